What follows belongs to an exercise in optimizing a design on an open flow for small area, a short achievable clock period and few clock cycles per item; a production flow would make more cautious choices. RTL that was checked went through simulation tests only; none was proved equivalent to the original. Order is by start time. A run may have started before the one above it ended, and the first run may already hold edits. Not every run is shown, and edits may drop behaviour that the tests do not exercise. No functional check of the RTL was part of run 3. No activity file was given, so power comes from the tool's default toggle rates.

## flow/design.v

```verilog
`timescale 1ns / 1ps
package gmr_pkg;
  localparam int unsigned MAX_REGIONS_DEF = 16;
  localparam int unsigned KIND_W   = 2;
  localparam int unsigned ADDR_W   = 64;
  localparam int unsigned STATUS_W = 3;
  localparam int unsigned RIDX_W   = 4;
  localparam int unsigned PSL_W    = 5;
  localparam int unsigned ENTRY_W = 2 * ADDR_W + 1;
  localparam int unsigned CFG_IDX_W  = 2;
  localparam int unsigned CFG_DATA_W = 32;
  localparam logic [CFG_IDX_W-1:0] CFG_PAGE_SIZE_LOG2 = 2'd0;
  localparam logic [CFG_IDX_W-1:0] CFG_ADDS_ALLOWED   = 2'd1;
  localparam logic [PSL_W-1:0]     PSL_RESET          = 5'd12;
  localparam logic [KIND_W-1:0] KIND_ADD   = 2'd0;
  localparam logic [KIND_W-1:0] KIND_MAP   = 2'd1;
  localparam logic [KIND_W-1:0] KIND_CLEAR = 2'd2;
  localparam logic [STATUS_W-1:0] ST_OK       = 3'd0;
  localparam logic [STATUS_W-1:0] ST_INVALID  = 3'd1;
  localparam logic [STATUS_W-1:0] ST_BUSY     = 3'd2;
  localparam logic [STATUS_W-1:0] ST_OVERFLOW = 3'd3;
  localparam logic [STATUS_W-1:0] ST_FULL     = 3'd4;
  localparam logic [STATUS_W-1:0] ST_UNMAPPED = 3'd5;
  typedef struct packed {
    logic [STATUS_W-1:0] status;
    logic [RIDX_W-1:0]   region_index;
    logic [ADDR_W-1:0]   offset;
    logic [ADDR_W-1:0]   granted_length;
    logic                full_span;
  } res_t;
endpackage
`timescale 1ns / 1ps
module gmr_ram #(
  parameter int unsigned Width = 8,
  parameter int unsigned Depth = 16
) (
  input  logic                                    clk_i,
  input  logic                                    we_i,
  input  logic [$clog2(Depth > 1 ? Depth : 2)-1:0] waddr_i,
  input  logic [Width-1:0]                        wdata_i,
  input  logic [$clog2(Depth > 1 ? Depth : 2)-1:0] raddr_i,
  output logic [Width-1:0]                        rdata_o
);
  logic [Width-1:0] mem_q [Depth];
  logic [Width-1:0] rdata_q;
  always_ff @(posedge clk_i) begin
    if (we_i) begin
      mem_q[waddr_i] <= wdata_i;
    end
    rdata_q <= mem_q[raddr_i];
  end
  assign rdata_o = rdata_q;
endmodule
`timescale 1ns / 1ps
module guest_memory_region_map_unit #(
  parameter int unsigned MaxRegions = gmr_pkg::MAX_REGIONS_DEF
) (
  input  logic                             clk_i,
  input  logic                             rst_ni,
  input  logic                             in_valid_i,
  output logic                             in_stall_o,
  input  logic [gmr_pkg::KIND_W-1:0]       kind_i,
  input  logic [gmr_pkg::ADDR_W-1:0]       address_i,
  input  logic [gmr_pkg::ADDR_W-1:0]       length_i,
  input  logic                             write_access_i,
  input  logic                             read_only_i,
  output logic                             out_valid_o,
  input  logic                             out_stall_i,
  output logic [gmr_pkg::STATUS_W-1:0]     status_o,
  output logic [gmr_pkg::RIDX_W-1:0]       region_index_o,
  output logic [gmr_pkg::ADDR_W-1:0]       offset_o,
  output logic [gmr_pkg::ADDR_W-1:0]       granted_length_o,
  output logic                             full_span_o,
  input  logic                             cfg_valid_i,
  output logic                             cfg_ready_o,
  input  logic [gmr_pkg::CFG_IDX_W-1:0]    cfg_index_i,
  input  logic [gmr_pkg::CFG_DATA_W-1:0]   cfg_data_i
);
  localparam int unsigned IdxW = $clog2(MaxRegions > 1 ? MaxRegions : 2);
  localparam int unsigned CntW = $clog2(MaxRegions + 1);
  localparam logic [3:0] S_IDLE = 4'd0;
  localparam logic [3:0] S_PRE  = 4'd1;
  localparam logic [3:0] S_TOT  = 4'd2;
  localparam logic [3:0] S_WALK = 4'd3;
  localparam logic [3:0] S_FIN  = 4'd4;
  localparam logic [3:0] S_OFF  = 4'd5;
  localparam logic [3:0] S_AVL  = 4'd6;
  localparam logic [3:0] S_GNT  = 4'd7;
  localparam logic [3:0] S_DONE = 4'd8;
  logic [3:0]       state_q, state_d;
  logic [CntW-1:0]  used_q, used_d;
  logic [gmr_pkg::ADDR_W-1:0] total_q, total_d;
  logic [gmr_pkg::PSL_W-1:0] psl_q, psl_d;
  logic             adds_q, adds_d;
  logic [CntW-1:0]  cnt_q, cnt_d;
  logic             rvalid_q, rvalid_d;
  logic             found_q, found_d;
  logic             out_valid_q, out_valid_d;
  logic [gmr_pkg::KIND_W-1:0] kind_q, kind_d;
  logic [gmr_pkg::ADDR_W-1:0] addr_q, addr_d;
  logic [gmr_pkg::ADDR_W-1:0] len_q, len_d;
  logic              wr_q, wr_d;
  logic              ro_q, ro_d;
  logic [gmr_pkg::ADDR_W-1:0] end_q, end_d;
  logic              wrap_q, wrap_d;
  logic [gmr_pkg::ADDR_W-1:0] tot_new_q, tot_new_d;
  logic [CntW-1:0]   ridx_q, ridx_d;
  logic [gmr_pkg::ADDR_W-1:0] hit_base_q, hit_base_d;
  logic [gmr_pkg::ADDR_W-1:0] hit_end_q, hit_end_d;
  logic              hit_lock_q, hit_lock_d;
  logic [CntW-1:0]   hit_idx_q, hit_idx_d;
  logic [gmr_pkg::ADDR_W-1:0] off_q, off_d;
  logic [gmr_pkg::ADDR_W-1:0] avail_q, avail_d;
  gmr_pkg::res_t              res_q, res_d;
  gmr_pkg::res_t              out_q, out_d;
  logic [gmr_pkg::ADDR_W-1:0] op_a, op_b;
  logic              op_cin;
  logic [gmr_pkg::ADDR_W:0]   sum;
  logic               ram_we;
  logic [IdxW-1:0]    ram_waddr, ram_raddr;
  logic [gmr_pkg::ENTRY_W-1:0] ram_wdata, ram_rdata;
  logic [gmr_pkg::ADDR_W-1:0]  rd_base, rd_end;
  logic               rd_lock;
  logic              match, hit_now, issue;
  logic [gmr_pkg::ADDR_W-1:0] mask;
  logic              misaligned;
  logic              accept;
  assign accept     = in_valid_i && !in_stall_o;
  assign in_stall_o = (state_q != S_IDLE);
  assign cfg_ready_o = 1'b1;
  always_comb begin
    op_a   = addr_q;
    op_b   = len_q;
    op_cin = 1'b0;
    unique case (state_q)
      S_TOT: begin
        op_a = total_q;
      end
      S_OFF: begin
        op_b   = ~hit_base_q;
        op_cin = 1'b1;
      end
      S_AVL: begin
        op_a   = hit_end_q;
        op_b   = ~addr_q;
        op_cin = 1'b1;
      end
      default: begin
      end
    endcase
  end
  assign sum = {1'b0, op_a} + {1'b0, op_b} + {{gmr_pkg::ADDR_W{1'b0}}, op_cin};
  assign mask       = (64'd1 << psl_q) - 64'd1;
  assign misaligned = ((addr_q | len_q) & mask) != '0;
  assign rd_base = ram_rdata[gmr_pkg::ENTRY_W-1 -: gmr_pkg::ADDR_W];
  assign rd_end  = ram_rdata[gmr_pkg::ADDR_W:1];
  assign rd_lock = ram_rdata[0];
  always_comb begin
    if (kind_q == gmr_pkg::KIND_ADD) begin
      match = (addr_q < rd_end) && (rd_base < end_q);
    end else begin
      match = (addr_q >= rd_base) && (addr_q < rd_end);
    end
  end
  assign hit_now = rvalid_q && match;
  assign issue   = (state_q == S_WALK) && (cnt_q != used_q) && !hit_now;
  assign ram_raddr = cnt_q[IdxW-1:0];
  assign ram_waddr = used_q[IdxW-1:0];
  assign ram_wdata = {addr_q, end_q, ro_q};
  always_comb begin
    state_d     = state_q;
    used_d      = used_q;
    total_d     = total_q;
    psl_d       = psl_q;
    adds_d      = adds_q;
    cnt_d       = cnt_q;
    rvalid_d    = 1'b0;
    found_d     = found_q;
    out_valid_d = out_valid_q;
    kind_d      = kind_q;
    addr_d      = addr_q;
    len_d       = len_q;
    wr_d        = wr_q;
    ro_d        = ro_q;
    end_d       = end_q;
    wrap_d      = wrap_q;
    tot_new_d   = tot_new_q;
    ridx_d      = ridx_q;
    hit_base_d  = hit_base_q;
    hit_end_d   = hit_end_q;
    hit_lock_d  = hit_lock_q;
    hit_idx_d   = hit_idx_q;
    off_d       = off_q;
    avail_d     = avail_q;
    res_d       = res_q;
    out_d       = out_q;
    ram_we      = 1'b0;
    if (cfg_valid_i) begin
      unique case (cfg_index_i)
        gmr_pkg::CFG_PAGE_SIZE_LOG2: psl_d  = cfg_data_i[gmr_pkg::PSL_W-1:0];
        gmr_pkg::CFG_ADDS_ALLOWED:   adds_d = cfg_data_i[0];
        default: begin
        end
      endcase
    end
    if (out_valid_q && !out_stall_i) begin
      out_valid_d = 1'b0;
    end
    unique case (state_q)
      S_IDLE: begin
        if (accept) begin
          kind_d  = kind_i;
          addr_d  = address_i;
          len_d   = length_i;
          wr_d    = write_access_i;
          ro_d    = read_only_i;
          state_d = S_PRE;
        end
      end
      S_PRE: begin
        end_d   = sum[gmr_pkg::ADDR_W-1:0];
        wrap_d  = sum[gmr_pkg::ADDR_W];
        res_d   = '0;
        cnt_d   = '0;
        found_d = 1'b0;
        if (kind_q == gmr_pkg::KIND_ADD) begin
          state_d = S_TOT;
        end else if (kind_q == gmr_pkg::KIND_MAP) begin
          if (len_q == '0 || sum[gmr_pkg::ADDR_W]) begin
            res_d.status = gmr_pkg::ST_INVALID;
            state_d      = S_DONE;
          end else begin
            state_d = S_WALK;
          end
        end else if (kind_q == gmr_pkg::KIND_CLEAR) begin
          used_d       = '0;
          total_d      = '0;
          res_d.status = gmr_pkg::ST_OK;
          state_d      = S_DONE;
        end else begin
          res_d.status = gmr_pkg::ST_INVALID;
          state_d      = S_DONE;
        end
      end
      S_TOT: begin
        tot_new_d = sum[gmr_pkg::ADDR_W-1:0];
        priority if (len_q == '0) begin
          res_d.status = gmr_pkg::ST_INVALID;
          state_d      = S_DONE;
        end else if (!adds_q) begin
          res_d.status = gmr_pkg::ST_BUSY;
          state_d      = S_DONE;
        end else if (sum[gmr_pkg::ADDR_W] || wrap_q) begin
          res_d.status = gmr_pkg::ST_OVERFLOW;
          state_d      = S_DONE;
        end else if (misaligned) begin
          res_d.status = gmr_pkg::ST_INVALID;
          state_d      = S_DONE;
        end else begin
          state_d = S_WALK;
        end
      end
      S_WALK: begin
        if (issue) begin
          cnt_d    = cnt_q + CntW'(1);
          rvalid_d = 1'b1;
          ridx_d   = cnt_q;
        end
        if (hit_now) begin
          found_d    = 1'b1;
          hit_base_d = rd_base;
          hit_end_d  = rd_end;
          hit_lock_d = rd_lock;
          hit_idx_d  = ridx_q;
          state_d    = S_FIN;
        end else if (cnt_q == used_q) begin
          state_d = S_FIN;
        end
      end
      S_FIN: begin
        state_d = S_DONE;
        if (kind_q == gmr_pkg::KIND_ADD) begin
          priority if (found_q) begin
            res_d.status = gmr_pkg::ST_BUSY;
          end else if (used_q >= CntW'(MaxRegions)) begin
            res_d.status = gmr_pkg::ST_FULL;
          end else begin
            ram_we             = 1'b1;
            used_d             = used_q + CntW'(1);
            total_d            = tot_new_q;
            res_d.status       = gmr_pkg::ST_OK;
            res_d.region_index = gmr_pkg::RIDX_W'(used_q);
          end
        end else begin
          priority if (!found_q) begin
            res_d.status = gmr_pkg::ST_UNMAPPED;
          end else if (wr_q && hit_lock_q) begin
            res_d.status = gmr_pkg::ST_INVALID;
          end else begin
            state_d = S_OFF;
          end
        end
      end
      S_OFF: begin
        off_d   = sum[gmr_pkg::ADDR_W-1:0];
        state_d = S_AVL;
      end
      S_AVL: begin
        avail_d = sum[gmr_pkg::ADDR_W-1:0];
        state_d = S_GNT;
      end
      S_GNT: begin
        res_d.status         = gmr_pkg::ST_OK;
        res_d.region_index   = gmr_pkg::RIDX_W'(hit_idx_q);
        res_d.offset         = off_q;
        res_d.granted_length = (len_q < avail_q) ? len_q : avail_q;
        res_d.full_span      = (len_q <= avail_q);
        state_d              = S_DONE;
      end
      S_DONE: begin
        if (!out_valid_q || !out_stall_i) begin
          out_d       = res_q;
          out_valid_d = 1'b1;
          state_d     = S_IDLE;
        end
      end
      default: begin
        state_d = S_IDLE;
      end
    endcase
  end
  always_ff @(posedge clk_i or negedge rst_ni) begin
    if (!rst_ni) begin
      state_q     <= S_IDLE;
      used_q      <= '0;
      total_q     <= '0;
      psl_q       <= gmr_pkg::PSL_RESET;
      adds_q      <= 1'b1;
      cnt_q       <= '0;
      rvalid_q    <= 1'b0;
      found_q     <= 1'b0;
      out_valid_q <= 1'b0;
    end else begin
      state_q     <= state_d;
      used_q      <= used_d;
      total_q     <= total_d;
      psl_q       <= psl_d;
      adds_q      <= adds_d;
      cnt_q       <= cnt_d;
      rvalid_q    <= rvalid_d;
      found_q     <= found_d;
      out_valid_q <= out_valid_d;
    end
  end
  always_ff @(posedge clk_i) begin
    kind_q     <= kind_d;
    addr_q     <= addr_d;
    len_q      <= len_d;
    wr_q       <= wr_d;
    ro_q       <= ro_d;
    end_q      <= end_d;
    wrap_q     <= wrap_d;
    tot_new_q  <= tot_new_d;
    ridx_q     <= ridx_d;
    hit_base_q <= hit_base_d;
    hit_end_q  <= hit_end_d;
    hit_lock_q <= hit_lock_d;
    hit_idx_q  <= hit_idx_d;
    off_q      <= off_d;
    avail_q    <= avail_d;
    res_q      <= res_d;
    out_q      <= out_d;
  end
  gmr_ram #(
    .Width (gmr_pkg::ENTRY_W),
    .Depth (MaxRegions)
  ) u_table (
    .clk_i   (clk_i),
    .we_i    (ram_we),
    .waddr_i (ram_waddr),
    .wdata_i (ram_wdata),
    .raddr_i (ram_raddr),
    .rdata_o (ram_rdata)
  );
  assign out_valid_o      = out_valid_q;
  assign status_o         = out_q.status;
  assign region_index_o   = out_q.region_index;
  assign offset_o         = out_q.offset;
  assign granted_length_o = out_q.granted_length;
  assign full_span_o      = out_q.full_span;
endmodule
```

## flow/run.sh

```bash
#!/bin/bash
# synth_recipe.tcl (not shown) runs the flow's synth.tcl, then flattens the netlist and writes it again
# the make line also repeats each setting of config.mk as NAME=value (left out here)
make -C /OpenROAD-flow-scripts/flow DESIGN_CONFIG=/design/flow/config.mk WORK_HOME=/design/flow/orfs CLKGATE_MAP_FILE= SYNTH_SCRIPT=/design/flow/synth_recipe.tcl finish
```

## flow/config.mk

```make
export PLATFORM = sky130hd
export DESIGN_NAME = guest_memory_region_map_unit
export DESIGN_NICKNAME = guest_memory_region_map_unit
export VERILOG_FILES = /design/flow/design.v
export SDC_FILE = /design/flow/constraint.sdc
export NUM_CORES = 4
export LEC_CHECK = 0
export CAP_MARGIN = 20
export CORE_MARGIN = 2
export CORE_UTILIZATION = 40
export SLEW_MARGIN = 20
```

## flow/constraint.sdc

```tcl
create_clock -name core_clock -period 8.5 [get_ports {clk_i}]
set_input_delay 1.7000 -clock core_clock [delete_from_list [all_inputs] [get_ports {clk_i}]]
set_output_delay 1.7000 -clock core_clock [all_outputs]
set_load 0.01 [all_outputs]
```

==> out/results.ini, run 1 <==
[run_status]
status = finished clean

[clock_tree]
cts.reportedPaths.clkPinSlew_ns = 0.06
post-cts-setup-buffers = 0
clk_path_buf_depth = 4
cts_inserted_buffers = 328
insertion_delay_ns = 0.93
cts.htree.levels = 5
post_cts_resize_count = 0
tritoncts = done
ctsHoldBuffers = 0
cts-root-buf = clkbuf_16
cts_sinks = 3078

[timing]
relSlewSlack_pct = 16.49
period_needed_ns = 7.315
hold_viol = 0
period_share_pct = 86.06
layout_setup_ws_ns = 1.185
rsz0062_at_grt = no
tightest_slew_ns = 1.233
holdWs_ns = 0.4087
fmaxAchievable_ghz = 0.1367
fin_setup_tns_ns = 0
setup_violations = 0
fin_skew_ns = 0.06639
slew_viol_final = 0

[die]
core-area_mm2 = 0.3030
rows = 202
die_w_um = 555.8
io_pins = 310
initial_core_util_pct = 40.20
die_y_um = 555.8
dieArea_mm2 = 0.3090

[logic_synthesis]
netlist-cell-type-count = 97
synthTopCellsByArea = edfxtp_1 (71%), mux4_2 (12%), ha_1 (3.3%)
ys_warn_count = 2
async_flop_share_pct = 2.827
mappedNetlistArea_mm2 = 0.1218
synth_compound_area_share_pct = 4.503
syn_inst = 6324
yosysSeqAreaShare_pct = 74.46
synth_mux_area_share_pct = 12.03
synth-seq-cells = 3078
synth_xor_area_share_pct = 0.4458
yosysTopAreaCell = edfxtp_1
synth_fp_nets = 6821
synth_comb_area_leader = multiplexers
synth_edf_count = 2862
synth_ff_type = edfxtp_1
synth-simple-area-share_pct = 3.419
syn_area_per_cell_um2 = 19.26
synth_adder_area_share_pct = 3.361
synth_top_area_share_pct = 70.55

[global_route]
globalRouteTotalUtil_pct = 21.70
antenna_found_initial = 15
grt_first_pass_wirelength_um = 479700
grt_max_degree = 128
grt_pass1_vias = 64390
grt.overflow.total = 0

[route]
first_pass_iters = 5
wirelength_um = 340100
vias_per_cell = 5.809
ant_nets = 0
post_drt_wl_per_cell_um = 30.77
vias = 64220
drt-initial-drc-count = 7452
drc = 0

[setup_path]
r2r_start = state_q[3]$_DFFE_PN0P_
r2r_cells = 17
critPathCaptureType = register
path_class = register to register
arrival_ns = 7.90
cp_max_fo = 33
r2r_slack_ns = 1.19
startpoint_type = register
required_ns = 9.08
reg2reg_to = avail_q[44]$_DFFE_PN_

[finish]
fillers = 25140
multi_input_area_mm2 = 0.02912
nets = 7290
regArea_mm2 = 0.09072
areaGrowthSynthToFinish_pct = 15.81
drive_gt1_share_pct = 19.31

[power_and_ir_drop]
ir_drop_uv = 269.4
power_density_mw_per_mm2 = 304.7
power.leakage_nw = 46.46

[min_path]
worstHoldPathType = register to register
hold_start = res_q[40]$_SDFFCE_PP0P_
hold_path_depth = 0
hold_path_end = out_q[40]$_DFFE_PP_

[job]
drv_cap = 0

[placed_design]
io_buffers = 281
dp_hpwl_um = 203200
place.gp.congestion = 0.9494
pre_cts_ws_ns = 1.432

## registers in the layout (all words and copies together), names as in the netlist, 129 cells and up
signal,cells
res_q,136
u_table.mem_q,2064
u_table.rdata_q,129
out_q,136
## layer usage
metal	global-route usage (%)	routed length (um)	share of wire, %
met1	29.73	139200	41
met2	34.77	161400	47
met3	2.835	22880	6.7
met4	9.677	16570	4.9
met5	0	0	0
## synthesized netlist by cell type, types with 16 or more instances
| master | count |
|---|---|
| o31ai_1 | 69 |
| dfxtp_1 | 129 |
| xnor2_1 | 36 |
| o21ai_1 | 16 |
| nor3_1 | 30 |
| nand4_1 | 51 |
| a21o_1 | 83 |
| nand2_1 | 172 |
| o21ai_0 | 100 |
| and3_1 | 30 |
| a22o_1 | 68 |
| o22ai_1 | 74 |
| and2_1 | 80 |
| nand2b_1 | 19 |
| dfrtp_1 | 84 |
| buf_1 | 61 |
| nor2_1 | 238 |
| a211oi_1 | 20 |
| clkbuf_1 | 204 |
| nor4_1 | 27 |
| a21oi_1 | 160 |
| xor2_1 | 26 |
| edfxtp_1 | 2862 |
| mux4_2 | 645 |
| nand3_1 | 118 |
| nor2b_1 | 21 |
| ha_1 | 324 |
| o221ai_1 | 66 |
| inv_1 | 283 |
## kinds of logic after synthesis
group,after synthesis
AO/OA/AOI/OAI,791
XOR/XNOR,62
adder cells (fa/ha/maj),326
buffers and inverters,567
flip-flops,3078
multiplexers,657
other,1
AND/OR/NAND/NOR,842
## worst max path at each step
stage                           startpoint                       to  slack (ns)  cells past startpoint
detailed placement  state_q[3]$_DFFE_PN0P_      off_q[44]$_DFFE_PN_        1.43                     17
global placement    state_q[3]$_DFFE_PN0P_      off_q[44]$_DFFE_PN_        1.45                     17
CTS                 state_q[3]$_DFFE_PN0P_    avail_q[44]$_DFFE_PN_        1.30                     17
floorplan             addr_q[27]$_DFFE_PP_  hit_base_q[0]$_DFFE_PP_        1.14                      9
global route        state_q[3]$_DFFE_PN0P_  tot_new_q[57]$_DFFE_PN_        0.95                     18
finish              state_q[3]$_DFFE_PN0P_    avail_q[44]$_DFFE_PN_        1.19                     17
## per-stage QoR
stage	utilization, %	power (mW)	cells	area, um2
2_1_floorplan	-	24.74	6324	121800
4_1_cts	46.54	43.15	11050	141000
3_3_place_gp	42.90	28.51	10440	130000
5_1_grt	46.55	44.40	11050	141100
6_report	46.55	42.98	11060	141100
3_5_place_dp	42.92	28.73	10440	130100
## cells in the final DEF (no fill, tap or decap), types with 66 or more instances in the layout
cell type           n
clkbuf_16         329
a22o_1             68
dfxtp_1           129
clkbuf_1           72
clkdlybuf4s50_1   280
nand2_1           168
a21o_1             83
dfrtp_1            80
inv_1             279
edfxtp_1         2862
o31ai_1            68
buf_4             117
o221ai_1           66
o21ai_0           100
nand3_1           117
o22ai_1            74
mux4_2            645
nor2_1            235
a21oi_1           159
and2_1             68
ha_1              324
## report_power, final
part,switching [mW],internal (mW)
clock,6.13,8.27
sequential,1.56,19.6
combinational,5.26,2.19
total,13.0,30.0
## area by class of cell
type / count / area share, %
sequential: 3078 / 64.31
multi-input combinational: 2679 / 20.64
clock buffer: 434 / 6.349
tap: 3978 / 3.528
timing repair buffer: 422 / 2.968
clock inverter: 177 / 1.435
inverter: 284 / 0.7627
antenna: 3 / 0.005321
## worst max-delay path, stage by stage, from the launching register on
cell,delay [ns]
dfrtp_1,0.50
nor2b_1,0.52
nand2_4,0.42
inv_4,0.57
nor2_4,0.11
buf_4,0.28
nand2_1,0.13
o221ai_1,0.12
ha_1,0.42
a21o_1,0.17
a31oi_1,0.18
o31ai_1,0.61
a31oi_1,0.45
o2bb2ai_1,0.78
nor2_1,0.15
o21ai_0,0.60
a21oi_1,0.19
xnor2_1,0.70
Testbench counts, summed over its fixed seeds: cycles 53,357, items 3,808.
==> inputs of run 2 (changes only) <==
==> flow/design.v (replaced) <==
`timescale 1ns / 1ps
package gmr_pkg;
  localparam int unsigned MAX_REGIONS_DEF = 16;
  localparam int unsigned KIND_W   = 2;
  localparam int unsigned ADDR_W   = 64;
  localparam int unsigned STATUS_W = 3;
  localparam int unsigned RIDX_W   = 4;
  localparam int unsigned PSL_W    = 5;
  localparam int unsigned ENTRY_W = 2 * ADDR_W + 1;
  localparam int unsigned CFG_IDX_W  = 2;
  localparam int unsigned CFG_DATA_W = 32;
  localparam logic [CFG_IDX_W-1:0] CFG_PAGE_SIZE_LOG2 = 2'd0;
  localparam logic [CFG_IDX_W-1:0] CFG_ADDS_ALLOWED   = 2'd1;
  localparam logic [PSL_W-1:0]     PSL_RESET          = 5'd12;
  localparam logic [KIND_W-1:0] KIND_ADD   = 2'd0;
  localparam logic [KIND_W-1:0] KIND_MAP   = 2'd1;
  localparam logic [KIND_W-1:0] KIND_CLEAR = 2'd2;
  localparam logic [STATUS_W-1:0] ST_OK       = 3'd0;
  localparam logic [STATUS_W-1:0] ST_INVALID  = 3'd1;
  localparam logic [STATUS_W-1:0] ST_BUSY     = 3'd2;
  localparam logic [STATUS_W-1:0] ST_OVERFLOW = 3'd3;
  localparam logic [STATUS_W-1:0] ST_FULL     = 3'd4;
  localparam logic [STATUS_W-1:0] ST_UNMAPPED = 3'd5;
  typedef struct packed {
    logic [STATUS_W-1:0] status;
    logic [RIDX_W-1:0]   region_index;
    logic [ADDR_W-1:0]   offset;
    logic [ADDR_W-1:0]   granted_length;
    logic                full_span;
  } res_t;
endpackage
`timescale 1ns / 1ps
module gmr_ram #(
  parameter int unsigned Width = 8,
  parameter int unsigned Depth = 16
) (
  input  logic                                    clk_i,
  input  logic                                    we_i,
  input  logic [$clog2(Depth > 1 ? Depth : 2)-1:0] waddr_i,
  input  logic [Width-1:0]                        wdata_i,
  input  logic [$clog2(Depth > 1 ? Depth : 2)-1:0] raddr_i,
  output logic [Width-1:0]                        rdata_o
);
  logic [Width-1:0] mem_q [Depth];
  logic [Width-1:0] rdata_q;
  always_ff @(posedge clk_i) begin
    if (we_i) begin
      mem_q[waddr_i] <= wdata_i;
    end
    rdata_q <= mem_q[raddr_i];
  end
  assign rdata_o = rdata_q;
endmodule
`timescale 1ns / 1ps
module guest_memory_region_map_unit #(
  parameter int unsigned MaxRegions = gmr_pkg::MAX_REGIONS_DEF
) (
  input  logic                             clk_i,
  input  logic                             rst_ni,
  input  logic                             in_valid_i,
  output logic                             in_stall_o,
  input  logic [gmr_pkg::KIND_W-1:0]       kind_i,
  input  logic [gmr_pkg::ADDR_W-1:0]       address_i,
  input  logic [gmr_pkg::ADDR_W-1:0]       length_i,
  input  logic                             write_access_i,
  input  logic                             read_only_i,
  output logic                             out_valid_o,
  input  logic                             out_stall_i,
  output logic [gmr_pkg::STATUS_W-1:0]     status_o,
  output logic [gmr_pkg::RIDX_W-1:0]       region_index_o,
  output logic [gmr_pkg::ADDR_W-1:0]       offset_o,
  output logic [gmr_pkg::ADDR_W-1:0]       granted_length_o,
  output logic                             full_span_o,
  input  logic                             cfg_valid_i,
  output logic                             cfg_ready_o,
  input  logic [gmr_pkg::CFG_IDX_W-1:0]    cfg_index_i,
  input  logic [gmr_pkg::CFG_DATA_W-1:0]   cfg_data_i
);
  localparam int unsigned AW   = gmr_pkg::ADDR_W;
  localparam int unsigned IdxW = $clog2(MaxRegions > 1 ? MaxRegions : 2);
  localparam int unsigned CntW = $clog2(MaxRegions + 1);
  logic [gmr_pkg::PSL_W-1:0] psl_q;
  logic                      adds_q;
  logic en;
  logic                       r0_v;
  logic [gmr_pkg::KIND_W-1:0] r0_kind;
  logic [AW-1:0]              r0_addr, r0_len;
  logic                       r0_wr, r0_ro;
  logic                       r1_v;
  logic [gmr_pkg::KIND_W-1:0] r1_kind;
  logic [AW-1:0]              r1_addr, r1_len, r1_end, r1_key;
  logic                       r1_wr, r1_ro, r1_lz, r1_wrap, r1_mis;
  logic                         r2_v, r2_map;
  logic [MaxRegions-1:0]        r2_hit;
  logic [AW-1:0]                r2_addr, r2_len, r2_end;
  logic                         r2_wr;
  logic [gmr_pkg::STATUS_W-1:0] r2_st;
  logic [gmr_pkg::RIDX_W-1:0]   r2_idx;
  logic [AW-1:0]         tb_base [MaxRegions];
  logic [AW-1:0]         tb_end  [MaxRegions];
  logic [MaxRegions-1:0] tb_ro;
  logic [CntW-1:0]       used_q;
  logic [AW-1:0]         total_q;
  logic          o_v, s_v;
  gmr_pkg::res_t o_res, s_res, res_new;
  assign en          = !s_v;
  assign in_stall_o  = s_v;
  assign cfg_ready_o = 1'b1;
  always_ff @(posedge clk_i or negedge rst_ni) begin
    if (!rst_ni) begin
      psl_q  <= gmr_pkg::PSL_RESET;
      adds_q <= 1'b1;
    end else if (cfg_valid_i) begin
      if (cfg_index_i == gmr_pkg::CFG_PAGE_SIZE_LOG2) psl_q <= cfg_data_i[gmr_pkg::PSL_W-1:0];
      if (cfg_index_i == gmr_pkg::CFG_ADDS_ALLOWED)   adds_q <= cfg_data_i[0];
    end
  end
  always_ff @(posedge clk_i or negedge rst_ni) begin
    if (!rst_ni) r0_v <= 1'b0;
    else if (en)  r0_v <= in_valid_i;
  end
  always_ff @(posedge clk_i) begin
    if (en) begin
      r0_kind <= kind_i;
      r0_addr <= address_i;
      r0_len  <= length_i;
      r0_wr   <= write_access_i;
      r0_ro   <= read_only_i;
    end
  end
  logic [AW:0]   s1_sum;
  logic [AW-1:0] s1_mask;
  assign s1_sum  = {1'b0, r0_addr} + {1'b0, r0_len};
  assign s1_mask = (AW'(1) << psl_q) - AW'(1);
  always_ff @(posedge clk_i or negedge rst_ni) begin
    if (!rst_ni) r1_v <= 1'b0;
    else if (en)  r1_v <= r0_v;
  end
  always_ff @(posedge clk_i) begin
    if (en) begin
      r1_kind <= r0_kind;
      r1_addr <= r0_addr;
      r1_len  <= r0_len;
      r1_end  <= s1_sum[AW-1:0];
      r1_key  <= (r0_kind == gmr_pkg::KIND_MAP) ? r0_addr : s1_sum[AW-1:0];
      r1_wr   <= r0_wr;
      r1_ro   <= r0_ro;
      r1_lz   <= (r0_len == '0);
      r1_wrap <= s1_sum[AW];
      r1_mis  <= ((r0_addr | r0_len) & s1_mask) != '0;
    end
  end
  logic                  s2_map;
  logic [MaxRegions-1:0] s2_match;
  logic                  s2_any;
  logic [AW:0]           s2_tot;
  logic                  s2_add_ok;
  logic [gmr_pkg::STATUS_W-1:0] s2_st;
  logic [gmr_pkg::RIDX_W-1:0]   s2_idx;
  assign s2_map = (r1_kind == gmr_pkg::KIND_MAP);
  always_comb begin
    for (int i = 0; i < MaxRegions; i++) begin
      s2_match[i] = (CntW'(i) < used_q) && (r1_addr < tb_end[i]) &&
                    ({tb_base[i], 1'b0} < {r1_key, s2_map});
    end
  end
  assign s2_any = |s2_match;
  assign s2_tot = {1'b0, total_q} + {1'b0, r1_len};
  always_comb begin
    s2_add_ok = 1'b0;
    s2_st     = gmr_pkg::ST_OK;
    s2_idx    = '0;
    unique case (r1_kind)
      gmr_pkg::KIND_ADD: begin
        priority if (r1_lz)                s2_st = gmr_pkg::ST_INVALID;
        else if (!adds_q)                  s2_st = gmr_pkg::ST_BUSY;
        else if (s2_tot[AW] || r1_wrap)    s2_st = gmr_pkg::ST_OVERFLOW;
        else if (r1_mis)                   s2_st = gmr_pkg::ST_INVALID;
        else if (s2_any)                   s2_st = gmr_pkg::ST_BUSY;
        else if (used_q >= CntW'(MaxRegions)) s2_st = gmr_pkg::ST_FULL;
        else begin
          s2_add_ok = 1'b1;
          s2_idx    = gmr_pkg::RIDX_W'(used_q);
        end
      end
      gmr_pkg::KIND_MAP: begin
        if (r1_lz || r1_wrap) s2_st = gmr_pkg::ST_INVALID;
      end
      gmr_pkg::KIND_CLEAR: begin
      end
      default: s2_st = gmr_pkg::ST_INVALID;
    endcase
  end
  always_ff @(posedge clk_i or negedge rst_ni) begin
    if (!rst_ni) begin
      used_q  <= '0;
      total_q <= '0;
    end else if (en && r1_v) begin
      if (r1_kind == gmr_pkg::KIND_CLEAR) begin
        used_q  <= '0;
        total_q <= '0;
      end else if (s2_add_ok) begin
        used_q  <= used_q + CntW'(1);
        total_q <= s2_tot[AW-1:0];
      end
    end
  end
  always_ff @(posedge clk_i) begin
    for (int i = 0; i < MaxRegions; i++) begin
      if (en && r1_v && s2_add_ok && used_q[IdxW-1:0] == IdxW'(i)) begin
        tb_base[i] <= r1_addr;
        tb_end[i]  <= r1_key;
        tb_ro[i]   <= r1_ro;
      end
    end
  end
  always_ff @(posedge clk_i or negedge rst_ni) begin
    if (!rst_ni) r2_v <= 1'b0;
    else if (en)  r2_v <= r1_v;
  end
  always_ff @(posedge clk_i) begin
    if (en) begin
      r2_map  <= s2_map && !r1_lz && !r1_wrap;
      r2_hit  <= s2_match;
      r2_addr <= r1_addr;
      r2_len  <= r1_len;
      r2_end  <= r1_end;
      r2_wr   <= r1_wr;
      r2_st   <= s2_st;
      r2_idx  <= s2_idx;
    end
  end
  logic [AW-1:0]              s3_base, s3_end, s3_off, s3_avail;
  logic                       s3_ro, s3_any, s3_full;
  logic [gmr_pkg::RIDX_W-1:0] s3_idx;
  always_comb begin
    s3_base = '0;
    s3_end  = '0;
    s3_ro   = 1'b0;
    s3_idx  = '0;
    for (int i = 0; i < MaxRegions; i++) begin
      s3_base = s3_base | (tb_base[i] & {AW{r2_hit[i]}});
      s3_end  = s3_end  | (tb_end[i]  & {AW{r2_hit[i]}});
      s3_ro   = s3_ro   | (tb_ro[i] & r2_hit[i]);
      s3_idx  = s3_idx  | (gmr_pkg::RIDX_W'(i) & {gmr_pkg::RIDX_W{r2_hit[i]}});
    end
  end
  assign s3_any   = |r2_hit;
  assign s3_off   = r2_addr - s3_base;
  assign s3_avail = s3_end - r2_addr;
  assign s3_full  = (r2_end <= s3_end);
  always_comb begin
    res_new = '0;
    if (!r2_map) begin
      res_new.status       = r2_st;
      res_new.region_index = r2_idx;
    end else if (!s3_any) begin
      res_new.status = gmr_pkg::ST_UNMAPPED;
    end else if (r2_wr && s3_ro) begin
      res_new.status = gmr_pkg::ST_INVALID;
    end else begin
      res_new.status         = gmr_pkg::ST_OK;
      res_new.region_index   = s3_idx;
      res_new.offset         = s3_off;
      res_new.granted_length = s3_full ? r2_len : s3_avail;
      res_new.full_span      = s3_full;
    end
  end
  logic push, pop;
  assign push = en && r2_v;
  assign pop  = o_v && !out_stall_i;
  always_ff @(posedge clk_i or negedge rst_ni) begin
    if (!rst_ni) begin
      o_v <= 1'b0;
      s_v <= 1'b0;
    end else begin
      if (!o_v || pop) begin
        o_v <= s_v || push;
        s_v <= 1'b0;
      end else if (push) begin
        s_v <= 1'b1;
      end
    end
  end
  always_ff @(posedge clk_i) begin
    if (!o_v || pop) begin
      o_res <= s_v ? s_res : res_new;
    end
    if (o_v && !pop && push) begin
      s_res <= res_new;
    end
  end
  assign out_valid_o      = o_v;
  assign status_o         = o_res.status;
  assign region_index_o   = o_res.region_index;
  assign offset_o         = o_res.offset;
  assign granted_length_o = o_res.granted_length;
  assign full_span_o      = o_res.full_span;
endmodule
==> out/results.ini, run 2 <==
[run_status]
status = finished clean

[global_route]
grt_max_degree = 168
grt_first_pass_wirelength_um = 981100
antenna_found_initial = 51
grt_pass1_vias = 124900
globalRouteTotalUtil_pct = 31.97
grt.overflow.total = 0

[route]
first_pass_iters = 6
drt-initial-drc-count = 18880
wirelength_um = 716000
vias = 133600
drc = 0
ant_nets = 0
post_drt_wl_per_cell_um = 33.55
vias_per_cell = 6.261

[die]
die_y_um = 659.3
initial_core_util_pct = 40.20
rows = 240
core-area_mm2 = 0.4273
io_pins = 310
dieArea_mm2 = 0.4347
die_w_um = 659.3

[setup_path]
crit_path_top_delay_cell = edfxtp_1
startpoint_type = register
critPathTopFamily = simple AND/OR/NAND/NOR gates
required_ns = 9.15
cp_cell_sequence = inv_1 -> ha_1 -> nand4_1 -> or4_1 -> o22ai_1 -> a221oi_1 -> a21boi_1 -> nor4b_1 -> nor4_2 -> nand4_1 -> buf_4 -> or3_4 -> or3_1 -> nor2_4 -> buf_4 -> buf_4
path_buf_inv = 4
arrival_ns = 8.32
cp_max_fo = 17
crit_top_cell = buf_4
path_class = register to register
critPathMaxStageDelay_ns = 1.12
critPathCaptureType = register

[finish]
drive_gt1_share_pct = 7.753
layout_commonest_cell = edfxtp_1
fillers = 39020
nets = 17960
fin_area_mm2 = 0.1972
final_cell_mix = edfxtp_1 (2948), ha_1 (2420), inv_1 (1437)
areaGrowthSynthToFinish_pct = 14.80
reg_top3 = tb_base x1024, tb_end x1024

[clock_tree]
cts.htree.levels = 5
cts_inserted_buffers = 331
cts.reportedPaths.clkPinSlew_ns = 0.06
ctsHoldBuffers = 0
clk_path_buf_depth = 4
cts-root-buf = clkbuf_16
cts_sinks = 3028
insertion_delay_ns = 0.99
tritoncts = done
post_cts_resize_count = 0
post-cts-setup-buffers = 0

[logic_synthesis]
synth_ff_type = edfxtp_1
synth_fp_nets = 17150
mappedNetlistArea_mm2 = 0.1718
synth_top_area_share_pct = 51.54
synth.most_common_cell = edfxtp_1
synth_common_cells = edfxtp_1 (2948), ha_1 (2420), inv_1 (1437)
syn_inst = 14560
synth-seq-cells = 3028
syn_area_per_cell_um2 = 11.80
async_flop_share_pct = 2.642
netlist-cell-type-count = 92
yosysTopAreaCell = edfxtp_1
ys_warn_count = 3
yosysSeqAreaShare_pct = 52.71
synthTopCellsByArea = edfxtp_1 (52%), ha_1 (18%), a22oi_1 (3.8%)
synth_edf_count = 2948

[power_and_ir_drop]
power.leakage_nw = 81.23
power_density_mw_per_mm2 = 370.6
total_power_mw = 73.08
ir_drop_uv = 340.1

[timing]
relSlewSlack_pct = 12.48
period_needed_ns = 7.671
fin_skew_ns = 0.06069
period_share_pct = 90.25
slew_viol_final = 0
setup_violations = 0
hold_viol = 0
tightest_slew_ns = 1.305
fmaxAchievable_ghz = 0.1304
rsz0062_at_grt = no
layout_setup_ws_ns = 0.8289

[placed_design]
io_buffers = 281
pre_cts_ws_ns = 1.259
place_area_mm2 = 0.1865
dp_hpwl_um = 542000
place.gp.congestion = 1.009

[job]
drv_cap = 0

[min_path]
worstHoldPathType = register to register

run 2: path summary, 6_finish.rpt:
path | startpoint | cells after the start | slack (ns) | to
setup / recovery | r1_key[30]$_DFFE_PN_ | 16 | 0.83 | tb_base[5][55]$_DFFE_PP_
hold / removal | r1_end[27]$_DFFE_PN_ | 0 | 0.40 | r2_end[27]$_DFFE_PN_
setup reg to reg | r1_key[30]$_DFFE_PN_ | 16 | 0.83 | tb_base[5][55]$_DFFE_PP_
hold reg to reg | r1_end[27]$_DFFE_PN_ | 0 | 0.40 | r2_end[27]$_DFFE_PN_
max in group asynchronous | rst_ni | 2 | 6.48 | total_q[27]$_DFFE_PN0P_
min in group asynchronous | rst_ni | 1 | 0.68 | total_q[49]$_DFFE_PN0P_
run 2: metrics by stage:
| step | hold WS, ns | std cells | setup TNS, ns | utilization [%] |
|---|---|---|---|---|
| after detailed placement | 0.4045 | 20720 | 0 | 43.65 |
| after CTS | 0.3918 | 21320 | 0 | 46.12 |
| final | 0.4013 | 21340 | 0 | 46.14 |
| after global placement | 0.4005 | 20720 | 0 | 43.64 |
| after global routing | 0.3990 | 21320 | 0 | 46.13 |
| after floorplan | 0.4003 | 14560 | -2890.40 | - |
run 2: cells by family (layout without fill, tap and decap cells):
family	after synthesis	after routing	synth area share, %
mux	55	55	0.3504
flops	3028	3028	52.71
simple gates	3041	3041	8.756
buf+inv	1845	2922	4.037
xor+xnor	237	237	1.209
fa+ha+maj	2424	2424	17.68
compound gates	3925	3925	15.26
other cells	1	19	0.002183
run 2: report_power, final:
part	switching [mW]	internal [mW]
clock network	6.44	8.14
logic	25.0	11.0
registers	2.14	20.3
total	33.6	39.5
run 2: layout make-up:
type                            instances  area, um2  area share [%]
Timing Repair Buffer                  883       8826           4.476
Clock buffer                          404       8713           4.419
Clock inverter                        196       1846          0.9360
Sequential cell                      3028      90530           45.92
Tap cell                             5687       7116           3.609
Inverter                             1439       5409           2.743
Antenna cell                           18      45.04         0.02284
Multi-Input combinational cell       9683      74690           37.88
run 2: per-layer routing:
metal | vias up | track usage (%) | wire [um]
li1 | 57690 | - | -
met1 | 66460 | 42.29 | 281100
met2 | 7833 | 47.48 | 302900
met3 | 1599 | 7.237 | 77730
met4 | 30 | 19.93 | 54030
met5 | - | 0 | 199
Testbench counts for the RTL of run 2, summed over its fixed seeds: cycles 3,840, items 3,808.
==> inputs of run 3 (changes only) <==
--- a/flow/design.v
+++ b/flow/design.v
@@ -82,10 +82,10 @@
   logic [gmr_pkg::PSL_W-1:0] psl_q;
   logic                      adds_q;
   logic en;
-  logic                       r0_v;
-  logic [gmr_pkg::KIND_W-1:0] r0_kind;
-  logic [AW-1:0]              r0_addr, r0_len;
-  logic                       r0_wr, r0_ro;
+  logic                       sk_v;
+  logic [gmr_pkg::KIND_W-1:0] sk_kind;
+  logic [AW-1:0]              sk_addr, sk_len;
+  logic                       sk_wr, sk_ro;
   logic                       r1_v;
   logic [gmr_pkg::KIND_W-1:0] r1_kind;
   logic [AW-1:0]              r1_addr, r1_len, r1_end, r1_key;
@@ -96,15 +96,36 @@
   logic                         r2_wr;
   logic [gmr_pkg::STATUS_W-1:0] r2_st;
   logic [gmr_pkg::RIDX_W-1:0]   r2_idx;
+  logic                         r3_v, r3_map, r3_any, r3_full;
+  logic [AW-1:0]                r3_base, r3_endh;
+  logic                         r3_roh;
+  logic [AW-1:0]                r3_addr, r3_len;
+  logic                         r3_wr;
+  logic [gmr_pkg::STATUS_W-1:0] r3_st;
+  logic [gmr_pkg::RIDX_W-1:0]   r3_idx;
   logic [AW-1:0]         tb_base [MaxRegions];
   logic [AW-1:0]         tb_end  [MaxRegions];
   logic [MaxRegions-1:0] tb_ro;
   logic [CntW-1:0]       used_q;
-  logic [AW-1:0]         total_q;
-  logic          o_v, s_v;
-  gmr_pkg::res_t o_res, s_res, res_new;
-  assign en          = !s_v;
-  assign in_stall_o  = s_v;
+  logic [AW-1:0]         tbase_q, tsum_q;
+  logic                  tok_q;
+  logic          o_v;
+  gmr_pkg::res_t o_res, res_new;
+  function automatic logic lt_tree(input logic [AW-1:0] a, input logic [AW-1:0] b,
+                                   input logic orequal);
+    logic [AW-1:0] lt, gt;
+    lt = ~a & b;
+    gt = a & ~b;
+    for (int w = 1; w < AW; w = w * 2) begin
+      for (int j = 0; j + w < AW; j = j + 2 * w) begin
+        lt[j] = lt[j + w] | (~gt[j + w] & lt[j]);
+        gt[j] = gt[j + w] | (~lt[j + w] & gt[j]);
+      end
+    end
+    lt_tree = lt[0] | (~gt[0] & orequal);
+  endfunction
+  assign en          = !(o_v && out_stall_i);
+  assign in_stall_o  = sk_v;
   assign cfg_ready_o = 1'b1;
   always_ff @(posedge clk_i or negedge rst_ni) begin
     if (!rst_ni) begin
@@ -116,43 +137,54 @@
     end
   end
   always_ff @(posedge clk_i or negedge rst_ni) begin
-    if (!rst_ni) r0_v <= 1'b0;
-    else if (en)  r0_v <= in_valid_i;
+    if (!rst_ni) sk_v <= 1'b0;
+    else         sk_v <= !en && (sk_v || in_valid_i);
   end
   always_ff @(posedge clk_i) begin
-    if (en) begin
-      r0_kind <= kind_i;
-      r0_addr <= address_i;
-      r0_len  <= length_i;
-      r0_wr   <= write_access_i;
-      r0_ro   <= read_only_i;
-    end
-  end
+    if (!sk_v) begin
+      sk_kind <= kind_i;
+      sk_addr <= address_i;
+      sk_len  <= length_i;
+      sk_wr   <= write_access_i;
+      sk_ro   <= read_only_i;
+    end
+  end
+  logic                       in_v;
+  logic [gmr_pkg::KIND_W-1:0] in_kind;
+  logic [AW-1:0]              in_addr, in_len;
+  logic                       in_wr, in_ro;
+  assign in_v    = sk_v || in_valid_i;
+  assign in_kind = sk_v ? sk_kind : kind_i;
+  assign in_addr = sk_v ? sk_addr : address_i;
+  assign in_len  = sk_v ? sk_len  : length_i;
+  assign in_wr   = sk_v ? sk_wr   : write_access_i;
+  assign in_ro   = sk_v ? sk_ro   : read_only_i;
   logic [AW:0]   s1_sum;
   logic [AW-1:0] s1_mask;
-  assign s1_sum  = {1'b0, r0_addr} + {1'b0, r0_len};
+  assign s1_sum  = {1'b0, in_addr} + {1'b0, in_len};
   assign s1_mask = (AW'(1) << psl_q) - AW'(1);
   always_ff @(posedge clk_i or negedge rst_ni) begin
     if (!rst_ni) r1_v <= 1'b0;
-    else if (en)  r1_v <= r0_v;
+    else if (en)  r1_v <= in_v;
   end
   always_ff @(posedge clk_i) begin
     if (en) begin
-      r1_kind <= r0_kind;
-      r1_addr <= r0_addr;
-      r1_len  <= r0_len;
+      r1_kind <= in_kind;
+      r1_addr <= in_addr;
+      r1_len  <= in_len;
       r1_end  <= s1_sum[AW-1:0];
-      r1_key  <= (r0_kind == gmr_pkg::KIND_MAP) ? r0_addr : s1_sum[AW-1:0];
-      r1_wr   <= r0_wr;
-      r1_ro   <= r0_ro;
-      r1_lz   <= (r0_len == '0);
+      r1_key  <= (in_kind == gmr_pkg::KIND_MAP) ? in_addr : s1_sum[AW-1:0];
+      r1_wr   <= in_wr;
+      r1_ro   <= in_ro;
+      r1_lz   <= (in_len == '0);
       r1_wrap <= s1_sum[AW];
-      r1_mis  <= ((r0_addr | r0_len) & s1_mask) != '0;
+      r1_mis  <= ((in_addr | in_len) & s1_mask) != '0;
     end
   end
   logic                  s2_map;
   logic [MaxRegions-1:0] s2_match;
   logic                  s2_any;
+  logic [AW-1:0]         s2_total;
   logic [AW:0]           s2_tot;
   logic                  s2_add_ok;
   logic [gmr_pkg::STATUS_W-1:0] s2_st;
@@ -160,12 +192,13 @@
   assign s2_map = (r1_kind == gmr_pkg::KIND_MAP);
   always_comb begin
     for (int i = 0; i < MaxRegions; i++) begin
-      s2_match[i] = (CntW'(i) < used_q) && (r1_addr < tb_end[i]) &&
-                    ({tb_base[i], 1'b0} < {r1_key, s2_map});
+      s2_match[i] = (CntW'(i) < used_q) && lt_tree(r1_addr, tb_end[i], 1'b0) &&
+                    lt_tree(tb_base[i], r1_key, s2_map);
     end
   end
-  assign s2_any = |s2_match;
-  assign s2_tot = {1'b0, total_q} + {1'b0, r1_len};
+  assign s2_any   = |s2_match;
+  assign s2_total = tok_q ? tsum_q : tbase_q;
+  assign s2_tot   = {1'b0, s2_total} + {1'b0, r1_len};
   always_comb begin
     s2_add_ok = 1'b0;
     s2_st     = gmr_pkg::ST_OK;
@@ -194,20 +227,29 @@
   always_ff @(posedge clk_i or negedge rst_ni) begin
     if (!rst_ni) begin
       used_q  <= '0;
-      total_q <= '0;
+      tbase_q <= '0;
+      tok_q   <= 1'b0;
     end else if (en && r1_v) begin
       if (r1_kind == gmr_pkg::KIND_CLEAR) begin
         used_q  <= '0;
-        total_q <= '0;
-      end else if (s2_add_ok) begin
-        used_q  <= used_q + CntW'(1);
-        total_q <= s2_tot[AW-1:0];
+        tbase_q <= '0;
+        tok_q   <= 1'b0;
+      end else if (r1_kind == gmr_pkg::KIND_ADD) begin
+        if (s2_add_ok) used_q <= used_q + CntW'(1);
+        tbase_q <= s2_total;
+        tok_q   <= s2_add_ok;
       end
     end
   end
   always_ff @(posedge clk_i) begin
+    if (en && r1_v && r1_kind == gmr_pkg::KIND_ADD) tsum_q <= s2_tot[AW-1:0];
+  end
+  logic s2_spec_we;
+  assign s2_spec_we = en && r1_v && (r1_kind == gmr_pkg::KIND_ADD) &&
+                      (used_q < CntW'(MaxRegions));
+  always_ff @(posedge clk_i) begin
     for (int i = 0; i < MaxRegions; i++) begin
-      if (en && r1_v && s2_add_ok && used_q[IdxW-1:0] == IdxW'(i)) begin
+      if (s2_spec_we && used_q[IdxW-1:0] == IdxW'(i)) begin
         tb_base[i] <= r1_addr;
         tb_end[i]  <= r1_key;
         tb_ro[i]   <= r1_ro;
@@ -230,65 +272,66 @@
       r2_idx  <= s2_idx;
     end
   end
-  logic [AW-1:0]              s3_base, s3_end, s3_off, s3_avail;
-  logic                       s3_ro, s3_any, s3_full;
-  logic [gmr_pkg::RIDX_W-1:0] s3_idx;
+  logic [AW-1:0]              s3_base, s3_endh;
+  logic                       s3_roh;
+  logic [gmr_pkg::RIDX_W-1:0] s3_hidx;
   always_comb begin
     s3_base = '0;
-    s3_end  = '0;
-    s3_ro   = 1'b0;
-    s3_idx  = '0;
+    s3_endh = '0;
+    s3_roh  = 1'b0;
+    s3_hidx = '0;
     for (int i = 0; i < MaxRegions; i++) begin
       s3_base = s3_base | (tb_base[i] & {AW{r2_hit[i]}});
-      s3_end  = s3_end  | (tb_end[i]  & {AW{r2_hit[i]}});
-      s3_ro   = s3_ro   | (tb_ro[i] & r2_hit[i]);
-      s3_idx  = s3_idx  | (gmr_pkg::RIDX_W'(i) & {gmr_pkg::RIDX_W{r2_hit[i]}});
+      s3_endh = s3_endh | (tb_end[i]  & {AW{r2_hit[i]}});
+      s3_roh  = s3_roh  | (tb_ro[i] & r2_hit[i]);
+      s3_hidx = s3_hidx | (gmr_pkg::RIDX_W'(i) & {gmr_pkg::RIDX_W{r2_hit[i]}});
     end
   end
-  assign s3_any   = |r2_hit;
-  assign s3_off   = r2_addr - s3_base;
-  assign s3_avail = s3_end - r2_addr;
-  assign s3_full  = (r2_end <= s3_end);
+  always_ff @(posedge clk_i or negedge rst_ni) begin
+    if (!rst_ni) r3_v <= 1'b0;
+    else if (en)  r3_v <= r2_v;
+  end
+  always_ff @(posedge clk_i) begin
+    if (en) begin
+      r3_map  <= r2_map;
+      r3_any  <= |r2_hit;
+      r3_full <= lt_tree(r2_end, s3_endh, 1'b1);
+      r3_base <= s3_base;
+      r3_endh <= s3_endh;
+      r3_roh  <= s3_roh;
+      r3_addr <= r2_addr;
+      r3_len  <= r2_len;
+      r3_wr   <= r2_wr;
+      r3_st   <= r2_st;
+      r3_idx  <= r2_map ? s3_hidx : r2_idx;
+    end
+  end
+  logic [AW-1:0] s4_off, s4_avail;
+  assign s4_off   = r3_addr - r3_base;
+  assign s4_avail = r3_endh - r3_addr;
   always_comb begin
     res_new = '0;
-    if (!r2_map) begin
-      res_new.status       = r2_st;
-      res_new.region_index = r2_idx;
-    end else if (!s3_any) begin
+    if (!r3_map) begin
+      res_new.status       = r3_st;
+      res_new.region_index = r3_idx;
+    end else if (!r3_any) begin
       res_new.status = gmr_pkg::ST_UNMAPPED;
-    end else if (r2_wr && s3_ro) begin
+    end else if (r3_wr && r3_roh) begin
       res_new.status = gmr_pkg::ST_INVALID;
     end else begin
       res_new.status         = gmr_pkg::ST_OK;
-      res_new.region_index   = s3_idx;
-      res_new.offset         = s3_off;
-      res_new.granted_length = s3_full ? r2_len : s3_avail;
-      res_new.full_span      = s3_full;
+      res_new.region_index   = r3_idx;
+      res_new.offset         = s4_off;
+      res_new.granted_length = r3_full ? r3_len : s4_avail;
+      res_new.full_span      = r3_full;
     end
   end
-  logic push, pop;
-  assign push = en && r2_v;
-  assign pop  = o_v && !out_stall_i;
   always_ff @(posedge clk_i or negedge rst_ni) begin
-    if (!rst_ni) begin
-      o_v <= 1'b0;
-      s_v <= 1'b0;
-    end else begin
-      if (!o_v || pop) begin
-        o_v <= s_v || push;
-        s_v <= 1'b0;
-      end else if (push) begin
-        s_v <= 1'b1;
-      end
-    end
+    if (!rst_ni)  o_v <= 1'b0;
+    else if (en)  o_v <= r3_v;
   end
   always_ff @(posedge clk_i) begin
-    if (!o_v || pop) begin
-      o_res <= s_v ? s_res : res_new;
-    end
-    if (o_v && !pop && push) begin
-      s_res <= res_new;
-    end
+    if (en) o_res <= res_new;
   end
   assign out_valid_o      = o_v;
   assign status_o         = o_res.status;
--- a/flow/config.mk
+++ b/flow/config.mk
@@ -5,7 +5,9 @@
 export SDC_FILE = /design/flow/constraint.sdc
 export NUM_CORES = 4
 export LEC_CHECK = 0
+export ABC_CLOCK_PERIOD_IN_PS = 2500
 export CAP_MARGIN = 20
 export CORE_MARGIN = 2
 export CORE_UTILIZATION = 40
+export SETUP_SLACK_MARGIN = 4.5
 export SLEW_MARGIN = 20
==> out/results.ini, run 3 <==
[logic_synthesis]
netlist-cell-type-count = 103
synth_common_cells = edfxtp_1 (3012), maj3_1 (1836), inv_1 (879)
mappedNetlistArea_mm2 = 0.1728
syn_inst = 14810
yosysSeqAreaShare_pct = 55.05
syn_area_per_cell_um2 = 11.67
synth_edf_count = 3012
async_flop_share_pct = 2.512
synth-seq-cells = 3225
synth.most_common_cell = edfxtp_1
yosysTopAreaCell = edfxtp_1
ys_warn_count = 3
synth_top_area_share_pct = 52.34
synth_ff_type = edfxtp_1
synth_fp_nets = 15310
synthTopCellsByArea = edfxtp_1 (52%), maj3_1 (11%), nor2b_1 (2.6%)

[die]
core-area_mm2 = 0.4306
dieArea_mm2 = 0.4373
die_y_um = 661.3
io_pins = 310
die_w_um = 661.3
rows = 241
initial_core_util_pct = 40.13

[timing]
rsz0062_at_grt = yes
period_needed_ns = 5.082
setup_violations = 0
holdWs_ns = 0.4027
fmaxAchievable_ghz = 0.1968
fin_setup_tns_ns = 0
layout_setup_ws_ns = 3.418
slew_viol_final = 0
tightest_slew_ns = 1.354
hold_viol = 0
relSlewSlack_pct = 9.355
fin_skew_ns = 0.05953
period_share_pct = 59.79

[route]
drc = 0
ant_nets = 0
maxUsedRoutingLayer = met5
met3WireLength_um = 84010
wirelength_um = 744600
post_drt_wl_per_cell_um = 34.32
vias = 138500
vias_per_cell = 6.383
met1_length_um = 278100
first_pass_iters = 8
drt-initial-drc-count = 21650
met2_length_um = 320500

[finish]
areaGrowthSynthToFinish_pct = 19.68
fin_cells = 21700
nets = 16170
fin_util_pct = 48.03
final_cell_mix = edfxtp_1 (3012), maj3_1 (1799), inv_1 (814)
reg_top3 = tb_base x1024, tb_end x1024, o_res x136
drive_gt1_share_pct = 15.66
layout_commonest_cell = edfxtp_1

[placed_design]
dp_hpwl_um = 496800
dpl.cell_count = 20420
io_buffers = 281
pre_cts_ws_ns = 1.184
place.gp.congestion = 1.014

[run_status]
status = finished clean

[clock_tree]
clk_path_buf_depth = 4
insertion_delay_ns = 1.03
tritoncts = done
cts_sinks = 3225
ctsHoldBuffers = 0
cts_inserted_buffers = 349
cts.reportedPaths.clkPinSlew_ns = 0.07
cts.htree.levels = 5
cts-root-buf = clkbuf_16

[setup_path]
arrival_ns = 5.96
cp_max_fo = 6
crit_path_top_delay_cell = o211ai_1
path_class = register to register
critPathCaptureType = register
crit_top_cell = maj3_2
required_ns = 9.38
startpoint_type = register
r2r_slack_ns = 3.42
critPathMaxStageDelay_ns = 1.10
cp_cell_sequence = buf_12 -> nand2b_4 -> maj3_2 -> maj3_2 -> nor2_4 -> a311oi_4 -> a21oi_4 -> o2111ai_4 -> o211ai_1 -> a21oi_2 -> or2_4 -> nor4_4 -> and4bb_4 -> a311oi_2 -> a311o_1

[global_route]
grt.overflow.total = 0
grt_first_pass_wirelength_um = 1001000
grt_max_degree = 158
grt_pass1_vias = 128100
globalRouteTotalUtil_pct = 32.52
antenna_found_initial = 56

[power_and_ir_drop]
power_density_mw_per_mm2 = 326.8
power.leakage_nw = 71.35
ir_drop_uv = 204.2

[job]
drv_cap = 0

[min_path]
worstHoldPathType = register to register

run 3: what timing repair did:
item | CTS | global route
pin swaps | 262 | 244
setup buffers | 415 | 143
gates cloned | 45 | 14
setup endpoints to repair | 2358 | 472
resized for setup | 974 | 620
run 3: path summary, 6_finish.rpt:
kind,from,end,cells after the start
max,r1_key[44]$_DFFE_PN_,used_q[2]$_DFFE_PN0P_,15
min,r2_addr[3]$_DFFE_PN_,r3_addr[3]$_DFFE_PN_,0
max reg2reg,r1_key[44]$_DFFE_PN_,used_q[2]$_DFFE_PN0P_,15
min reg2reg,r2_addr[3]$_DFFE_PN_,r3_addr[3]$_DFFE_PN_,0
max in group asynchronous,rst_ni,sk_v$_DFF_PN0_,2
min in group asynchronous,rst_ni,tbase_q[41]$_DFFE_PN0P_,1
run 3: cells by family after synthesis:
family,Yosys count,share of synthesized area [%]
other,1,0.002170
AO/OA/AOI/OAI,3761,14.92
adder cells (fa/ha/maj),2194,13.22
multiplexers,224,1.374
buffers and inverters,1653,3.662
AND/OR/NAND/NOR,3533,10.65
XOR/XNOR,222,1.125
flip-flops,3225,55.05
run 3: power breakdown:
part	total (mW)	internal [mW]	leakage [nW]	switching [mW]
Combinational	30.2	9.88	35.9	20.3
Clock	15.6	8.80	5.53	6.80
Sequential	21.8	20.6	29.9	1.18
run 3: cell type report:
type | instances | area (um2)
Fill cell | 38440 | 223800
Tap cell | 5710 | 7144
Multi-Input combinational cell | 9952 | 76900
Sequential cell | 3225 | 95130
Timing Repair inverter | 18 | 107.6
Inverter | 928 | 3697
Antenna cell | 19 | 47.55
Clock inverter | 198 | 1911
Timing Repair Buffer | 1200 | 12480
Clock buffer | 445 | 9394
run 3: through the flow:
step	power (mW)	instance area (um2)
floorplan	35.87	172900
global placement	46.89	182900
detailed placement	47.01	183000
CTS	64.93	202700
global route	68.92	206800
finish	67.59	206800
run 3: metal layers:
layer / track usage, % / vias up
li1: - / 58010
met1: 41.95 / 68990
met2: 49.05 / 9286
met3: 7.401 / 2155
met4: 21.38 / 40
met5: 0 / -
run 3: critical path: cells and delay by family (launching register included):
family | cells | cell delay [ns]
AO/OA/AOI/OAI | 7 | 2.28
AND/OR/NAND/NOR | 5 | 1.27
adder cells (fa/ha/maj) | 2 | 0.68
flip-flops | 1 | 0.49
buffers and inverters | 1 | 0.21
==> inputs of run 4 (changes only) <==
--- a/flow/design.v
+++ b/flow/design.v
@@ -82,14 +82,16 @@
   logic [gmr_pkg::PSL_W-1:0] psl_q;
   logic                      adds_q;
   logic en;
-  logic                       sk_v;
-  logic [gmr_pkg::KIND_W-1:0] sk_kind;
-  logic [AW-1:0]              sk_addr, sk_len;
-  logic                       sk_wr, sk_ro;
+  logic                       r0_v;
+  logic [gmr_pkg::KIND_W-1:0] r0_kind;
+  logic [AW-1:0]              r0_addr, r0_len;
+  logic                       r0_wr, r0_ro;
   logic                       r1_v;
   logic [gmr_pkg::KIND_W-1:0] r1_kind;
-  logic [AW-1:0]              r1_addr, r1_len, r1_end, r1_key;
-  logic                       r1_wr, r1_ro, r1_lz, r1_wrap, r1_mis;
+  logic [AW-1:0]              r1_addr, r1_len, r1_end;
+  logic [AW:0]                r1_key;
+  logic                       r1_map, r1_wr, r1_ro, r1_lz, r1_wrap, r1_mis;
+  logic                       r1_c0, r1_c1;
   logic                         r2_v, r2_map;
   logic [MaxRegions-1:0]        r2_hit;
   logic [AW-1:0]                r2_addr, r2_len, r2_end;
@@ -109,6 +111,7 @@
   logic [CntW-1:0]       used_q;
   logic [AW-1:0]         tbase_q, tsum_q;
   logic                  tok_q;
+  logic                  pok_q, pclr_q;
   logic          o_v;
   gmr_pkg::res_t o_res, res_new;
   function automatic logic lt_tree(input logic [AW-1:0] a, input logic [AW-1:0] b,
@@ -125,7 +128,7 @@
     lt_tree = lt[0] | (~gt[0] & orequal);
   endfunction
   assign en          = !(o_v && out_stall_i);
-  assign in_stall_o  = sk_v;
+  assign in_stall_o  = !en;
   assign cfg_ready_o = 1'b1;
   always_ff @(posedge clk_i or negedge rst_ni) begin
     if (!rst_ni) begin
@@ -136,49 +139,59 @@
       if (cfg_index_i == gmr_pkg::CFG_ADDS_ALLOWED)   adds_q <= cfg_data_i[0];
     end
   end
+  logic                       in_v;
+  logic [gmr_pkg::KIND_W-1:0] in_kind;
+  logic [AW-1:0]              in_addr, in_len;
+  logic                       in_wr, in_ro;
+  assign in_v    = in_valid_i;
+  assign in_kind = kind_i;
+  assign in_addr = address_i;
+  assign in_len  = length_i;
+  assign in_wr   = write_access_i;
+  assign in_ro   = read_only_i;
   always_ff @(posedge clk_i or negedge rst_ni) begin
-    if (!rst_ni) sk_v <= 1'b0;
-    else         sk_v <= !en && (sk_v || in_valid_i);
+    if (!rst_ni) r0_v <= 1'b0;
+    else if (en)  r0_v <= in_v;
   end
   always_ff @(posedge clk_i) begin
-    if (!sk_v) begin
-      sk_kind <= kind_i;
-      sk_addr <= address_i;
-      sk_len  <= length_i;
-      sk_wr   <= write_access_i;
-      sk_ro   <= read_only_i;
+    if (en) begin
+      r0_kind <= in_kind;
+      r0_addr <= in_addr;
+      r0_len  <= in_len;
+      r0_wr   <= in_wr;
+      r0_ro   <= in_ro;
     end
   end
-  logic                       in_v;
-  logic [gmr_pkg::KIND_W-1:0] in_kind;
-  logic [AW-1:0]              in_addr, in_len;
-  logic                       in_wr, in_ro;
-  assign in_v    = sk_v || in_valid_i;
-  assign in_kind = sk_v ? sk_kind : kind_i;
-  assign in_addr = sk_v ? sk_addr : address_i;
-  assign in_len  = sk_v ? sk_len  : length_i;
-  assign in_wr   = sk_v ? sk_wr   : write_access_i;
-  assign in_ro   = sk_v ? sk_ro   : read_only_i;
-  logic [AW:0]   s1_sum;
+  logic [AW:0]   s1_sum, s1_inc;
   logic [AW-1:0] s1_mask;
-  assign s1_sum  = {1'b0, in_addr} + {1'b0, in_len};
+  assign s1_sum  = {1'b0, r0_addr} + {1'b0, r0_len};
+  assign s1_inc  = {1'b0, r0_addr} + (AW+1)'(1);
+  logic [AW-1:0] s1_total;
+  logic [AW:0]   s1_t0;
+  logic [AW+1:0] s1_t1;
+  assign s1_total = tok_q ? tsum_q : tbase_q;
+  assign s1_t0    = {1'b0, s1_total} + {1'b0, r0_len};
+  assign s1_t1    = {2'b0, s1_total} + {2'b0, r1_len} + {2'b0, r0_len};
   assign s1_mask = (AW'(1) << psl_q) - AW'(1);
   always_ff @(posedge clk_i or negedge rst_ni) begin
     if (!rst_ni) r1_v <= 1'b0;
-    else if (en)  r1_v <= in_v;
+    else if (en)  r1_v <= r0_v;
   end
   always_ff @(posedge clk_i) begin
     if (en) begin
-      r1_kind <= in_kind;
-      r1_addr <= in_addr;
-      r1_len  <= in_len;
+      r1_kind <= r0_kind;
+      r1_addr <= r0_addr;
+      r1_len  <= r0_len;
       r1_end  <= s1_sum[AW-1:0];
-      r1_key  <= (in_kind == gmr_pkg::KIND_MAP) ? in_addr : s1_sum[AW-1:0];
-      r1_wr   <= in_wr;
-      r1_ro   <= in_ro;
-      r1_lz   <= (in_len == '0);
+      r1_key  <= (r0_kind == gmr_pkg::KIND_MAP) ? s1_inc : s1_sum;
+      r1_map  <= (r0_kind == gmr_pkg::KIND_MAP);
+      r1_wr   <= r0_wr;
+      r1_ro   <= r0_ro;
+      r1_lz   <= (r0_len == '0);
       r1_wrap <= s1_sum[AW];
-      r1_mis  <= ((in_addr | in_len) & s1_mask) != '0;
+      r1_mis  <= ((r0_addr | r0_len) & s1_mask) != '0;
+      r1_c0   <= s1_t0[AW];
+      r1_c1   <= s1_t1[AW+1] || s1_t1[AW];
     end
   end
   logic                  s2_map;
@@ -186,19 +199,21 @@
   logic                  s2_any;
   logic [AW-1:0]         s2_total;
   logic [AW:0]           s2_tot;
+  logic                  s2_carry;
   logic                  s2_add_ok;
   logic [gmr_pkg::STATUS_W-1:0] s2_st;
   logic [gmr_pkg::RIDX_W-1:0]   s2_idx;
-  assign s2_map = (r1_kind == gmr_pkg::KIND_MAP);
+  assign s2_map = r1_map;
   always_comb begin
     for (int i = 0; i < MaxRegions; i++) begin
       s2_match[i] = (CntW'(i) < used_q) && lt_tree(r1_addr, tb_end[i], 1'b0) &&
-                    lt_tree(tb_base[i], r1_key, s2_map);
+                    (r1_key[AW] || lt_tree(tb_base[i], r1_key[AW-1:0], 1'b0));
     end
   end
   assign s2_any   = |s2_match;
   assign s2_total = tok_q ? tsum_q : tbase_q;
   assign s2_tot   = {1'b0, s2_total} + {1'b0, r1_len};
+  assign s2_carry = !pclr_q && (pok_q ? r1_c1 : r1_c0);
   always_comb begin
     s2_add_ok = 1'b0;
     s2_st     = gmr_pkg::ST_OK;
@@ -207,7 +222,7 @@
       gmr_pkg::KIND_ADD: begin
         priority if (r1_lz)                s2_st = gmr_pkg::ST_INVALID;
         else if (!adds_q)                  s2_st = gmr_pkg::ST_BUSY;
-        else if (s2_tot[AW] || r1_wrap)    s2_st = gmr_pkg::ST_OVERFLOW;
+        else if (s2_carry || r1_wrap)      s2_st = gmr_pkg::ST_OVERFLOW;
         else if (r1_mis)                   s2_st = gmr_pkg::ST_INVALID;
         else if (s2_any)                   s2_st = gmr_pkg::ST_BUSY;
         else if (used_q >= CntW'(MaxRegions)) s2_st = gmr_pkg::ST_FULL;
@@ -244,6 +259,15 @@
   always_ff @(posedge clk_i) begin
     if (en && r1_v && r1_kind == gmr_pkg::KIND_ADD) tsum_q <= s2_tot[AW-1:0];
   end
+  always_ff @(posedge clk_i or negedge rst_ni) begin
+    if (!rst_ni) begin
+      pok_q  <= 1'b0;
+      pclr_q <= 1'b0;
+    end else if (en) begin
+      pok_q  <= r1_v && (r1_kind == gmr_pkg::KIND_ADD) && s2_add_ok;
+      pclr_q <= r1_v && (r1_kind == gmr_pkg::KIND_CLEAR);
+    end
+  end
   logic s2_spec_we;
   assign s2_spec_we = en && r1_v && (r1_kind == gmr_pkg::KIND_ADD) &&
                       (used_q < CntW'(MaxRegions));
@@ -251,7 +275,7 @@
     for (int i = 0; i < MaxRegions; i++) begin
       if (s2_spec_we && used_q[IdxW-1:0] == IdxW'(i)) begin
         tb_base[i] <= r1_addr;
-        tb_end[i]  <= r1_key;
+        tb_end[i]  <= r1_end;
         tb_ro[i]   <= r1_ro;
       end
     end
--- a/flow/config.mk
+++ b/flow/config.mk
@@ -5,7 +5,6 @@
 export SDC_FILE = /design/flow/constraint.sdc
 export NUM_CORES = 4
 export LEC_CHECK = 0
-export ABC_CLOCK_PERIOD_IN_PS = 2500
 export CAP_MARGIN = 20
 export CORE_MARGIN = 2
 export CORE_UTILIZATION = 40
==> out/results.ini, run 4 <==
[logic_synthesis]
syn_inst = 15360
yosysSeqAreaShare_pct = 54.13
synth_edf_count = 3148
syn_area_per_cell_um2 = 11.62
netlist-cell-type-count = 109
ys_warn_count = 3
synth_fp_nets = 16050
synth-seq-cells = 3231
yosysTopAreaCell = edfxtp_1
synth.most_common_cell = edfxtp_1
synth_top_area_share_pct = 52.96
async_flop_share_pct = 2.569
synth_common_cells = edfxtp_1 (3148), maj3_1 (1683), inv_1 (894)
synthTopCellsByArea = edfxtp_1 (53%), maj3_1 (9.4%), ha_1 (3.2%)
synth_ff_type = edfxtp_1
mappedNetlistArea_mm2 = 0.1785

[power_and_ir_drop]
ir_drop_uv = 258.7
p_sw_mw = 29.94
seq_power_share_pct = 33.7
pwr-share-clk_pct = 23.9
power_density_mw_per_mm2 = 332.4
power.leakage_nw = 74.56
p_sw_share_pct = 42.16
combPwrFrac_pct = 42.4
p_int_mw = 41.07

[route]
ant_nets = 0
post_drt_wl_per_cell_um = 36.28
drc = 0
vias = 145100
drt-initial-drc-count = 24390
first_pass_iters = 8
vias_per_cell = 6.449
wirelength_um = 816600

[timing]
slew_viol_final = 0
tightest_slew_ns = 1.251
period_needed_ns = 4.920
layout_setup_ws_ns = 3.580
fmaxAchievable_ghz = 0.2033
relSlewSlack_pct = 16.06
period_share_pct = 57.88
rsz0062_at_grt = yes
fin_skew_ns = 0.09176
hold_viol = 0
setup_violations = 0

[global_route]
globalRouteTotalUtil_pct = 34.82
grt_pass1_vias = 134000
grt.overflow.total = 0
antenna_found_initial = 89
grt_max_degree = 160
grt_first_pass_wirelength_um = 1096000

[placed_design]
io_buffers = 281
place_area_mm2 = 0.1890
dp_hpwl_um = 565100
place.gp.congestion = 1.032
dpl.cell_count = 21180
pre_cts_ws_ns = 1.869

[clock_tree]
ctsHoldBuffers = 0
clk_path_buf_depth = 4
tritoncts = done
cts.htree.levels = 5
insertion_delay_ns = 1.03
cts_sinks = 3231
cts-root-buf = clkbuf_16
cts_inserted_buffers = 368
cts.reportedPaths.clkPinSlew_ns = 0.06

[job]
drv_cap = 0

[setup_path]
r2r_slack_ns = 3.58
cp_max_fo = 4
crit_path_top_delay_cell = nor4_4
reg2reg_to = used_q[0]$_DFFE_PN0P_
path_buf_inv = 2
crit_start = r1_key[48]$_DFFE_PN_
crit_top_cell = maj3_2
required_ns = 9.37
critPathTopFamily = simple AND/OR/NAND/NOR gates
critPathCaptureType = register
critPathMaxStageDelay_ns = 0.67
r2r_start = r1_key[48]$_DFFE_PN_
cp_cell_sequence = buf_12 -> nor2b_4 -> maj3_2 -> maj3_2 -> maj3_2 -> a221o_1 -> a21oi_4 -> nand4_1 -> nor4_4 -> a211oi_4 -> nor4_2 -> nand4b_1 -> buf_6 -> or3_4 -> a21oi_2 -> mux2i_1
worstSetupPathDepth = 16
setup.worst_path.end = used_q[0]$_DFFE_PN0P_
arrival_ns = 5.79
path_class = register to register
r2r_cells = 16
startpoint_type = register

[die]
die_y_um = 672.0
rows = 245
initial_core_util_pct = 40.13
dieArea_mm2 = 0.4516
die_w_um = 672.0
core-area_mm2 = 0.4448
io_pins = 310

[min_path]
worstHoldPathType = register to register

[finish]
layout_commonest_cell = edfxtp_1
fin_cells = 22500
areaGrowthSynthToFinish_pct = 19.67
fin_area_mm2 = 0.2136
drive_gt1_share_pct = 15.15
final_cell_mix = edfxtp_1 (3148), maj3_1 (1672), inv_1 (832)
fillers = 39650
fin_util_pct = 48.02
reg_top3 = tb_base x1024, tb_end x1024, o_res x136
nets = 16930

[run_status]
status = finished clean

==> run 4: changes by cell type after synthesis, sizes merged, moves of 91 or more <==
cell / change
maj3: -153
edfxtp: +136
dfxtp: -132
ha: +126
mux2i: -106
a21o: +93
a21oi: +91
==> run 4: worst min path at each step <==
| stage | to | slack [ns] | from | cells past startpoint |
|---|---|---|---|---|
| floorplan | r1_ro$_DFFE_PN_ | 0.40 | r0_ro$_DFFE_PN_ | 0 |
| global placement | r3_len[27]$_DFFE_PN_ | 0.40 | r2_len[27]$_DFFE_PN_ | 0 |
| detailed placement | r3_addr[13]$_DFFE_PN_ | 0.40 | r2_addr[13]$_DFFE_PN_ | 0 |
| CTS | r3_addr[17]$_DFFE_PN_ | 0.40 | r2_addr[17]$_DFFE_PN_ | 0 |
| global route | r3_len[28]$_DFFE_PN_ | 0.42 | r2_len[28]$_DFFE_PN_ | 0 |
| finish | r3_addr[17]$_DFFE_PN_ | 0.40 | r2_addr[17]$_DFFE_PN_ | 0 |
==> run 4: layout make-up <==
cell class / count / area (um2) / area share (%)
Timing Repair Buffer: 1229 / 12450 / 5.828
Timing Repair inverter: 20 / 105.1 / 0.04920
Antenna cell: 31 / 77.57 / 0.03632
Sequential cell: 3231 / 96610 / 45.23
Clock inverter: 234 / 2923 / 1.368
Clock buffer: 437 / 9593 / 4.491
Multi-Input combinational cell: 10460 / 80700 / 37.78
Inverter: 935 / 3734 / 1.748
Tap cell: 5928 / 7417 / 3.472
==> run 4: worst reg2reg max path, cell delays in order, from the launching register on <==
cell,delay [ns]
edfxtp_1,0.43
buf_12,0.16
nor2b_4,0.11
maj3_2,0.29
maj3_2,0.34
maj3_2,0.33
a221o_1,0.37
a21oi_4,0.25
nand4_1,0.42
nor4_4,0.67
a211oi_4,0.13
nor4_2,0.34
nand4b_1,0.15
buf_6,0.18
or3_4,0.36
a21oi_2,0.14
mux2i_1,0.10
==> run 4: through the flow <==
stage               power (mW)  hold WS [ns]  setup TNS [ns]
floorplan                36.80        0.4003        -2024.63
global placement         48.78        0.4003               0
detailed placement       48.95        0.4045               0
CTS                      68.56        0.3986               0
global route             72.37        0.4157               0
finish                   71.00        0.3988               0
==> run 4: layer usage <==
metal / vias up / share of wire, % / global-route usage (%)
met4: 48 / 8.3 / 23.40
met5: - / 0.039 / 0
met3: 2039 / 13 / 10.24
met2: 10280 / 41 / 49.43
met1: 72490 / 38 / 45.90
li1: 60280 / - / -
==> run 4: power by group through the flow <==
stage,Clock (mW),Combinational (mW),Sequential [mW]
after floorplan,0,13.6,23.2
after global placement,0,24.2,24.6
after detailed placement,0,24.3,24.7
after CTS,17.0,27.7,23.8
after global routing,17.6,30.8,24.0
final,17.0,30.1,23.9
==> run 4: timing repair <==
item                        CTS  global route
pin swaps                   255           200
resized for setup           939           420
setup endpoints to repair  2553           490
cloned                       47             2
setup buffers               462           116
==> run 4: kinds of logic after synthesis <==
| logic type | share of synthesized area (%) |
|---|---|
| XOR/XNOR | 1.438 |
| AND/OR/NAND/NOR | 10.85 |
| adder cells (fa/ha/maj) | 13.53 |
| other | 0.002101 |
| AO/OA/AOI/OAI | 15.85 |
| flip-flops | 54.13 |
| buffers and inverters | 3.651 |
| multiplexers | 0.5468 |
Testbench counts for the RTL of run 4, summed over its fixed seeds: cycles 3,848, items 3,808.
==> inputs of run 5 (changes only) <==
--- a/flow/design.v
+++ b/flow/design.v
@@ -96,12 +96,13 @@
   logic [MaxRegions-1:0]        r2_hit;
   logic [AW-1:0]                r2_addr, r2_len, r2_end;
   logic                         r2_wr;
-  logic [gmr_pkg::STATUS_W-1:0] r2_st;
-  logic [gmr_pkg::RIDX_W-1:0]   r2_idx;
-  logic                         r3_v, r3_map, r3_any, r3_full;
+  logic [gmr_pkg::KIND_W-1:0]   r2_kind;
+  logic                         r2_any, r2_carry, r2_lz, r2_wrap, r2_mis, r2_adds, r2_full;
+  logic [gmr_pkg::RIDX_W-1:0]   r2_slot;
+  logic                         r3_v, r3_map, r3_any;
   logic [AW-1:0]                r3_base, r3_endh;
   logic                         r3_roh;
-  logic [AW-1:0]                r3_addr, r3_len;
+  logic [AW-1:0]                r3_addr, r3_len, r3_end;
   logic                         r3_wr;
   logic [gmr_pkg::STATUS_W-1:0] r3_st;
   logic [gmr_pkg::RIDX_W-1:0]   r3_idx;
@@ -201,8 +202,6 @@
   logic [AW:0]           s2_tot;
   logic                  s2_carry;
   logic                  s2_add_ok;
-  logic [gmr_pkg::STATUS_W-1:0] s2_st;
-  logic [gmr_pkg::RIDX_W-1:0]   s2_idx;
   assign s2_map = r1_map;
   always_comb begin
     for (int i = 0; i < MaxRegions; i++) begin
@@ -214,31 +213,8 @@
   assign s2_total = tok_q ? tsum_q : tbase_q;
   assign s2_tot   = {1'b0, s2_total} + {1'b0, r1_len};
   assign s2_carry = !pclr_q && (pok_q ? r1_c1 : r1_c0);
-  always_comb begin
-    s2_add_ok = 1'b0;
-    s2_st     = gmr_pkg::ST_OK;
-    s2_idx    = '0;
-    unique case (r1_kind)
-      gmr_pkg::KIND_ADD: begin
-        priority if (r1_lz)                s2_st = gmr_pkg::ST_INVALID;
-        else if (!adds_q)                  s2_st = gmr_pkg::ST_BUSY;
-        else if (s2_carry || r1_wrap)      s2_st = gmr_pkg::ST_OVERFLOW;
-        else if (r1_mis)                   s2_st = gmr_pkg::ST_INVALID;
-        else if (s2_any)                   s2_st = gmr_pkg::ST_BUSY;
-        else if (used_q >= CntW'(MaxRegions)) s2_st = gmr_pkg::ST_FULL;
-        else begin
-          s2_add_ok = 1'b1;
-          s2_idx    = gmr_pkg::RIDX_W'(used_q);
-        end
-      end
-      gmr_pkg::KIND_MAP: begin
-        if (r1_lz || r1_wrap) s2_st = gmr_pkg::ST_INVALID;
-      end
-      gmr_pkg::KIND_CLEAR: begin
-      end
-      default: s2_st = gmr_pkg::ST_INVALID;
-    endcase
-  end
+  assign s2_add_ok = (r1_kind == gmr_pkg::KIND_ADD) && !r1_lz && adds_q && !s2_carry &&
+                     !r1_wrap && !r1_mis && !s2_any && (used_q < CntW'(MaxRegions));
   always_ff @(posedge clk_i or negedge rst_ni) begin
     if (!rst_ni) begin
       used_q  <= '0;
@@ -292,10 +268,40 @@
       r2_len  <= r1_len;
       r2_end  <= r1_end;
       r2_wr   <= r1_wr;
-      r2_st   <= s2_st;
-      r2_idx  <= s2_idx;
+      r2_kind  <= r1_kind;
+      r2_any   <= s2_any;
+      r2_carry <= s2_carry;
+      r2_lz    <= r1_lz;
+      r2_wrap  <= r1_wrap;
+      r2_mis   <= r1_mis;
+      r2_adds  <= adds_q;
+      r2_full  <= (used_q >= CntW'(MaxRegions));
+      r2_slot  <= gmr_pkg::RIDX_W'(used_q);
     end
   end
+  logic [gmr_pkg::STATUS_W-1:0] s3_st;
+  logic [gmr_pkg::RIDX_W-1:0]   s3_idx;
+  always_comb begin
+    s3_st  = gmr_pkg::ST_OK;
+    s3_idx = '0;
+    unique case (r2_kind)
+      gmr_pkg::KIND_ADD: begin
+        priority if (r2_lz)                s3_st = gmr_pkg::ST_INVALID;
+        else if (!r2_adds)                 s3_st = gmr_pkg::ST_BUSY;
+        else if (r2_carry || r2_wrap)      s3_st = gmr_pkg::ST_OVERFLOW;
+        else if (r2_mis)                   s3_st = gmr_pkg::ST_INVALID;
+        else if (r2_any)                   s3_st = gmr_pkg::ST_BUSY;
+        else if (r2_full)                  s3_st = gmr_pkg::ST_FULL;
+        else                               s3_idx = r2_slot;
+      end
+      gmr_pkg::KIND_MAP: begin
+        if (r2_lz || r2_wrap) s3_st = gmr_pkg::ST_INVALID;
+      end
+      gmr_pkg::KIND_CLEAR: begin
+      end
+      default: s3_st = gmr_pkg::ST_INVALID;
+    endcase
+  end
   logic [AW-1:0]              s3_base, s3_endh;
   logic                       s3_roh;
   logic [gmr_pkg::RIDX_W-1:0] s3_hidx;
@@ -319,20 +325,22 @@
     if (en) begin
       r3_map  <= r2_map;
       r3_any  <= |r2_hit;
-      r3_full <= lt_tree(r2_end, s3_endh, 1'b1);
       r3_base <= s3_base;
       r3_endh <= s3_endh;
       r3_roh  <= s3_roh;
       r3_addr <= r2_addr;
       r3_len  <= r2_len;
+      r3_end  <= r2_end;
       r3_wr   <= r2_wr;
-      r3_st   <= r2_st;
-      r3_idx  <= r2_map ? s3_hidx : r2_idx;
+      r3_st   <= s3_st;
+      r3_idx  <= r2_map ? s3_hidx : s3_idx;
     end
   end
   logic [AW-1:0] s4_off, s4_avail;
+  logic          s4_full;
   assign s4_off   = r3_addr - r3_base;
   assign s4_avail = r3_endh - r3_addr;
+  assign s4_full  = lt_tree(r3_end, r3_endh, 1'b1);
   always_comb begin
     res_new = '0;
     if (!r3_map) begin
@@ -346,8 +354,8 @@
       res_new.status         = gmr_pkg::ST_OK;
       res_new.region_index   = r3_idx;
       res_new.offset         = s4_off;
-      res_new.granted_length = r3_full ? r3_len : s4_avail;
-      res_new.full_span      = r3_full;
+      res_new.granted_length = s4_full ? r3_len : s4_avail;
+      res_new.full_span      = s4_full;
     end
   end
   always_ff @(posedge clk_i or negedge rst_ni) begin
--- a/flow/config.mk
+++ b/flow/config.mk
@@ -8,5 +8,6 @@
 export CAP_MARGIN = 20
 export CORE_MARGIN = 2
 export CORE_UTILIZATION = 40
+export PLACE_DENSITY = 0.45
 export SETUP_SLACK_MARGIN = 4.5
 export SLEW_MARGIN = 20
==> out/results.ini, run 5 <==
[finish]
nets = 17740
multi_input_area_mm2 = 0.08097
fin_cells = 23470
regArea_mm2 = 0.09869
final_cell_mix = edfxtp_1 (3217), a21oi_1 (1136), o21ai_0 (1029)
reg_top3 = tb_base x1024, tb_end x1024, o_res x136
drive_gt1_share_pct = 15.59
layout_commonest_cell = edfxtp_1
fillers = 40380
areaGrowthSynthToFinish_pct = 20.13

[route]
wirelength_um = 871100
post_drt_wl_per_cell_um = 37.12
ant_nets = 0
drc = 0
vias_per_cell = 6.577
vias = 154300
drt-initial-drc-count = 23800
first_pass_iters = 10

[placed_design]
place.gp.congestion = 1.008
io_buffers = 281
dp_hpwl_um = 589700
dpl.cell_count = 21910

[clock_tree]
cts_inserted_buffers = 389
cts.htree.levels = 5
tritoncts = done
ctsHoldBuffers = 0
insertion_delay_ns = 1.03
cts.reportedPaths.clkPinSlew_ns = 0.06
clk_path_buf_depth = 4
cts_sinks = 3300
cts-root-buf = clkbuf_16

[setup_path]
required_ns = 9.39
critPathCaptureType = register
cp_max_fo = 30
path_class = register to register
crit_start = r1_addr[23]$_DFFE_PN_
arrival_ns = 5.69
setup.worst_path.end = used_q[1]$_DFFE_PN0P_
r2r_start = r1_addr[23]$_DFFE_PN_
r2r_slack_ns = 3.70
r2r_cells = 13
startpoint_type = register
reg2reg_to = used_q[1]$_DFFE_PN0P_

[global_route]
grt.overflow.total = 0
globalRouteTotalUtil_pct = 36.32
grt_first_pass_wirelength_um = 1171000
grt_pass1_vias = 143400
grt_max_degree = 152
antenna_found_initial = 126

[logic_synthesis]
mappedNetlistArea_mm2 = 0.1813
yosysSeqAreaShare_pct = 54.42
synth.most_common_cell = edfxtp_1
syn_area_per_cell_um2 = 11.23
ys_warn_count = 3
synthTopCellsByArea = edfxtp_1 (53%), maj3_1 (4.5%), a21oi_1 (3.4%)
synth_fp_nets = 16830
synth-seq-cells = 3300
async_flop_share_pct = 2.515
synth_common_cells = edfxtp_1 (3217), a21oi_1 (1224), o21ai_0 (1151)
synth_top_area_share_pct = 53.27
syn_inst = 16140
synth_ff_type = edfxtp_1
netlist-cell-type-count = 100
yosysTopAreaCell = edfxtp_1
synth_edf_count = 3217

[die]
dieArea_mm2 = 0.4587
io_pins = 310
core-area_mm2 = 0.4521
rows = 247
die_w_um = 677.3
initial_core_util_pct = 40.11
die_y_um = 677.3

[power_and_ir_drop]
power.leakage_nw = 77.44
ir_drop_uv = 180.1
total_power_mw = 73.80
power_density_mw_per_mm2 = 338.8

[timing]
holdWs_ns = 0.3994
rsz0062_at_grt = yes
setup_violations = 0
period_needed_ns = 4.803
tightest_slew_ns = 1.257
hold_viol = 0
fin_skew_ns = 0.04615
period_share_pct = 56.50
slew_viol_final = 0
relSlewSlack_pct = 15.82
fmaxAchievable_ghz = 0.2082
fin_setup_tns_ns = 0

[min_path]
worstHoldPathType = register to register

[job]
drv_cap = 0

[run_status]
status = finished clean

run 5: cell count changes after synthesis, moves of 198 or more:
cell	delta
maj3_1	-866
o21ai_0	+376
a21oi_1	+348
nor2b_1	-316
clkbuf_1	+261
nand2b_1	-250
nor2_1	+202
a22oi_1	-198
run 5: worst max-delay path, cell delays in order, from the launching register on:
cell and delay, ns:
edfxtp_1 0.65, buf_6 0.39, nor2b_1 0.14, o311ai_0 0.93, o21ai_0 0.26, a31oi_2 0.50, o21ai_4 0.16, a21oi_2 0.39
o21a_1 0.25, o311ai_1 0.17, nor4_4 0.22, buf_12 0.18, nand4_4 0.12, mux2_2 0.30
run 5: final cells by class:
type                    instances  area share (%)
clock buffers                 461           4.698
repair buffers               1356           6.157
well taps                    5976           3.433
clock inverters               256           1.131
multi-input cells           10970           37.17
inverters                    1002           1.887
flip-flops and latches       3300           45.31
diodes                        109          0.1252
repair inverters               34         0.09420
run 5: what timing repair did:
action                                  4_1_cts  5_1_grt
pin swaps                                   298      208
endpoints found under the setup margin     2202      730
gates cloned                                 54        3
setup buffers                               512      159
gates resized for setup                    1104      371
run 5: power by group:
| group | switching, mW | internal (mW) | total (mW) |
|---|---|---|---|
| Combinational | 21.6 | 10.5 | 32.0 |
| Clock | 7.36 | 9.83 | 17.2 |
| Sequential | 2.73 | 21.8 | 24.6 |
run 5: metal layers:
metal	vias up	GRT usage (%)	routed length, um
met2	10210	50.11	348800
li1	64530	-	-
met1	77870	51.05	363700
met3	1653	12.98	114000
met4	62	15.54	44170
met5	-	0.05207	433
run 5: worst min-delay path by stage:
stage	from	to	slack, ns	cells after the start
2_1_floorplan	r0_ro$_DFFE_PN_	r1_ro$_DFFE_PN_	0.40	0
3_3_place_gp	r2_end[2]$_DFFE_PN_	r3_end[2]$_DFFE_PN_	0.40	0
3_5_place_dp	r2_addr[19]$_DFFE_PN_	r3_addr[19]$_DFFE_PN_	0.40	0
4_1_cts	r2_end[55]$_DFFE_PN_	r3_end[55]$_DFFE_PN_	0.40	0
5_1_grt	r2_end[49]$_DFFE_PN_	r3_end[49]$_DFFE_PN_	0.41	0
6_report	r2_addr[41]$_DFFE_PN_	r3_addr[41]$_DFFE_PN_	0.40	0
run 5: cell families after synthesis:
logic type | Yosys count | synth area share, %
fa+ha+maj | 1338 | 8.379
buf+inv | 1873 | 3.907
mux | 144 | 0.8514
flops | 3300 | 54.42
simple gates | 3533 | 9.735
compound gates | 5669 | 21.34
xor+xnor | 283 | 1.367
other cells | 1 | 0.002068
run 5: metrics by stage:
stage | area (um2) | util, % | setup WS (ns)
2_1_floorplan | 181500 | - | -2.308
3_3_place_gp | 191800 | 42.43 | 1.859
3_5_place_dp | 191900 | 42.43 | 1.851
4_1_cts | 214500 | 47.45 | 3.797
5_1_grt | 217600 | 48.12 | 3.672
6_report | 217800 | 48.18 | 3.697
Testbench counts for the RTL of run 5, summed over its fixed seeds: cycles 3,848, items 3,808.
==> inputs of run 6 (changes only) <==
--- a/flow/design.v
+++ b/flow/design.v
@@ -82,10 +82,6 @@
   logic [gmr_pkg::PSL_W-1:0] psl_q;
   logic                      adds_q;
   logic en;
-  logic                       r0_v;
-  logic [gmr_pkg::KIND_W-1:0] r0_kind;
-  logic [AW-1:0]              r0_addr, r0_len;
-  logic                       r0_wr, r0_ro;
   logic                       r1_v;
   logic [gmr_pkg::KIND_W-1:0] r1_kind;
   logic [AW-1:0]              r1_addr, r1_len, r1_end;
@@ -150,47 +146,34 @@
   assign in_len  = length_i;
   assign in_wr   = write_access_i;
   assign in_ro   = read_only_i;
-  always_ff @(posedge clk_i or negedge rst_ni) begin
-    if (!rst_ni) r0_v <= 1'b0;
-    else if (en)  r0_v <= in_v;
-  end
-  always_ff @(posedge clk_i) begin
-    if (en) begin
-      r0_kind <= in_kind;
-      r0_addr <= in_addr;
-      r0_len  <= in_len;
-      r0_wr   <= in_wr;
-      r0_ro   <= in_ro;
-    end
-  end
   logic [AW:0]   s1_sum, s1_inc;
   logic [AW-1:0] s1_mask;
-  assign s1_sum  = {1'b0, r0_addr} + {1'b0, r0_len};
-  assign s1_inc  = {1'b0, r0_addr} + (AW+1)'(1);
+  assign s1_sum  = {1'b0, in_addr} + {1'b0, in_len};
+  assign s1_inc  = {1'b0, in_addr} + (AW+1)'(1);
   logic [AW-1:0] s1_total;
   logic [AW:0]   s1_t0;
   logic [AW+1:0] s1_t1;
   assign s1_total = tok_q ? tsum_q : tbase_q;
-  assign s1_t0    = {1'b0, s1_total} + {1'b0, r0_len};
-  assign s1_t1    = {2'b0, s1_total} + {2'b0, r1_len} + {2'b0, r0_len};
+  assign s1_t0    = {1'b0, s1_total} + {1'b0, in_len};
+  assign s1_t1    = {2'b0, s1_total} + {2'b0, r1_len} + {2'b0, in_len};
   assign s1_mask = (AW'(1) << psl_q) - AW'(1);
   always_ff @(posedge clk_i or negedge rst_ni) begin
     if (!rst_ni) r1_v <= 1'b0;
-    else if (en)  r1_v <= r0_v;
+    else if (en)  r1_v <= in_v;
   end
   always_ff @(posedge clk_i) begin
     if (en) begin
-      r1_kind <= r0_kind;
-      r1_addr <= r0_addr;
-      r1_len  <= r0_len;
+      r1_kind <= in_kind;
+      r1_addr <= in_addr;
+      r1_len  <= in_len;
       r1_end  <= s1_sum[AW-1:0];
-      r1_key  <= (r0_kind == gmr_pkg::KIND_MAP) ? s1_inc : s1_sum;
-      r1_map  <= (r0_kind == gmr_pkg::KIND_MAP);
-      r1_wr   <= r0_wr;
-      r1_ro   <= r0_ro;
-      r1_lz   <= (r0_len == '0);
+      r1_key  <= (in_kind == gmr_pkg::KIND_MAP) ? s1_inc : s1_sum;
+      r1_map  <= (in_kind == gmr_pkg::KIND_MAP);
+      r1_wr   <= in_wr;
+      r1_ro   <= in_ro;
+      r1_lz   <= (in_len == '0);
       r1_wrap <= s1_sum[AW];
-      r1_mis  <= ((r0_addr | r0_len) & s1_mask) != '0;
+      r1_mis  <= ((in_addr | in_len) & s1_mask) != '0;
       r1_c0   <= s1_t0[AW];
       r1_c1   <= s1_t1[AW+1] || s1_t1[AW];
     end
--- a/flow/config.mk
+++ b/flow/config.mk
@@ -9,5 +9,5 @@
 export CORE_MARGIN = 2
 export CORE_UTILIZATION = 40
 export PLACE_DENSITY = 0.45
-export SETUP_SLACK_MARGIN = 4.5
+export SETUP_SLACK_MARGIN = 4.0
 export SLEW_MARGIN = 20
==> out/results.ini, run 6 <==
[clock_tree]
cts_sinks = 3167
cts.htree.levels = 5
cts_inserted_buffers = 382
ctsHoldBuffers = 0
cts.reportedPaths.clkPinSlew_ns = 0.06
insertion_delay_ns = 1.02
tritoncts = done
clk_path_buf_depth = 4
cts-root-buf = clkbuf_16

[global_route]
grt_pass1_vias = 139900
antenna_found_initial = 123
grt.overflow.total = 0
grt_first_pass_wirelength_um = 1157000
globalRouteTotalUtil_pct = 37.31
grt_max_degree = 144

[placed_design]
place.gp.congestion = 0.9871
place_area_mm2 = 0.1862
io_buffers = 281
dp_hpwl_um = 586400

[min_path]
hold_path_depth = 0
worstHoldPathType = register to register

[route]
wirelength_um = 870600
first_pass_iters = 10
vias_per_cell = 6.666
vias = 151400
drt-initial-drc-count = 25650
drc = 0
post_drt_wl_per_cell_um = 38.34
ant_nets = 0

[logic_synthesis]
synth_common_cells = edfxtp_1 (3085), a21oi_1 (1253), o21ai_0 (1165)
synth_fp_nets = 16480
synth_ff_type = edfxtp_1
synth-seq-cells = 3167
syn_area_per_cell_um2 = 11.14
synthTopCellsByArea = edfxtp_1 (53%), maj3_1 (4.7%), a21oi_1 (3.6%)
synth.most_common_cell = edfxtp_1
yosysTopAreaCell = edfxtp_1
async_flop_share_pct = 2.589
syn_inst = 15790
synth_edf_count = 3085
mappedNetlistArea_mm2 = 0.1758
netlist-cell-type-count = 99
synth_top_area_share_pct = 52.69
yosysSeqAreaShare_pct = 53.86
ys_warn_count = 3

[die]
initial_core_util_pct = 40.16
die_y_um = 667.0
dieArea_mm2 = 0.4449
io_pins = 310
core-area_mm2 = 0.4378
rows = 243
die_w_um = 667.0

[setup_path]
path_class = register to register
arrival_ns = 5.49
r2r_cells = 18
required_ns = 9.22
critPathCaptureType = register
startpoint_type = register
cp_max_fo = 3

[timing]
slew_viol_final = 0
hold_viol = 0
rsz0062_at_grt = yes
fin_skew_ns = 0.04303
setup_violations = 0
period_share_pct = 56.20
fin_setup_tns_ns = 0
fmaxAchievable_ghz = 0.2093
period_needed_ns = 4.777
relSlewSlack_pct = 5.365
tightest_slew_ns = 1.420

[power_and_ir_drop]
power_density_mw_per_mm2 = 303.1
ir_drop_uv = 295.0
total_power_mw = 63.72
power.leakage_nw = 74.72

[finish]
fillers = 39470
layout_commonest_cell = edfxtp_1
final_cell_mix = edfxtp_1 (3085), a21oi_1 (1179), o21ai_0 (1047)
areaGrowthSynthToFinish_pct = 19.57
drive_gt1_share_pct = 15.05
reg_top3 = tb_base x1024, tb_end x1024, o_res x136
fin_area_mm2 = 0.2102
nets = 17280

[run_status]
status = finished clean

[job]
drv_cap = 0

## run 6: what timing repair did
item,CTS,global route
endpoints found under the setup margin,728,150
setup buffers,323,208
gates resized for setup,1207,444
pin swaps,237,222
gates cloned,47,23
## run 6: stage by stage
step	utilization, %	hold WS [ns]	setup WS [ns]	std cells
after CTS	47.13	0.4039	3.762	22430
after global routing	47.99	0.4160	3.656	22670
after global placement	42.51	0.4001	0.6976	21350
after floorplan	-	0.4003	-3.897	15790
final	48.02	0.4113	3.723	22710
after detailed placement	42.54	0.4045	0.8322	21360
## run 6: critical path, stage by stage, from the launching register on
cell and delay (ns):
edfxtp_1 0.72, inv_2 0.09, ha_4 0.31, o21ai_4 0.07, a21boi_2 0.20, o211a_1 0.25
o2111a_2 0.49, o21ai_4 0.13, a211o_4 0.42, a31oi_4 0.22, buf_6 0.13, a21oi_2 0.04
buf_6 0.15, o311a_4 0.32, nor3_4 0.25, a31oi_4 0.16, xnor2_2 0.19, buf_6 0.22
nor2_4 0.04
## run 6: path summary, 6_finish.rpt
check                                      start                        to  slack [ns]
min                        r2_addr[47]$_DFFE_PN_     r3_addr[47]$_DFFE_PN_        0.41
min reg2reg                r2_addr[47]$_DFFE_PN_     r3_addr[47]$_DFFE_PN_        0.41
max reg2reg                 r3_base[2]$_DFFE_PN_  o_res[128]$_SDFFCE_PP0N_        3.72
max                         r3_base[2]$_DFFE_PN_  o_res[128]$_SDFFCE_PP0N_        3.72
min in group asynchronous                 rst_ni   tbase_q[53]$_DFFE_PN0P_        0.62
max in group asynchronous                 rst_ni    tbase_q[4]$_DFFE_PN0P_        6.24
## run 6: layout make-up
type	instances	area [um2]	area share, %
sequential	3167	94700	45.05
multi-input combinational	10810	79330	37.74
clock inverter	255	2347	1.117
timing repair buffer	1207	12170	5.791
antenna	43	107.6	0.05119
clock buffer	449	10000	4.757
timing repair inverter	40	250.2	0.1190
tap	5757	7203	3.426
inverter	981	4110	1.955
## run 6: power by group
group / internal (mW) / switching [mW] / total (mW) / leakage (nW)
sequential: 20.1 / 1.83 / 21.9 / 29.8
combinational: 7.96 / 17.1 / 25.1 / 38.9
clock: 9.57 / 7.12 / 16.7 / 6.05
total: 37.6 / 26.1 / 63.7 / 74.7
## run 6: layer usage
layer | global-route usage, % | part of all wire (%) | up-vias
li1 | - | - | 62880
met1 | 53.40 | 42 | 76380
met2 | 50.86 | 40 | 10400
met3 | 12.29 | 14 | 1640
met4 | 16.46 | 5.1 | 60
met5 | 0 | 0.047 | -
## run 6: logic make-up (layout without fill, tap and decap cells)
group,Yosys count,after routing,share of synthesized area (%)
AO/OA/AOI/OAI,5632,5632,21.74
AND/OR/NAND/NOR,3445,3449,9.807
flip-flops,3167,3167,53.86
buffers and inverters,1817,2932,3.897
adder cells (fa/ha/maj),1351,1351,8.717
XOR/XNOR,295,295,1.470
multiplexers,80,80,0.5074
other,1,44,0.002133
Testbench counts for the RTL of run 6, summed over its fixed seeds: cycles 3,840, items 3,808.
==> inputs of run 7 (changes only) <==
--- a/flow/design.v
+++ b/flow/design.v
@@ -182,7 +182,7 @@
   logic [MaxRegions-1:0] s2_match;
   logic                  s2_any;
   logic [AW-1:0]         s2_total;
-  logic [AW:0]           s2_tot;
+  logic [AW-1:0]         s2_tot, s2_tot0, s2_tot1;
   logic                  s2_carry;
   logic                  s2_add_ok;
   assign s2_map = r1_map;
@@ -194,7 +194,9 @@
   end
   assign s2_any   = |s2_match;
   assign s2_total = tok_q ? tsum_q : tbase_q;
-  assign s2_tot   = {1'b0, s2_total} + {1'b0, r1_len};
+  assign s2_tot0  = tbase_q + r1_len;
+  assign s2_tot1  = tsum_q + r1_len;
+  assign s2_tot   = tok_q ? s2_tot1 : s2_tot0;
   assign s2_carry = !pclr_q && (pok_q ? r1_c1 : r1_c0);
   assign s2_add_ok = (r1_kind == gmr_pkg::KIND_ADD) && !r1_lz && adds_q && !s2_carry &&
                      !r1_wrap && !r1_mis && !s2_any && (used_q < CntW'(MaxRegions));
@@ -216,7 +218,7 @@
     end
   end
   always_ff @(posedge clk_i) begin
-    if (en && r1_v && r1_kind == gmr_pkg::KIND_ADD) tsum_q <= s2_tot[AW-1:0];
+    if (en && r1_v && r1_kind == gmr_pkg::KIND_ADD) tsum_q <= s2_tot;
   end
   always_ff @(posedge clk_i or negedge rst_ni) begin
     if (!rst_ni) begin
==> out/results.ini, run 7 <==
[timing]
setup_violations = 0
layout_setup_ws_ns = 3.513
tightest_slew_ns = 1.247
fin_setup_tns_ns = 0
rsz0062_at_grt = yes
period_needed_ns = 4.987
fin_skew_ns = 0.04860
fmaxAchievable_ghz = 0.2005
relSlewSlack_pct = 16.24
hold_viol = 0
slew_viol_final = 0
period_share_pct = 58.67

[finish]
final_cell_mix = edfxtp_1 (3085), a21oi_1 (1225), o21ai_0 (1139)
layout_commonest_cell = edfxtp_1
areaGrowthSynthToFinish_pct = 19.43
drive_gt1_share_pct = 14.72
regArea_mm2 = 0.09470
fin_cells = 22530
fin_area_mm2 = 0.2084
fin_util_pct = 47.97
multi_input_area_mm2 = 0.07754
reg_top3 = tb_base x1024, tb_end x1024, o_res x136
fillers = 38920
nets = 17130

[clock_tree]
cts_inserted_buffers = 377
clk_path_buf_depth = 4
cts_sinks = 3167
cts.reportedPaths.clkPinSlew_ns = 0.06
cts.htree.levels = 5
ctsHoldBuffers = 0
insertion_delay_ns = 1.01
tritoncts = done
cts-root-buf = clkbuf_16

[logic_synthesis]
async_flop_share_pct = 2.589
netlist-cell-type-count = 99
mappedNetlistArea_mm2 = 0.1745
synth.most_common_cell = edfxtp_1
synth_edf_count = 3085
synthTopCellsByArea = edfxtp_1 (53%), maj3_1 (5.2%), a21oi_1 (3.7%)
synth_fp_nets = 16400
synth_ff_type = edfxtp_1
synth-seq-cells = 3167
synth_top_area_share_pct = 53.08
syn_area_per_cell_um2 = 11.11
synth_common_cells = edfxtp_1 (3085), a21oi_1 (1293), o21ai_0 (1291)
yosysSeqAreaShare_pct = 54.26
ys_warn_count = 3
syn_inst = 15710
yosysTopAreaCell = edfxtp_1

[die]
initial_core_util_pct = 40.17
core-area_mm2 = 0.4345
io_pins = 310
dieArea_mm2 = 0.4416
die_w_um = 664.5
rows = 242
die_y_um = 664.5

[min_path]
hold_start = r2_end[32]$_DFFE_PN_
hold_path_end = r3_end[32]$_DFFE_PN_
worstHoldPathType = register to register
hold_path_depth = 0

[placed_design]
dp_hpwl_um = 563700
pre_cts_ws_ns = 1.313
io_buffers = 281
place.gp.congestion = 0.9883
dpl.cell_count = 21230
place_area_mm2 = 0.1847

[global_route]
antenna_found_initial = 115
grt.overflow.total = 0
grt_max_degree = 171
grt_first_pass_wirelength_um = 1116000
grt_pass1_vias = 136700
globalRouteTotalUtil_pct = 36.08

[setup_path]
required_ns = 9.22
r2r_slack_ns = 3.51
critPathMaxStageDelay_ns = 0.50
startpoint_type = register
crit_path_top_delay_cell = dfrtp_4
cp_cell_sequence = buf_12 -> buf_16 -> mux2i_1 -> inv_1 -> ha_4 -> nand3_1 -> or3_4 -> nor2_4 -> o21ai_4 -> a2111oi_4 -> o32a_1 -> a221o_1 -> buf_4 -> a31o_4 -> a41oi_4 -> nand2_2 -> nand4_1 -> a211o_1 -> nor2b_4 -> xnor2_2
critPathCaptureType = register
cp_max_fo = 6
path_class = register to register
r2r_start = tok_q$_DFFE_PN0P_
arrival_ns = 5.71
reg2reg_to = tsum_q[56]$_DFFE_PP_
r2r_cells = 20

[route]
wirelength_um = 837800
vias_per_cell = 6.576
post_drt_wl_per_cell_um = 37.19
vias = 148200
first_pass_iters = 10
drt-initial-drc-count = 23830
ant_nets = 0
drc = 0

[run_status]
status = finished clean

[power_and_ir_drop]
ir_drop_uv = 174.1
power_density_mw_per_mm2 = 295.5
power.leakage_nw = 74.30

[job]
drv_cap = 0

==> run 7: cells by family after synthesis <==
kind of cell,share of synthesized area (%)
adders and majority gates,9.194
DFF,54.26
buffers and inverters,4.220
AOI/OAI and AO/OA,21.67
and+or+nand+nor,8.681
muxes,0.5026
xor gates and xnor gates,1.470
other,0.002149
==> run 7: critical path, delay by kind of cell, from the launching register on <==
kind / cells / cell delay (ns)
compound gates: 7 / 1.71
xor+xnor: 1 / 0.13
fa+ha+maj: 1 / 0.33
buf+inv: 4 / 0.58
flops: 1 / 0.50
mux: 1 / 0.21
simple gates: 6 / 1.20
==> run 7: how the worst max path moves through the flow <==
stage | startpoint | endpoint | slack, ns | cells past startpoint
floorplan | out_stall_i | tb_base[7][0]$_DFFE_PP_ | -3.63 | 7
global placement | length_i[0] | r1_key[62]$_DFFE_PN_ | 1.29 | 20
detailed placement | length_i[0] | r1_key[62]$_DFFE_PN_ | 1.31 | 20
CTS | tok_q$_DFFE_PN0P_ | tsum_q[62]$_DFFE_PP_ | 3.59 | 22
global route | tok_q$_DFFE_PN0P_ | tsum_q[62]$_DFFE_PP_ | 3.47 | 23
finish | tok_q$_DFFE_PN0P_ | tsum_q[56]$_DFFE_PP_ | 3.51 | 20
==> run 7: what timing repair did <==
action,4_1_cts,5_1_grt
gates cloned,46,18
setup buffers,351,151
gates resized for setup,1076,647
pin swaps,163,204
setup endpoints to repair,374,173
==> run 7: layer usage <==
| metal | wire length (um) | global-route usage, % | vias to the layer above |
|---|---|---|---|
| li1 | - | - | 62190 |
| met1 | 351900 | 52.00 | 74300 |
| met2 | 335200 | 49.90 | 10070 |
| met3 | 110800 | 11.70 | 1526 |
| met4 | 38920 | 13.83 | 84 |
| met5 | 994 | 0 | - |
==> run 7: through the flow <==
step	hold slack [ns]	total power, mW
after floorplan	0.4003	31.92
final	0.3937	61.60
after detailed placement	0.4045	41.23
after global routing	0.4158	63.30
after global placement	0.4003	41.11
after CTS	0.4074	59.82
==> run 7: power by group <==
| part | total [mW] | internal (mW) | switching, mW |
|---|---|---|---|
| clock network | 16.6 | 9.57 | 7.07 |
| logic | 23.1 | 7.60 | 15.5 |
| registers | 21.9 | 20.0 | 1.85 |
==> run 7: cell type report <==
class | count | area share [%]
sequential | 3167 | 45.44
multi-input combinational | 10600 | 37.20
timing repair buffer | 1163 | 5.769
clock buffer | 463 | 4.813
tap | 5734 | 3.442
inverter | 1106 | 2.144
clock inverter | 220 | 1.055
timing repair inverter | 27 | 0.07984
antenna | 50 | 0.06003
Testbench counts for the RTL of run 7, summed over its fixed seeds: cycles 3,840, items 3,808.
==> inputs of run 8 (changes only) <==
--- a/flow/config.mk
+++ b/flow/config.mk
@@ -11,3 +11,4 @@
 export PLACE_DENSITY = 0.45
 export SETUP_SLACK_MARGIN = 4.0
 export SLEW_MARGIN = 20
+export TNS_END_PERCENT = 20
==> out/results.ini, run 8 <==
[setup_path]
critPathTopFamily = compound AO/OA/AOI/OAI gates
cp_max_fo = 6
r2r_start = tok_q$_DFFE_PN0P_
r2r_slack_ns = 3.39
path_class = register to register
r2r_cells = 20
path_buf_inv = 3
arrival_ns = 5.83
crit_top_cell = nor2b_4
critPathMaxStageDelay_ns = 0.61
reg2reg_to = tsum_q[56]$_DFFE_PP_
critPathCaptureType = register
startpoint_type = register
required_ns = 9.22
cp_cell_sequence = buf_12 -> buf_8 -> mux2_4 -> ha_4 -> nor2b_4 -> o21a_1 -> o21ai_2 -> a211oi_4 -> o21ai_4 -> a2111oi_4 -> o32a_1 -> a221o_1 -> buf_4 -> a31o_4 -> a41oi_4 -> nand2_2 -> nand4_1 -> a211o_1 -> nor2b_4 -> xnor2_1
crit_path_top_delay_cell = dfrtp_4

[min_path]
worstHoldPathType = register to register
hold_path_end = r3_end[20]$_DFFE_PN_
hold_start = r2_end[20]$_DFFE_PN_
hold_path_depth = 0

[logic_synthesis]
synth_xor_area_share_pct = 1.470
async_flop_share_pct = 2.589
synth.most_common_cell = edfxtp_1
synth_mux_area_share_pct = 0.5026
synthTopCellsByArea = edfxtp_1 (53%), maj3_1 (5.2%), a21oi_1 (3.7%)
synth-simple-area-share_pct = 8.681
yosysTopAreaCell = edfxtp_1
synth_adder_area_share_pct = 9.194
synth_top_area_share_pct = 53.08
synth_edf_count = 3085
ys_warn_count = 3
syn_inst = 15710
synth_fp_nets = 16400
netlist-cell-type-count = 99
synth_comb_area_leader = compound AO/OA/AOI/OAI gates
syn_area_per_cell_um2 = 11.11
mappedNetlistArea_mm2 = 0.1745
synth-seq-cells = 3167
synth_common_cells = edfxtp_1 (3085), a21oi_1 (1293), o21ai_0 (1291)
yosysSeqAreaShare_pct = 54.26
synth_compound_area_share_pct = 21.67
synth_ff_type = edfxtp_1

[global_route]
grt_pass1_vias = 137500
antenna_found_initial = 103
globalRouteTotalUtil_pct = 36.23
grt_first_pass_wirelength_um = 1122000
grt_max_degree = 154
grt.overflow.total = 0

[route]
drc = 0
vias_per_cell = 6.590
wirelength_um = 838600
post_drt_wl_per_cell_um = 37.31
drt-initial-drc-count = 24740
ant_nets = 0
first_pass_iters = 7
vias = 148200

[timing]
fmaxAchievable_ghz = 0.1957
relSlewSlack_pct = 14.56
period_share_pct = 60.11
setup_violations = 0
layout_setup_ws_ns = 3.391
fin_skew_ns = 0.07456
slew_viol_final = 0
rsz0062_at_grt = yes
hold_viol = 0
tightest_slew_ns = 1.272
fin_setup_tns_ns = 0
period_needed_ns = 5.109

[run_status]
status = finished clean

[clock_tree]
cts-root-buf = clkbuf_16
cts_inserted_buffers = 380
insertion_delay_ns = 1.02
ctsHoldBuffers = 0
cts_sinks = 3167
clk_path_buf_depth = 4
cts.reportedPaths.clkPinSlew_ns = 0.07
tritoncts = done
cts.htree.levels = 5

[finish]
areaGrowthSynthToFinish_pct = 18.99
fin_cells = 22480
nets = 17100
layout_commonest_cell = edfxtp_1
drive_gt1_share_pct = 14.07
fillers = 38940
final_cell_mix = edfxtp_1 (3085), a21oi_1 (1236), o21ai_0 (1192)
reg_top3 = tb_base x1024, tb_end x1024, o_res x136

[die]
core-area_mm2 = 0.4345
io_pins = 310
dieArea_mm2 = 0.4416
die_w_um = 664.5
rows = 242
initial_core_util_pct = 40.17
die_y_um = 664.5

[power_and_ir_drop]
ir_drop_uv = 185.6
power_density_mw_per_mm2 = 296.8
power.leakage_nw = 73.93

[placed_design]
dpl.cell_count = 21250
place.gp.congestion = 0.9943
pre_cts_ws_ns = 1.344
dp_hpwl_um = 566700
io_buffers = 281

[job]
drv_cap = 0

## run 8: cell counts after synthesis
Identical to the previous run, type by type.
## run 8: final cells by class
type / instances / area [um2] / area share [%]
timing repair buffer: 1119 / 11250 / 5.415
multi-input combinational: 10600 / 77050 / 37.10
clock inverter: 224 / 2580 / 1.242
tap: 5734 / 7174 / 3.455
inverter: 1106 / 4512 / 2.173
clock buffer: 464 / 10100 / 4.863
antenna: 32 / 80.08 / 0.03856
timing repair inverter: 37 / 225.2 / 0.1085
sequential: 3167 / 94700 / 45.60
## run 8: cell families (layout without fill, tap and decap cells)
family,Yosys count,after routing
fa+ha+maj,1423,1423
buf+inv,1946,2950
mux,79,79
flops,3167,3167
compound gates,5676,5676
simple gates,3124,3125
xor+xnor,293,293
other cells,1,33
## run 8: timing repair
item | 4_1_cts | 5_1_grt
setup endpoints to repair | 256 | 214
setup buffers | 282 | 159
cloned | 53 | 15
resized for setup | 971 | 503
pin swaps | 154 | 184
## run 8: per-layer routing
metal	track usage, %	routed length (um)	part of all wire (%)	vias to the layer above
met1	52.61	351000	42	74450
met4	14.59	41460	4.9	52
met5	0	568	0.068	-
li1	-	-	-	62080
met2	49.98	332900	40	9960
met3	10.92	112700	13	1611
## run 8: worst max path at each step
stage | from | depth (start not counted) | to | slack [ns]
6_report | tok_q$_DFFE_PN0P_ | 20 | tsum_q[56]$_DFFE_PP_ | 3.39
5_1_grt | tok_q$_DFFE_PN0P_ | 21 | tsum_q[62]$_DFFE_PP_ | 3.36
4_1_cts | tok_q$_DFFE_PN0P_ | 21 | tsum_q[62]$_DFFE_PP_ | 3.35
3_5_place_dp | length_i[0] | 20 | r1_key[62]$_DFFE_PN_ | 1.34
3_3_place_gp | length_i[0] | 20 | r1_key[62]$_DFFE_PN_ | 1.29
2_1_floorplan | out_stall_i | 7 | tb_base[7][0]$_DFFE_PP_ | -3.63
## run 8: where the power goes
group,internal (mW),switching (mW)
Clock,10.0,7.12
Combinational,7.31,15.4
Sequential,20.0,1.80
## run 8: per-stage QoR
step	hold slack [ns]	power [mW]	area, um2	util (%)
4_1_cts	0.3969	60.14	204200	46.99
2_1_floorplan	0.4003	31.92	174600	-
3_3_place_gp	0.4002	41.14	184700	42.51
6_report	0.3872	61.63	207700	47.79
3_5_place_dp	0.4045	41.25	184800	42.52
5_1_grt	0.4095	63.33	207600	47.78
## run 8: worst reg2reg max path, cell delays in order (launching register included)
cell and delay [ns]:
dfrtp_4 0.61, buf_12 0.24, buf_8 0.12, mux2_4 0.32
ha_4 0.27, nor2b_4 0.12, o21a_1 0.16, o21ai_2 0.09
a211oi_4 0.37, o21ai_4 0.17, a2111oi_4 0.37, o32a_1 0.27
a221o_1 0.27, buf_4 0.15, a31o_4 0.18, a41oi_4 0.14
nand2_2 0.14, nand4_1 0.21, a211o_1 0.39, nor2b_4 0.15
xnor2_1 0.12

afterwards: timing with drivers on the ports:
Ports are ideal in the flow. The routed layouts listed here were re-timed in OpenROAD.
Step 1 (the two cells are an assumption about what drives the block):
set clk [get_ports {clk_i}]
set_driving_cell -lib_cell sky130_fd_sc_hd__clkbuf_16 $clk
set_driving_cell -lib_cell sky130_fd_sc_hd__buf_2 [delete_from_list [all_inputs] $clk]
Step 2 moves the port delays by t, midway between the first and last clock arrival at a register: inputs arrive t later, outputs are due t later. That takes back most of the time a late clock gives input paths.
Slacks: ideal ports / drivers / drivers and shift; pairs: ideal ports / drivers.
run | shift t [ns] | setup slack, ns | worst hold slack (ns) | latest minus earliest clock arrival (ns) | worst register clock-pin slew, ns
run 1 | 0.996 | 1.185 / 1.185 / 1.185 | 0.409 / 0.409 / 0.409 | 0.073 / 0.073 | 0.07 / 0.07
run 2 | 1.079 | 0.829 / 0.829 / 0.829 | 0.401 / 0.401 / 0.401 | 0.063 / 0.062 | 0.07 / 0.07
run 3 | 1.094 | 3.418 / 3.418 / 2.587 | 0.403 / 0.403 / 0.403 | 0.060 / 0.060 | 0.07 / 0.07
run 4 | 1.117 | 3.580 / 3.580 / 3.256 | 0.399 / 0.399 / 0.399 | 0.104 / 0.105 | 0.07 / 0.07
run 5 | 1.123 | 3.697 / 3.697 / 3.472 | 0.399 / 0.399 / 0.399 | 0.052 / 0.052 | 0.07 / 0.07
run 6 | 1.111 | 3.723 / 3.723 / 2.739 | 0.411 / 0.411 / 0.411 | 0.049 / 0.049 | 0.07 / 0.07
run 7 | 1.106 | 3.513 / 3.513 / 2.925 | 0.394 / 0.394 / 0.394 | 0.052 / 0.051 | 0.07 / 0.07
run 8 | 1.103 | 3.391 / 3.391 / 2.848 | 0.387 / 0.387 / 0.387 | 0.075 / 0.075 | 0.07 / 0.07
After both steps setup and hold are still met in every run listed. For run 6, which loses most, drivers alone change the setup slack by 0.000 ns; drivers and shift together by -0.984 ns.
